Source: an optimization exercise on an open RTL-to-GDS flow (aim: small area and a short achievable clock period). Production flows keep margins and buffers that such runs may drop. In this exercise RTL edits were held to simulation tests only and were not proved equivalent to the original. Order is by start time. A run may have started before the one above it ended, and the first run may already hold edits. Some runs may be left out. An edit can pass the tests and still lose a function that they never use. Power and IR drop assume default switching activity.

[flow/config.mk]
export PLATFORM = sky130hd
export DESIGN_NAME = regfile_mp_sb
export DESIGN_NICKNAME = regfile_mp_sb
export VERILOG_FILES = /design/flow/design.v
export SDC_FILE = /design/flow/constraint.sdc
export NUM_CORES = 4
export LEC_CHECK = 0
export CAP_MARGIN = 20
export CORE_MARGIN = 2
export CORE_UTILIZATION = 40
export PLACE_DENSITY = 0.6
export SLEW_MARGIN = 20
[flow/constraint.sdc]
create_clock -name core_clock -period 6.5 [get_ports {clk}]
set_input_delay 1.3000 -clock core_clock [delete_from_list [all_inputs] [get_ports {clk}]]
set_output_delay 1.3000 -clock core_clock [all_outputs]
set_load 0.01 [all_outputs]
[flow/design.v]
package regfile_mp_sb_pkg;
  localparam int RF_DATA_W   = 32;
  localparam int RF_ADDR_W   = 5;
  localparam int RF_NUM_RD   = 2;
  localparam int RF_ZERO_IDX = 0;
  typedef logic [RF_ADDR_W-1:0] rf_addr_t;
  typedef logic [RF_DATA_W-1:0] rf_data_t;
  typedef struct packed {
    rf_addr_t rs;
    rf_addr_t rt;
  } rf_rd_req_t;
  typedef struct packed {
    rf_data_t rs_val;
    rf_data_t rt_val;
  } rf_rd_rsp_t;
endpackage
module regfile_rd_port #(
  parameter int DATA_W   = regfile_mp_sb_pkg::RF_DATA_W,
  parameter int ADDR_W   = regfile_mp_sb_pkg::RF_ADDR_W,
  parameter int ZERO_REG = 1,
  parameter int BYPASS   = 1
) (
  input  logic [ADDR_W-1:0]                   raddr,
  input  logic [2**ADDR_W-1:0][DATA_W-1:0]    regs,
  input  logic [2**ADDR_W-1:0]                busy,
  input  logic                                wren,
  input  logic [ADDR_W-1:0]                   waddr,
  input  logic [DATA_W-1:0]                   wdata,
  output logic [DATA_W-1:0]                   rdata,
  output logic                                rbusy
);
  always_comb begin
    rdata = regs[raddr];
    rbusy = busy[raddr];
    if (BYPASS != 0 && wren && waddr == raddr) begin
      rdata = wdata;
      rbusy = 1'b0;
    end
    if (ZERO_REG != 0 && raddr == ADDR_W'(regfile_mp_sb_pkg::RF_ZERO_IDX)) begin
      rdata = '0;
      rbusy = 1'b0;
    end
  end
endmodule
module regfile_mp_sb #(
  parameter int DATA_W   = regfile_mp_sb_pkg::RF_DATA_W,
  parameter int ADDR_W   = regfile_mp_sb_pkg::RF_ADDR_W,
  parameter int NUM_RD   = regfile_mp_sb_pkg::RF_NUM_RD,
  parameter int ZERO_REG = 1,
  parameter int BYPASS   = 1
) (
  input  logic                     clk,
  input  logic                     rst_n,
  input  logic [NUM_RD*ADDR_W-1:0] raddr,
  output logic [NUM_RD*DATA_W-1:0] rdata,
  output logic [NUM_RD-1:0]        rbusy,
  input  logic                     wren,
  input  logic [ADDR_W-1:0]        waddr,
  input  logic [DATA_W-1:0]        wdata,
  input  logic                     alloc_en,
  input  logic [ADDR_W-1:0]        alloc_addr,
  input  logic                     flush,
  output logic [ADDR_W:0]          busy_cnt
);
  localparam int DEPTH = 2**ADDR_W;
  logic [DEPTH-1:0][DATA_W-1:0] regs;
  logic [DEPTH-1:0]  busy;
  logic [DEPTH-1:0]  busy_nxt;
  logic [ADDR_W:0]   busy_cnt_q;
  logic [ADDR_W:0]   cnt_nxt;
  logic              wr_ok;
  logic              alloc_ok;
  assign wr_ok    = wren && !(ZERO_REG != 0 && waddr == ADDR_W'(regfile_mp_sb_pkg::RF_ZERO_IDX));
  assign alloc_ok = alloc_en && !(ZERO_REG != 0 && alloc_addr == ADDR_W'(regfile_mp_sb_pkg::RF_ZERO_IDX));
  always_ff @(posedge clk or negedge rst_n) begin
    if (!rst_n) begin
      regs <= '0;
    end else if (wr_ok) begin
      regs[waddr] <= wdata;
    end
  end
  always_comb begin
    busy_nxt = flush ? '0 : busy;
    if (wren) busy_nxt[waddr] = 1'b0;
    if (alloc_ok) busy_nxt[alloc_addr] = 1'b1;
    cnt_nxt = '0;
    for (int i = 0; i < DEPTH; i++) cnt_nxt = cnt_nxt + {{ADDR_W{1'b0}}, busy_nxt[i]};
  end
  always_ff @(posedge clk or negedge rst_n) begin
    if (!rst_n) begin
      busy       <= '0;
      busy_cnt_q <= '0;
    end else begin
      busy       <= busy_nxt;
      busy_cnt_q <= cnt_nxt;
    end
  end
  assign busy_cnt = busy_cnt_q;
  for (genvar k = 0; k < NUM_RD; k++) begin : g_rd
    regfile_rd_port #(
      .DATA_W  (DATA_W),
      .ADDR_W  (ADDR_W),
      .ZERO_REG(ZERO_REG),
      .BYPASS  (BYPASS)
    ) u_rd (
      .raddr(raddr[k*ADDR_W +: ADDR_W]),
      .regs (regs),
      .busy (busy),
      .wren (wren),
      .waddr(waddr),
      .wdata(wdata),
      .rdata(rdata[k*DATA_W +: DATA_W]),
      .rbusy(rbusy[k])
    );
  end
endmodule
[flow/run.sh]
#!/bin/bash
# synth_recipe.tcl (not shown) runs the flow's synth.tcl, then flattens the netlist and writes it again
# the make line also repeats each setting of config.mk as NAME=value (left out here)
make -C /OpenROAD-flow-scripts/flow DESIGN_CONFIG=/design/flow/config.mk WORK_HOME=/design/flow/orfs CLKGATE_MAP_FILE= SYNTH_SCRIPT=/design/flow/synth_recipe.tcl finish
==> impl_metrics.yaml, run 1 <==
floorplan:
  core_um2: 145600
  ios: 129
  die-height_um: 386.9
  die-area_um2: 149700
  num_rows: 140
  die_w_um: 386.9
  start_util_pct: 40.29
detailed_routing:
  antenna_left: 0
  detail_route.wl_per_cell_um: 31.83
  route.detailed.drc: 0
  viasPerCell: 6.354
  drt_wl_total_um: 199600
  vias: 39850
  dr.first_iter.drc_count: 3935
  dr.pass1.iters: 5
setup_path:
  crit_path_start_kind: "input port"
  path_max_fanout: 5
  slowest_stage: "fa_1"
  reg2reg_slack_ns: 1.45
  cp-end-kind: "flop"
  path_class: "in2reg"
  max_stage_delay_ns: 0.54
  arrival_ns: 6.97
  cp.required_ns: 7.14
  crit_path_frequent_cell: "fa_1"
synth:
  ys_top_cells_by_area: "dfrtp_1 (45%), mux2_2 (20%), mux4_2 (16%)"
  avgSynthCellArea_um2: 14.03
  synth-seq-cells: 1062
  synth_nets: 4277
  syn-cell-area_um2: 58650
  synth_top_area_share_pct: 45.31
  synthArstFlopShare_pct: 100.0
  ys_seq_area_share_pct: 45.31
  yosysTopAreaCell: "dfrtp_1"
  synthCells: 4181
  synth_warnings: 2
  synthFlopType: "dfrtp_1"
  synth_edf_count: 0
  synthDistinctLibCells: 71
global_routing:
  track_usage_pct: 26.46
  grt_pass1_vias: 40967
  grt_overflow_total: 0
  grt_pass1_wl_um: 292000
  antenna_found_initial: 6
  grt_max_degree: 154
finish:
  layout.nets: 4355
  stdcell_count: 6272
  final_area_um2: 67220
  drive_above_1_share_pct: 47.85
  final_util_pct: 46.18
  seq_area_um2: 26580
  multiInputGateArea_um2: 30230
  fillerInstances: 12944
  area_delta_synth_final_pct: 14.61
sta:
  relSlewSlack_pct: 20.01
  tns_ns: 0
  post-route-period-util_pct: 97.35
  timing.hold.ws_ns: 0.3932
  fmax_ghz: 0.1580
  drv_slew: 0
  fin_ws_ns: 0.1720
  finClkSkew_ns: 0.02999
  setup_viol: 0
  hold_violations: 0
  period_needed_ns: 6.328
  worstMarginPinSlew_ns: 1.189
placed_design:
  place_hpwl_um: 124600
  dp.cells: 6045
  port_buffers: 128
  dpl_cell_area_um2: 62990
  place_ws_ns: -1.050
  place_congestion: 0.8752
clocking:
  path_clk_slew_ns: 0.06
  cts_made_buffers: 114
  root_buffer: "clkbuf_16"
  clkLatencyLatePin_ns: 0.75
  clk_path_buf_depth: 3
  htree_levels: 3
  cts_sinks: 1062
  cts_tree: "built"
power_and_ir_drop:
  p_per_area_nw_per_um2: 313.7
  p_leak_nw: 29.45
  ir_drop_uv: 199.9
  total_power_mw: 21.09
flow_run:
  max_cap_viol_count: 0
outcome:
  status: "timing/DRC/antenna clean"
worst_hold_path:
  hold_class: "reg2reg"
cell usage in the layout, fill, tap and decap left out, types with 27 or more instances in the layout:
| cell type | count |
|---|---|
| a221oi_1 | 61 |
| a22oi_1 | 42 |
| buf_12 | 39 |
| buf_4 | 245 |
| clkbuf_16 | 117 |
| clkbuf_8 | 27 |
| clkdlybuf4s50_1 | 106 |
| clkinv_2 | 33 |
| dfrtp_1 | 1062 |
| inv_1 | 38 |
| mux2_2 | 1060 |
| mux2i_1 | 182 |
| mux4_2 | 424 |
| nand2_1 | 66 |
| nand3_1 | 44 |
| nor2_1 | 80 |
| nor3_1 | 28 |
| o211ai_1 | 31 |
| o21ai_0 | 77 |
| o22ai_1 | 84 |
power by group:
| group | total, mW | internal [mW] | switching, mW | leakage, nW |
|---|---|---|---|---|
| sequential | 9.28 | 8.18 | 1.10 | 13.8 |
| clock | 6.84 | 3.98 | 2.86 | 1.96 |
| combinational | 4.97 | 2.96 | 2.01 | 13.7 |
| total | 21.1 | 15.1 | 5.97 | 29.5 |
repair_timing:
item	in CTS	in global routing
pin swaps	20	27
gates cloned	0	0
resized for setup	19	60
endpoints found under the setup margin	5	4
hold buffers	0	0
setup buffers	8	7
critical path: cells and delay by family:
family	cells	cell delay [ns]
AND/OR/NAND/NOR	4	0.46
AO/OA/AOI/OAI	4	0.76
buffers and inverters	6	0.39
adder cells (fa/ha/maj)	10	3.94
XOR/XNOR	1	0.12
registers in the layout (all words and copies together) (netlist names):
| register | flops |
|---|---|
| busy | 32 |
| regs | 1024 |
| busy_cnt_q | 6 |
path summary, 6_finish.rpt:
check                                          endpoint  depth (start not counted)                  from
worst max-delay path            busy_cnt_q[4]$_DFF_PN0_                         25              waddr[0]
worst min-delay path               regs[22]$_DFFE_PN0P_                          0  regs[22]$_DFFE_PN0P_
worst max register to register  busy_cnt_q[4]$_DFF_PN0_                         16     busy[0]$_DFF_PN0_
worst min register to register     regs[22]$_DFFE_PN0P_                          0  regs[22]$_DFFE_PN0P_
max in group asynchronous        regs[1002]$_DFFE_PN0P_                          2                 rst_n
min in group asynchronous          regs[49]$_DFFE_PN0P_                          1                 rst_n
routing by layer:
metal / part of all wire, % / global-route usage, % / vias up
met2: 46 / 40.81 / 1681
met4: 3.6 / 9.119 / 4
met3: 7.8 / 5.473 / 375
li1: - / - / 16241
met1: 43 / 37.14 / 21549
met5: 0.015 / 0 / -
cell families after synthesis:
kind of cell / Yosys count / synth area share [%]
and+or+nand+nor: 387 / 3.403
xor gates and xnor gates: 19 / 0.2837
AOI/OAI and AO/OA: 497 / 6.082
adders and majority gates: 39 / 1.139
muxes: 1679 / 39.99
DFF: 1062 / 45.31
buffers and inverters: 498 / 3.787
synth_stat cells, types with 6 or more instances:
cell type / instances
nand3_1: 45
o221ai_1: 24
buf_4: 46
o32ai_1: 6
xnor2_1: 12
mux4_2: 424
mux2i_1: 182
fa_1: 24
a2111oi_0: 11
inv_1: 49
a22o_1: 23
nor2b_1: 21
buf_1: 31
nor4_1: 22
o21a_1: 13
a221oi_1: 61
mux2_1: 13
or2_2: 11
nand2b_1: 13
buf_2: 143
o2bb2ai_1: 7
o211ai_1: 31
dfrtp_1: 1062
ha_1: 15
and3_1: 9
a21oi_1: 23
o21ai_0: 88
mux2_2: 1060
nor3_1: 30
a22oi_1: 42
nor2_1: 87
nand4_1: 6
clkbuf_1: 228
o22ai_1: 84
nor3b_1: 7
o22a_1: 15
and2_1: 7
nand2_1: 90
xor2_1: 7
a211oi_1: 14
a21o_1: 17
or3_1: 11
cell type report:
type / count / share of cell area (%)
timing repair buffer: 410 / 5.828
inverter: 50 / 0.2997
tap: 1917 / 3.568
antenna: 4 / 0.01489
clock inverter: 47 / 0.7836
clock buffer: 161 / 5.003
sequential: 1062 / 39.54
multi-input combinational: 2621 / 44.97
==> inputs of run 2 (changes only) <==
==> flow/design.v (replaced) <==
package regfile_mp_sb_pkg;
  localparam int RF_DATA_W   = 32;
  localparam int RF_ADDR_W   = 5;
  localparam int RF_NUM_RD   = 2;
  localparam int RF_ZERO_IDX = 0;
  typedef logic [RF_ADDR_W-1:0] rf_addr_t;
  typedef logic [RF_DATA_W-1:0] rf_data_t;
  typedef struct packed {
    rf_addr_t rs;
    rf_addr_t rt;
  } rf_rd_req_t;
  typedef struct packed {
    rf_data_t rs_val;
    rf_data_t rt_val;
  } rf_rd_rsp_t;
endpackage
module regfile_rd_port #(
  parameter int DATA_W = regfile_mp_sb_pkg::RF_DATA_W,
  parameter int DEPTH  = 32
) (
  input  logic [DEPTH-1:1][DATA_W-1:0] regs,
  input  logic [DEPTH-1:1]             sel,
  input  logic [DEPTH-1:1]             selv,
  input  logic [DEPTH-1:1]             busy,
  input  logic                         byp,
  input  logic [DATA_W-1:0]            wdata,
  output logic [DATA_W-1:0]            rdata,
  output logic                         rbusy
);
  always_comb begin
    rdata = byp ? wdata : '0;
    rbusy = 1'b0;
    for (int i = 1; i < DEPTH; i++) begin
      rdata = rdata | (regs[i] & {DATA_W{selv[i]}});
      rbusy = rbusy | (busy[i] & sel[i]);
    end
  end
endmodule
module regfile_mp_sb #(
  parameter int DATA_W   = regfile_mp_sb_pkg::RF_DATA_W,
  parameter int ADDR_W   = regfile_mp_sb_pkg::RF_ADDR_W,
  parameter int NUM_RD   = regfile_mp_sb_pkg::RF_NUM_RD
) (
  input  logic                     clk,
  input  logic                     rst_n,
  input  logic [NUM_RD*ADDR_W-1:0] raddr,
  output logic [NUM_RD*DATA_W-1:0] rdata,
  output logic [NUM_RD-1:0]        rbusy,
  input  logic                     wren,
  input  logic [ADDR_W-1:0]        waddr,
  input  logic [DATA_W-1:0]        wdata,
  input  logic                     alloc_en,
  input  logic [ADDR_W-1:0]        alloc_addr,
  input  logic                     flush,
  output logic [ADDR_W:0]          busy_cnt
);
  localparam int DEPTH = 2**ADDR_W;
  logic [DEPTH-1:1][DATA_W-1:0] regs;
  logic [DEPTH-1:1] valid;
  logic [DEPTH-1:1] busy;
  logic [DEPTH-1:1] busy_nxt;
  logic [DEPTH-1:1] busy_ret;
  logic [DEPTH-1:1] wdec;
  logic [DEPTH-1:1] adec;
  logic [ADDR_W:0]  busy_cnt_q;
  logic [ADDR_W:0]  cnt_nxt;
  logic             cnt_inc;
  logic             cnt_dec;
  logic             alloc_any;
  always_comb begin
    for (int i = 1; i < DEPTH; i++) begin
      wdec[i] = wren && (waddr == ADDR_W'(i));
      adec[i] = alloc_en && (alloc_addr == ADDR_W'(i));
    end
  end
  always_ff @(posedge clk) begin
    for (int i = 1; i < DEPTH; i++)
      if (wdec[i]) regs[i] <= wdata;
  end
  always_ff @(posedge clk or negedge rst_n) begin
    if (!rst_n) valid <= '0;
    else        valid <= valid | wdec;
  end
  assign busy_ret  = busy & ~wdec;
  assign busy_nxt  = (flush ? '0 : busy_ret) | adec;
  assign cnt_dec   = |(busy & wdec);
  assign cnt_inc   = |(adec & ~busy_ret);
  assign alloc_any = |adec;
  always_comb begin
    if (flush)
      cnt_nxt = {{ADDR_W{1'b0}}, alloc_any};
    else if (cnt_inc && !cnt_dec)
      cnt_nxt = busy_cnt_q + 1'b1;
    else if (cnt_dec && !cnt_inc)
      cnt_nxt = busy_cnt_q - 1'b1;
    else
      cnt_nxt = busy_cnt_q;
  end
  always_ff @(posedge clk or negedge rst_n) begin
    if (!rst_n) begin
      busy       <= '0;
      busy_cnt_q <= '0;
    end else begin
      busy       <= busy_nxt;
      busy_cnt_q <= cnt_nxt;
    end
  end
  assign busy_cnt = busy_cnt_q;
  for (genvar k = 0; k < NUM_RD; k++) begin : g_rd
    logic [ADDR_W-1:0] a;
    logic [DEPTH-1:1]  rdec;
    logic [DEPTH-1:1]  sel;
    logic [DEPTH-1:1]  selv;
    logic              byp;
    assign a = raddr[k*ADDR_W +: ADDR_W];
    always_comb begin
      for (int i = 1; i < DEPTH; i++) rdec[i] = (a == ADDR_W'(i));
    end
    assign sel  = rdec & ~wdec;
    assign selv = sel & valid;
    assign byp  = |(rdec & wdec);
    regfile_rd_port #(
      .DATA_W(DATA_W),
      .DEPTH (DEPTH)
    ) u_rd (
      .regs (regs),
      .sel  (sel),
      .selv (selv),
      .busy (busy),
      .byp  (byp),
      .wdata(wdata),
      .rdata(rdata[k*DATA_W +: DATA_W]),
      .rbusy(rbusy[k])
    );
  end
endmodule
==> run 2 against run 1 <==
The layout now fails its checks (negative setup slack); utilization up 3.0 points; sequential cell count fell by 2; routed wire length rose by 16%; combinational power shrank about 70%; sequential power shrank 17%; clock-buffer cell count decreased by 36; cell count down 18%; global-route usage increased by 12 points; die area decreased by 21%; fmax fell by 3.5%; first-iteration DRC count up 130%; design area is 16% lower; critical endpoint is now rdata[19]; largest cell class is now sequential cells.
==> impl_metrics.yaml, run 2 <==
placed_design:
  place_hpwl_um: 129200
  dp.cells: 4914
  place_congestion: 0.9925
  port_buffers: 128
clocking:
  cts_tree: "built"
  htree_levels: 3
  cts_sinks: 1060
  cts_made_buffers: 109
  cts_setup_buffers: 0
  clk_path_buf_depth: 3
  root_buffer: "clkbuf_16"
  clkLatencyLatePin_ns: 0.71
  path_clk_slew_ns: 0.06
synth:
  yosysTopAreaCell: "edfxtp_1"
  synth-seq-cells: 1060
  avgSynthCellArea_um2: 14.59
  ys_seq_area_share_pct: 68.24
  yosys-top-cells-count: "edfxtp_1 (992), a221oi_1 (326), a22o_1 (323)"
  synth_top_area_share_pct: 64.55
  synthArstFlopShare_pct: 6.415
  synth.most_common_cell: "edfxtp_1"
  syn-cell-area_um2: 46150
  ys_top_cells_by_area: "edfxtp_1 (65%), a221oi_1 (6.2%), a22o_1 (6.1%)"
  synth_warnings: 2
  synth_edf_count: 992
  synth_nets: 3224
  synthDistinctLibCells: 85
  synthFlopType: "edfxtp_1"
  synthCells: 3162
sta:
  rsz0062_at_grt: "false"
  worstMarginPinSlew_ns: 1.293
  post-route-period-util_pct: 100.9
  fmax_ghz: 0.1525
  hold_violations: 0
  drv_slew: 0
  fin_ws_ns: -0.05726
  tns_ns: -0.06821
  period_needed_ns: 6.557
  setup_viol: 2
  relSlewSlack_pct: 13.34
  finClkSkew_ns: 0.01506
setup_path:
  crit_path_start_kind: "input port"
  rr_worst_depth: 13
  arrival_ns: 5.26
  r2r_start: "busy[9]$_DFF_PN0_"
  path_max_fanout: 13
  path_class: "in2out"
  cp.required_ns: 5.20
  r2r_end: "busy_cnt_q[3]$_DFFE_PN0P_"
  reg2reg_slack_ns: 2.65
  cp-end-kind: "primary output"
power_and_ir_drop:
  p_leak_nw: 18.55
  p_per_area_nw_per_um2: 280.4
  ir_drop_uv: 263.8
  total_power_mw: 15.77
worst_hold_path:
  min_from: "valid[10]$_DFF_PN0_"
  worstHoldEndpoint: "valid[10]$_DFF_PN0_"
  hold_class: "reg2reg"
  whs_path_depth: 1
finish:
  layout.nets: 3575
  drive_above_1_share_pct: 19.25
  final_cell_mix: "edfxtp_1 (992), a221oi_1 (324), a22o_1 (323)"
  largest_reg_flops: 992
  reg_top3: "regs: 992 flops, busy: 31 flops, valid: 31 flops"
  fillerInstances: 9680
  final_common_cell: "edfxtp_1"
  top_register: "regs"
  area_delta_synth_final_pct: 21.88
  stdcell_count: 5124
detailed_routing:
  viasPerCell: 7.759
  detail_route.wl_per_cell_um: 45.27
  dr.first_iter.drc_count: 9179
  antenna_left: 0
  drt_wl_total_um: 232000
  dr.pass1.iters: 12
  route.detailed.drc: 0
  vias: 39758
global_routing:
  grt_overflow_total: 0
  grt_pass1_wl_um: 311000
  grt_max_degree: 69
  grt_pass1_vias: 37201
  track_usage_pct: 38.33
  antenna_found_initial: 8
floorplan:
  die_w_um: 343.7
  core_um2: 114300
  ios: 129
  start_util_pct: 40.36
  die-height_um: 343.7
  num_rows: 124
  die-area_um2: 118100
flow_run:
  max_cap_viol_count: 0
outcome:
  so_faults: "negative setup slack"
  status: "complete, but fails checks"
run 2: repair_timing:
| item | 4_1_cts | 5_1_grt |
|---|---|---|
| endpoints found under the setup margin | 20 | 16 |
| pin swaps | 0 | 2 |
| hold buffers | 0 | 0 |
| gates resized for setup | 11 | 18 |
run 2: cell families (layout without fill, tap and decap cells):
kind of cell	count (synthesis)	in the layout	synth area share, %
AOI/OAI and AO/OA	1223	1223	21.49
xor gates and xnor gates	5	5	0.1247
adders and majority gates	5	5	0.1518
buffers and inverters	319	763	2.871
DFF	1060	1060	68.24
muxes	13	13	0.3010
other	0	6	0
and+or+nand+nor	537	537	6.825
run 2: final cells by class:
cell class	count	area [µm²]	area share (%)
flip-flops and latches	1060	31490	55.99
multi-input cells	1783	13930	24.76
repair buffers	502	4984	8.861
clock buffers	125	2788	4.956
well taps	1512	1892	3.364
clock inverters	79	930.9	1.655
inverters	57	216.5	0.3849
diodes	6	15.01	0.02670
run 2: metal layers:
metal	vias to the layer above	wire (µm)	GRT usage (%)
met5	-	191	1.282
met4	18	19720	23.44
met3	1384	40020	15.06
met2	4656	93900	54.68
met1	19225	78150	48.85
li1	14475	-	-
run 2: how the worst max path moves through the flow:
stage | start | endpoint | depth (start not counted)
2_1_floorplan | waddr[0] | rdata[10] | 12
3_3_place_gp | waddr[2] | rdata[61] | 13
3_5_place_dp | waddr[2] | rdata[61] | 13
4_1_cts | waddr[0] | rdata[54] | 15
5_1_grt | waddr[2] | rdata[19] | 11
6_report | waddr[2] | rdata[19] | 11
run 2: metrics by stage:
stage | area (µm²) | setup WS (ns) | hold WS (ns) | utilization, %
floorplan | 46150 | 0.4371 | 0.4261 | -
global placement | 52390 | -0.4036 | 0.4456 | 45.82
detailed placement | 52410 | -0.3845 | 0.4452 | 45.83
CTS | 56170 | 0.02442 | 0.4634 | 49.12
global route | 56230 | 0.01193 | 0.4699 | 49.17
finish | 56240 | -0.05726 | 0.4617 | 49.19
run 2: critical path: stages:
cell             delay, ns
dlygate4sd2_1         0.54
nand4b_4              0.25
o21ai_0               0.12
buf_4                 0.17
nor3_2                1.02
buf_4                 0.53
a22o_1                0.23
a221oi_1              0.05
nand4_1               0.13
a211o_1               0.29
clkdlybuf4s50_1       0.62
run 2: power by group:
part           leakage [nW]  switching (mW)  internal (mW)
Combinational          6.95           0.904          0.565
Sequential             9.79          0.0841           7.60
Clock                  1.81            2.85           3.77
Total                  18.6            3.83           11.9
==> inputs of run 3 (changes only) <==
--- a/flow/design.v
+++ b/flow/design.v
@@ -20,7 +20,8 @@
 ) (
-  input  logic [DEPTH-1:1][DATA_W-1:0] regs,
-  input  logic [DEPTH-1:1]             sel,
-  input  logic [DEPTH-1:1]             selv,
+  input  logic [4:0]                   raddr,
+  input  logic [DEPTH-1:1][DATA_W-1:0] regs_n,   
+  input  logic [DEPTH-1:1]             valid,
   input  logic [DEPTH-1:1]             busy,
-  input  logic                         byp,
+  input  logic [4:0]                   waddr,
+  input  logic                         wren,
   input  logic [DATA_W-1:0]            wdata,
@@ -29,10 +30,95 @@
 );
-  always_comb begin
-    rdata = byp ? wdata : '0;
-    rbusy = 1'b0;
-    for (int i = 1; i < DEPTH; i++) begin
-      rdata = rdata | (regs[i] & {DATA_W{selv[i]}});
-      rbusy = rbusy | (busy[i] & sel[i]);
+  logic [3:0] lo;
+  logic [7:0] hi;
+  for (genvar j = 0; j < 4; j++) begin : g_lo
+    rf_g_dec2 #(.V(j)) u_lo (.a(raddr[1:0]), .y(lo[j]));
+  end
+  for (genvar m = 0; m < 8; m++) begin : g_hi
+    rf_g_dec3 #(.V(m)) u_hi (.a(raddr[4:2]), .y(hi[m]));
+  end
+  logic [4:0] eq;
+  logic       hit_n0, hit_n1, a_zero, byp;
+  for (genvar j = 0; j < 5; j++) begin : g_eq
+    rf_g_xnor2 u_eq (.a(raddr[j]), .b(waddr[j]), .y(eq[j]));
+  end
+  rf_g_nand3 u_hn0 (.a(eq[0]), .b(eq[1]), .c(eq[2]), .y(hit_n0));
+  rf_g_nand3 u_hn1 (.a(eq[3]), .b(eq[4]), .c(wren),  .y(hit_n1));
+  rf_g_and2  u_az  (.a(lo[0]), .b(hi[0]), .y(a_zero));
+  rf_g_nor3  u_byp (.a(hit_n0), .b(hit_n1), .c(a_zero), .y(byp));
+  logic [DEPTH-1:1] nsel;
+  for (genvar i = 1; i < DEPTH; i++) begin : g_sel
+    rf_g_nand3 u_sel (.a(lo[i%4]), .b(hi[i/4]), .c(valid[i]), .y(nsel[i]));
+  end
+  for (genvar b = 0; b < DATA_W; b++) begin : g_bit
+    logic [15:0] t;
+    for (genvar g = 0; g < 15; g++) begin : g_oai
+      rf_g_oai22 u_oai (.a0(nsel[2*g+1]), .a1(regs_n[2*g+1][b]), .b0(nsel[2*g+2]), .b1(regs_n[2*g+2][b]), .y(t[g]));
     end
-  end
+    rf_g_nor2 u_last (.a(nsel[31]), .b(regs_n[31][b]), .y(t[15]));
+    logic z;
+    rf_g_or16c u_o (.a(t), .c(byp), .y(z));
+    rf_g_a21o  u_m (.a0(byp), .a1(wdata[b]), .b(z), .y(rdata[b]));
+  end
+  logic [7:0] gb;
+  logic [3:0] x;
+  for (genvar m = 0; m < 8; m++) begin : g_bg
+    logic [1:0] p;
+    rf_g_aoi22 u_p0 (.a0(lo[0]), .a1(m == 0 ? 1'b0 : busy[4*m+0]), .b0(lo[1]), .b1(busy[4*m+1]), .y(p[0]));
+    rf_g_aoi22 u_p1 (.a0(lo[2]), .a1(busy[4*m+2]),                 .b0(lo[3]), .b1(busy[4*m+3]), .y(p[1]));
+    rf_g_nand2 u_g  (.a(p[0]), .b(p[1]), .y(gb[m]));
+  end
+  for (genvar q = 0; q < 4; q++) begin : g_bx
+    rf_g_aoi22 u_x (.a0(hi[2*q]), .a1(gb[2*q]), .b0(hi[2*q+1]), .b1(gb[2*q+1]), .y(x[q]));
+  end
+  rf_g_aoi41 u_rb (.a(x[0]), .b(x[1]), .c(x[2]), .d(x[3]), .e(byp), .y(rbusy));
+endmodule
+module rf_g_aoi22 (input logic a0, a1, b0, b1, output logic y);
+  assign y = ~((a0 & a1) | (b0 & b1));
+endmodule
+module rf_g_aoi41 (input logic a, b, c, d, e, output logic y);
+  assign y = ~((a & b & c & d) | e);
+endmodule
+module rf_g_nand4 (input logic a, b, c, d, output logic y);
+  assign y = ~(a & b & c & d);
+endmodule
+module rf_g_nand3 (input logic a, b, c, output logic y);
+  assign y = ~(a & b & c);
+endmodule
+module rf_g_nand2 (input logic a, b, output logic y);
+  assign y = ~(a & b);
+endmodule
+module rf_g_nor3 (input logic a, b, c, output logic y);
+  assign y = ~(a | b | c);
+endmodule
+module rf_g_oai22 (input logic a0, a1, b0, b1, output logic y);
+  assign y = ~((a0 | a1) & (b0 | b1));
+endmodule
+module rf_g_or16c (input logic [15:0] a, input logic c, output logic y);
+  logic [3:0] u;
+  assign u[0] = ~|a[3:0];
+  assign u[1] = ~|a[7:4];
+  assign u[2] = ~|a[11:8];
+  assign u[3] = ~|a[15:12];
+  assign y    = ~((&u) | c);
+endmodule
+module rf_g_a21o (input logic a0, a1, b, output logic y);
+  assign y = (a0 & a1) | b;
+endmodule
+module rf_g_nor2 (input logic a, b, output logic y);
+  assign y = ~(a | b);
+endmodule
+module rf_g_and2 (input logic a, b, output logic y);
+  assign y = a & b;
+endmodule
+module rf_g_xnor2 (input logic a, b, output logic y);
+  assign y = ~(a ^ b);
+endmodule
+module rf_g_dec2 #(parameter int V = 0) (input logic [1:0] a, output logic y);
+  assign y = (a == 2'(V));
+endmodule
+module rf_g_dec3 #(parameter int V = 0) (input logic [2:0] a, output logic y);
+  assign y = (a == 3'(V));
+endmodule
+module rf_g_dec3e #(parameter int V = 0) (input logic [2:0] a, input logic e, output logic y);
+  assign y = e && (a == 3'(V));
 endmodule
@@ -57,3 +143,4 @@
   localparam int DEPTH = 2**ADDR_W;
-  logic [DEPTH-1:1][DATA_W-1:0] regs;
+  logic [DEPTH-1:1][DATA_W-1:0] regs_n;    
+  logic [DATA_W-1:0] wdata_n;
   logic [DEPTH-1:1] valid;
@@ -63,5 +150,10 @@
   logic [DEPTH-1:1] wdec;
+  logic [DEPTH-1:1] nwdec;
   logic [DEPTH-1:1] adec;
+  logic [3:0]       wlo;
+  logic [7:0]       whi;
   logic [ADDR_W:0]  busy_cnt_q;
   logic [ADDR_W:0]  cnt_nxt;
+  logic [ADDR_W:0]  cnt_up;
+  logic [ADDR_W:0]  cnt_dn;
   logic             cnt_inc;
@@ -69,11 +161,20 @@
   logic             alloc_any;
+  for (genvar j = 0; j < 4; j++) begin : g_wlo
+    rf_g_dec2 #(.V(j)) u_wlo (.a(waddr[1:0]), .y(wlo[j]));
+  end
+  for (genvar m = 0; m < 8; m++) begin : g_whi
+    rf_g_dec3e #(.V(m)) u_whi (.a(waddr[4:2]), .e(wren), .y(whi[m]));
+  end
+  for (genvar i = 1; i < DEPTH; i++) begin : g_wdec
+    rf_g_and2  u_wd  (.a(wlo[i%4]), .b(whi[i/4]), .y(wdec[i]));
+    rf_g_nand2 u_nwd (.a(wlo[i%4]), .b(whi[i/4]), .y(nwdec[i]));
+  end
   always_comb begin
-    for (int i = 1; i < DEPTH; i++) begin
-      wdec[i] = wren && (waddr == ADDR_W'(i));
+    for (int i = 1; i < DEPTH; i++)
       adec[i] = alloc_en && (alloc_addr == ADDR_W'(i));
-    end
-  end
+  end
+  assign wdata_n = ~wdata;
   always_ff @(posedge clk) begin
     for (int i = 1; i < DEPTH; i++)
-      if (wdec[i]) regs[i] <= wdata;
+      if (wdec[i]) regs_n[i] <= wdata_n;
   end
@@ -83,3 +184,3 @@
   end
-  assign busy_ret  = busy & ~wdec;
+  assign busy_ret  = busy & nwdec;
   assign busy_nxt  = (flush ? '0 : busy_ret) | adec;
@@ -88,2 +189,4 @@
   assign alloc_any = |adec;
+  assign cnt_up    = busy_cnt_q + 1'b1;
+  assign cnt_dn    = busy_cnt_q - 1'b1;
   always_comb begin
@@ -92,5 +195,5 @@
     else if (cnt_inc && !cnt_dec)
-      cnt_nxt = busy_cnt_q + 1'b1;
+      cnt_nxt = cnt_up;
     else if (cnt_dec && !cnt_inc)
-      cnt_nxt = busy_cnt_q - 1'b1;
+      cnt_nxt = cnt_dn;
     else
@@ -109,14 +212,2 @@
   for (genvar k = 0; k < NUM_RD; k++) begin : g_rd
-    logic [ADDR_W-1:0] a;
-    logic [DEPTH-1:1]  rdec;
-    logic [DEPTH-1:1]  sel;
-    logic [DEPTH-1:1]  selv;
-    logic              byp;
-    assign a = raddr[k*ADDR_W +: ADDR_W];
-    always_comb begin
-      for (int i = 1; i < DEPTH; i++) rdec[i] = (a == ADDR_W'(i));
-    end
-    assign sel  = rdec & ~wdec;
-    assign selv = sel & valid;
-    assign byp  = |(rdec & wdec);
     regfile_rd_port #(
@@ -125,7 +216,8 @@
     ) u_rd (
-      .regs (regs),
-      .sel  (sel),
-      .selv (selv),
+      .raddr(raddr[k*ADDR_W +: ADDR_W]),
+      .regs_n(regs_n),
+      .valid(valid),
       .busy (busy),
-      .byp  (byp),
+      .waddr(waddr),
+      .wren (wren),
       .wdata(wdata),
--- a/flow/config.mk
+++ b/flow/config.mk
@@ -9,4 +9,7 @@
 export CORE_MARGIN = 2
-export CORE_UTILIZATION = 40
-export PLACE_DENSITY = 0.6
+export CORE_UTILIZATION = 50
+export CTS_BUF_LIST = sky130_fd_sc_hd__clkbuf_4 sky130_fd_sc_hd__clkbuf_8
+export PLACE_DENSITY = 0.65
+export SETUP_SLACK_MARGIN = 1.4
 export SLEW_MARGIN = 20
+export SYNTH_HIERARCHICAL = 1
==> run 3 against run 2 <==
The run now finishes clean; fmax rose by 26%; hold slack better by 0.077 ns; routed wire length down 20%; sequential power rose by 0.7%; sequential cell count stayed put; critical endpoint is now rdata[57]; global-route usage increased by 0.85 points; critical path depth is 1 lower; sequential share of layout area rose by 1.4 points; critical path type unchanged; die area down 24%; first-iteration DRC count fell by 26%.
==> impl_metrics.yaml, run 3 <==
synth:
  synthCells: 2966
  yosysTopAreaCell: "edfxtp_1"
  yosys-top-cells-count: "edfxtp_1 (992), o22ai_1 (992), nor4_1 (256)"
  synth-seq-cells: 1060
  syn-cell-area_um2: 43670
  synthFlopType: "edfxtp_1"
  synth_warnings: 7
  synth_edf_count: 992
  synthArstFlopShare_pct: 6.415
  synth_nets: 3028
  synthDistinctLibCells: 63
  ys_seq_area_share_pct: 72.12
  ys_top_cells_by_area: "edfxtp_1 (68%), o22ai_1 (14%), dfrtp_1 (3.9%)"
  avgSynthCellArea_um2: 14.72
  synth_top_area_share_pct: 68.22
clocking:
  clkLatencyLatePin_ns: 0.88
  cts_tree: "built"
  cts_made_buffers: 168
  htree_levels: 4
  path_clk_slew_ns: 0.05
  cts_hold_buf: 0
  root_buffer: "clkbuf_8"
  clk_path_buf_depth: 3
  cts_sinks: 1060
finish:
  top_register: "regs_n"
  layout.nets: 3575
  area_delta_synth_final_pct: 25.59
  drive_above_1_share_pct: 24.92
  final_area_um2: 54840
  final_util_pct: 63.31
  reg_top3: "regs_n: 992 flops, busy: 31 flops, valid: 31 flops"
  final_cell_mix: "edfxtp_1 (992), o22ai_1 (976), clkbuf_8 (171)"
  largest_reg_flops: 992
  final_common_cell: "edfxtp_1"
detailed_routing:
  met1_length_um: 60410
  drt_wl_total_um: 186400
  antenna_left: 0
  detail_route.wl_per_cell_um: 38.78
  viasPerCell: 7.661
  vias: 36827
  top_layer: "met5"
  dr.pass1.iters: 10
  dr_wl_met2_um: 79360
  route.detailed.drc: 0
  dr.first_iter.drc_count: 6759
  route.met3.wl_um: 31650
worst_hold_path:
  hold_class: "reg2reg"
  min_from: "valid[27]$_DFF_PN0_"
  worstHoldEndpoint: "valid[27]$_DFF_PN0_"
  whs_path_depth: 1
global_routing:
  grt_overflow_total: 0
  grt_pass1_vias: 35957
  grt_max_degree: 69
  antenna_found_initial: 10
  grt_pass1_wl_um: 248800
  track_usage_pct: 39.18
setup_path:
  arrival_ns: 3.89
  slowest_stage: "nor4_2"
  cp-end-kind: "primary output"
  r2r_end: "busy_cnt_q[5]$_DFFE_PN0P_"
  max_stage_delay_ns: 0.49
  crit_path_start_kind: "input port"
  worstSetupPathDepth: 10
  reg2reg_slack_ns: 2.82
  rr_worst_depth: 13
  cp.required_ns: 5.20
  path_class: "in2out"
  r2r_start: "busy[1]$_DFF_PN0_"
  path_delay_family: "buffers and inverters"
  path_max_fanout: 9
  path_cells: "clkbuf_4 -> and3b_2 -> buf_6 -> nand3_4 -> buf_16 -> o22ai_1 -> nor4_2 -> a41oi_2 -> a21o_1 -> clkdlybuf4s50_1"
  crit_buf_inv: 4
sta:
  fin_ws_ns: 1.311
  post-route-period-util_pct: 79.83
  finClkSkew_ns: 0.01157
  fmax_ghz: 0.1927
  rsz0062_at_grt: "true"
  relSlewSlack_pct: 27.75
  tns_ns: 0
  setup_viol: 0
  hold_violations: 0
  period_needed_ns: 5.189
  worstMarginPinSlew_ns: 1.080
  drv_slew: 0
floorplan:
  die-area_um2: 89710
  num_rows: 108
  start_util_pct: 50.41
  core_um2: 86620
  die_w_um: 299.5
  ios: 129
  die-height_um: 299.5
power_and_ir_drop:
  total_power_mw: 14.67
  p_per_area_nw_per_um2: 267.5
  ir_drop_uv: 208.9
  p_leak_nw: 18.03
placed_design:
  port_buffers: 128
  place_hpwl_um: 94590
  place_congestion: 0.9561
  place_ws_ns: 0.4288
  dpl_cell_area_um2: 48350
outcome:
  status: "timing/DRC/antenna clean"
flow_run:
  max_cap_viol_count: 0
-- run 3: changes by cell type in the layout (fill, tap and decap cells not counted), moves of 49 or more --
cell | before | now
nand4_1 | 151 | 3
nor4_2 | 11 | 124
clkbuf_8 | 0 | 171
clkbuf_4 | 0 | 49
a21o_1 | 3 | 66
a221oi_1 | 324 | 1
nor4_1 | 4 | 123
a22o_1 | 323 | 2
a22oi_1 | 255 | 13
o21ai_0 | 72 | 1
o22ai_1 | 42 | 976
a222oi_1 | 64 | 4
buf_4 | 303 | 143
clkbuf_16 | 109 | 12
-- run 3: worst max path at each step --
stage             start                        end  slack (ns)
2_1_floorplan  waddr[0]  busy_cnt_q[5]$_DFFE_PN0P_        1.44
5_1_grt        raddr[0]                  rdata[15]        1.30
3_3_place_gp   raddr[3]                  rdata[13]        0.49
3_5_place_dp   raddr[3]                   rdata[0]        0.43
6_report       raddr[8]                  rdata[57]        1.31
4_1_cts        raddr[0]                   rdata[0]        1.36
-- run 3: cells by family after synthesis --
kind of cell | share of synthesized area [%]
compound gates | 18.70
xor+xnor | 0.2608
fa+ha+maj | 0.1605
buf+inv | 0.5100
flops | 72.12
mux | 0.04871
other cells | 0.01720
simple gates | 8.184
-- run 3: Yosys stat by module, one instance, submodules excluded, excerpt --
module	times used	cells inside	cell area, µm²
rf_g_xnor2	10	1	8.758
rf_g_nand2	47	1	3.754
rf_g_aoi41	2	1	16.27
rf_g_nand3	66	1	5.005
regfile_mp_sb	1	1320	33050
rf_g_aoi22	40	1	12.51
rf_g_oai22	960	1	6.256
rf_g_a21o	64	1	7.507
rf_g_or16c	64	5	33.78
rf_g_nor3	2	1	10.01
rf_g_nor2	64	1	3.754
rf_g_and2	33	1	6.256
-- run 3: through the flow --
stage          hold WS [ns]  std cells
3_3_place_gp         0.5201       4396
5_1_grt              0.5580       4801
4_1_cts              0.5429       4737
6_report             0.5382       4807
3_5_place_dp         0.5251       4396
2_1_floorplan        0.4615       2966
-- run 3: area by class of cell --
class / count / area [µm²]
tap: 1155 / 1445
sequential: 1060 / 31490
inverter: 38 / 142.6
timing repair buffer: 392 / 4743
multi-input combinational: 1853 / 13730
clock inverter: 85 / 583.1
clock buffer: 215 / 2684
antenna: 9 / 22.52
fill: 6104 / 31780
-- run 3: repair_timing --
| item | in CTS | in global routing |
|---|---|---|
| setup endpoints to repair | 66 | 62 |
| gates resized for setup | 245 | 124 |
| cloned | 13 | 13 |
| pin swaps | 38 | 48 |
| setup buffers | 28 | 48 |
-- run 3: report_power, final --
part | internal (mW) | leakage (nW) | switching [mW]
sequential | 7.60 | 9.80 | 0.123
clock | 2.95 | 1.71 | 2.70
combinational | 0.542 | 6.52 | 0.743
-- run 3: per-layer routing --
metal	global-route usage, %	vias up
met1	48.22	17901
li1	-	14249
met3	15.53	893
met5	0	-
met4	26.65	10
met2	57.06	3774
-- run 3: worst register-to-register path: cells and delay by family (launching register included) --
kind                     cells  cell delay [ns]
buffers and inverters        1             0.09
adder cells (fa/ha/maj)      1             0.28
flip-flops                   1             0.52
multiplexers                 2             0.57
AO/OA/AOI/OAI                7             1.37
AND/OR/NAND/NOR              2             0.72
==> inputs of run 4 (changes only) <==
==> flow/flow/run.sh (new file) <==
#!/bin/bash
# Layout: the standard flow (standard.sh, all steps), except that the port buffers
# that buffer_ports adds during placement are a plain buffer (sky130_fd_sc_hd__buf_2)
# rather than the delay-cell buffer it picks by itself. make's and every ORFS step's
# full output is in standard.log here and in orfs/logs/.
set -euo pipefail
export BUFFER_PORTS_ARGS="-buffer_cell sky130_fd_sc_hd__buf_2"
bash standard.sh finish > standard.log 2>&1
==> flow/standard.sh (new file) <==
#!/bin/bash
# synth_recipe.tcl (not shown) runs the flow's synth.tcl, then flattens the netlist and writes it again
# the make line also repeats each setting of config.mk as NAME=value (left out here)
make -C /OpenROAD-flow-scripts/flow DESIGN_CONFIG=/design/flow/config.mk WORK_HOME=/design/flow/orfs CLKGATE_MAP_FILE= SYNTH_SCRIPT=/design/flow/synth_recipe.tcl "${@:-finish}"
removed: flow/run.sh
==> run 4 against run 3 <==
Still clean; clock power down 2%; global-route usage down 0.48 points; utilization down 4.3 points; first-iteration DRC count down 5.9%; hold slack better by 0.0066 ns; clock-buffer cell count up 9; cell count down 2.2%; fmax down 1.1%; design area down 6.8%; die area unchanged; power down 2.2%; critical path type unchanged; largest cell class unchanged.
==> impl_metrics.yaml, run 4 <==
outcome:
  status: "timing/DRC/antenna clean"
synth:
  synth-seq-cells: 1060
  synth_nets: 3028
  synth_edf_count: 992
  yosys-mux-area-fraction_pct: 0.04871
  synth_warnings: 7
  synth_compound_area_share_pct: 18.70
  synthDistinctLibCells: 63
  synthXorXnorAreaFrac_pct: 0.2608
  synthFlopType: "edfxtp_1"
  ys_seq_area_share_pct: 72.12
  synthArstFlopShare_pct: 6.415
  synthAdderAreaFrac_pct: 0.1605
  ys_top_cells_by_area: "edfxtp_1 (68%), o22ai_1 (14%), dfrtp_1 (3.9%)"
  synth_comb_area_leader: "compound AO/OA/AOI/OAI gates"
  avgSynthCellArea_um2: 14.72
  synthCells: 2966
  yosys-top-cells-count: "edfxtp_1 (992), o22ai_1 (992), nor4_1 (256)"
  synth_top_area_share_pct: 68.22
  yosysTopAreaCell: "edfxtp_1"
  syn-cell-area_um2: 43670
  yosys.area_share.simple_pct: 8.184
finish:
  top_register: "regs_n"
  area_delta_synth_final_pct: 17.04
  final_util_pct: 59.00
  fillerInstances: 6591
  largest_reg_flops: 992
  reg_top3: "regs_n: 992 flops, busy: 31 flops, valid: 31 flops"
  final_cell_mix: "o22ai_1 (992), edfxtp_1 (992), nor4_1 (221)"
  drive_above_1_share_pct: 21.94
  layout.nets: 3467
power_and_ir_drop:
  total_power_mw: 14.34
  ir_drop_uv: 237.8
  p_leak_nw: 16.56
  p_per_area_nw_per_um2: 280.7
setup_path:
  crit_buf_inv: 4
  cp-end-kind: "primary output"
  arrival_ns: 3.95
  max_stage_delay_ns: 0.50
  crit_path_start_kind: "input port"
  crit_path_frequent_cell: "buf_2"
  path_max_fanout: 15
  path_cells: "buf_2 -> and2_2 -> buf_4 -> nand3_2 -> buf_6 -> o22ai_1 -> nor4_2 -> a41oi_1 -> a21o_1 -> buf_2"
  path_delay_family: "simple AND/OR/NAND/NOR gates"
  cp.required_ns: 5.20
  path_class: "in2out"
  slowest_stage: "nor4_2"
sta:
  drv_slew: 0
  finClkSkew_ns: 0.01986
  relSlewSlack_pct: 30.82
  hold_violations: 0
  rsz0062_at_grt: "true"
  setup_viol: 0
  fin_ws_ns: 1.251
  worstMarginPinSlew_ns: 1.037
  period_needed_ns: 5.249
  post-route-period-util_pct: 80.75
  fmax_ghz: 0.1905
  tns_ns: 0
clocking:
  htree_levels: 4
  cts_sinks: 1060
  cts_hold_buf: 0
  cts_tree: "built"
  cts_made_buffers: 167
  path_clk_slew_ns: 0.06
  clk_path_buf_depth: 3
  root_buffer: "clkbuf_8"
  clkLatencyLatePin_ns: 0.86
floorplan:
  start_util_pct: 50.41
  ios: 129
  die-area_um2: 89710
  num_rows: 108
  die_w_um: 299.5
  core_um2: 86620
  die-height_um: 299.5
global_routing:
  met3_usage_pct: 13.90
  antenna_found_initial: 5
  grt_max_degree: 69
  grt-busiest-layer: "met2"
  grt_util_met1_pct: 50.22
  track_usage_pct: 38.69
  grt_pass1_vias: 35398
  grt_pass1_wl_um: 246900
  grt_overflow_total: 0
  use_met2_pct: 56.43
detailed_routing:
  detail_route.wl_per_cell_um: 37.57
  route.detailed.drc: 0
  dr.pass1.iters: 6
  drt_wl_total_um: 176700
  viasPerCell: 7.737
  vias: 36387
  antenna_left: 0
  dr.first_iter.drc_count: 6361
placed_design:
  place_ws_ns: 0.9757
  place_congestion: 0.9493
  place_hpwl_um: 99920
  port_buffers: 128
flow_run:
  max_cap_viol_count: 0
worst_hold_path:
  hold_class: "reg2reg"
## run 4: cell counts after synthesis
Identical to the previous run, type by type.
## run 4: metal layers
metal / routed length [µm] / vias to the layer above / share of wire [%]
met4: 12340 / 8 / 7.0
li1: - / 14043 / -
met2: 75460 / 3895 / 43
met5: 91 / - / 0.051
met3: 29620 / 920 / 17
met1: 59190 / 17521 / 33
## run 4: final cells by class
cell class	instances	area, µm²	share of cell area, %
inverter	38	142.6	0.2791
tap	1155	1445	2.828
multi-input combinational	1853	12770	24.99
antenna	6	15.01	0.02938
clock inverter	82	467.9	0.9157
sequential	1060	31490	61.62
timing repair buffer	285	2028	3.969
clock buffer	224	2745	5.372
## run 4: repair_timing
action | CTS | global route
pin swaps | 0 | 5
setup buffers | 0 | 14
cloned | 0 | 0
endpoints found under the setup margin | 64 | 50
endpoints found under the hold margin | 0 | 0
gates resized for setup | 44 | 42
## run 4: per-module statistics from Yosys (local to each module, per instance), excerpt
module,flip-flops and latches,cells inside
regfile_mp_sb,1060,1320
rf_g_a21o,0,1
rf_g_and2,0,1
rf_g_aoi22,0,1
rf_g_aoi41,0,1
rf_g_nand2,0,1
rf_g_nand3,0,1
rf_g_nor2,0,1
rf_g_nor3,0,1
rf_g_oai22,0,1
rf_g_or16c,0,5
rf_g_xnor2,0,1
## run 4: through the flow
step / hold WS (ns) / instances / area (µm²)
after global placement: 0.5210 / 4377 / 47190
after global routing: 0.5613 / 4698 / 51090
after detailed placement: 0.5226 / 4377 / 47190
final: 0.5447 / 4703 / 51110
after CTS: 0.5430 / 4683 / 50690
after floorplan: 0.4615 / 2966 / 43680
## run 4: worst paths after layout
kind                                          start                         to  slack [ns]  depth (start not counted)
worst max-delay path                       raddr[0]                  rdata[18]        1.25                         10
worst min-delay path            valid[24]$_DFF_PN0_        valid[24]$_DFF_PN0_        0.54                          1
worst max register to register    busy[6]$_DFF_PN0_  busy_cnt_q[5]$_DFFE_PN0P_        2.67                         14
worst min register to register  valid[24]$_DFF_PN0_        valid[24]$_DFF_PN0_        0.54                          1
max in group asynchronous                     rst_n        valid[22]$_DFF_PN0_        5.19                          2
min in group asynchronous                     rst_n  busy_cnt_q[4]$_DFFE_PN0P_        0.67                          2
## run 4: power breakdown
| part | internal, mW | switching, mW | leakage, nW |
|---|---|---|---|
| logic | 0.365 | 0.705 | 5.07 |
| clock network | 2.87 | 2.68 | 1.69 |
| registers | 7.60 | 0.122 | 9.80 |
## run 4: kinds of logic after synthesis
| family | Yosys count |
|---|---|
| xor+xnor | 13 |
| other cells | 2 |
| buf+inv | 53 |
| fa+ha+maj | 5 |
| flops | 1060 |
| compound gates | 1217 |
| mux | 2 |
| simple gates | 614 |
==> inputs of run 5 (changes only) <==
--- a/flow/design.v
+++ b/flow/design.v
@@ -27,2 +27,3 @@
   input  logic [DATA_W-1:0]            wdata,
+  input  logic [DATA_W-1:0]            wdata_n,   
   output logic [DATA_W-1:0]            rdata,
@@ -39,3 +40,3 @@
   logic [4:0] eq;
-  logic       hit_n0, hit_n1, a_zero, byp;
+  logic       hit_n0, hit_n1, a_zero, byp, nbyp;
   for (genvar j = 0; j < 5; j++) begin : g_eq
@@ -47,2 +48,3 @@
   rf_g_nor3  u_byp (.a(hit_n0), .b(hit_n1), .c(a_zero), .y(byp));
+  rf_g_or3   u_nbp (.a(hit_n0), .b(hit_n1), .c(a_zero), .y(nbyp));
   logic [DEPTH-1:1] nsel;
@@ -53,2 +55,3 @@
     logic [15:0] t;
+    logic        c;
     for (genvar g = 0; g < 15; g++) begin : g_oai
@@ -56,6 +59,5 @@
     end
-    rf_g_nor2 u_last (.a(nsel[31]), .b(regs_n[31][b]), .y(t[15]));
-    logic z;
-    rf_g_or16c u_o (.a(t), .c(byp), .y(z));
-    rf_g_a21o  u_m (.a0(byp), .a1(wdata[b]), .b(z), .y(rdata[b]));
+    rf_g_oai22 u_last (.a0(nsel[31]), .a1(regs_n[31][b]), .b0(nbyp), .b1(wdata_n[b]), .y(t[15]));
+    rf_g_nor2  u_c (.a(nbyp), .b(wdata[b]), .y(c));
+    rf_g_or16c u_o (.a(t), .c(c), .y(rdata[b]));
   end
@@ -103,4 +105,4 @@
 endmodule
-module rf_g_a21o (input logic a0, a1, b, output logic y);
-  assign y = (a0 & a1) | b;
+module rf_g_or3 (input logic a, b, c, output logic y);
+  assign y = a | b | c;
 endmodule
@@ -223,2 +225,3 @@
       .wdata(wdata),
+      .wdata_n(wdata_n),
       .rdata(rdata[k*DATA_W +: DATA_W]),
--- a/flow/config.mk
+++ b/flow/config.mk
@@ -12,3 +12,3 @@
 export PLACE_DENSITY = 0.65
-export SETUP_SLACK_MARGIN = 1.4
+export SETUP_SLACK_MARGIN = 1.8
 export SLEW_MARGIN = 20
==> run 5 against run 4 <==
Synthesized cell count about the same; via count grew 3.7%; cell count is 2.9% higher; sequential share of layout area decreased by 3.3 points; first-iteration DRC count rose by 9.4%; critical path type unchanged; clock-buffer cell count down 1; utilization increased by 3.3 points; highest routed layer unchanged; non-clock buffer count grew 119; synthesized area fell by 0.15%; sequential cell count is the same; die area down 0.15%; combinational power up 7%.
==> impl_metrics.yaml, run 5 <==
floorplan:
  die-height_um: 299.3
  num_rows: 108
  ios: 129
  start_util_pct: 50.33
  die-area_um2: 89570
  core_um2: 86620
  die_w_um: 299.3
setup_path:
  crit_path_start_kind: "input port"
  path_max_fanout: 14
  slowest_stage: "nor4_2"
  cp.required_ns: 5.20
  path_delay_family: "simple AND/OR/NAND/NOR gates"
  path_class: "in2out"
  cp-end-kind: "primary output"
  max_stage_delay_ns: 0.42
  crit_buf_inv: 3
  path_cells: "clkbuf_4 -> and3b_2 -> nand3_4 -> buf_8 -> o22ai_1 -> nor4_2 -> a41oi_2 -> buf_2"
  arrival_ns: 3.53
finish:
  final_cell_mix: "o22ai_1 (1052), edfxtp_1 (992), buf_4 (205)"
  drive_above_1_share_pct: 28.44
  largest_reg_flops: 992
  reg_top3: "regs_n: 992 flops, busy: 31 flops, valid: 31 flops"
  top_register: "regs_n"
  area_delta_synth_final_pct: 23.77
  layout.nets: 3602
  final_common_cell: "o22ai_1"
detailed_routing:
  drt_wl_total_um: 183000
  detail_route.wl_per_cell_um: 37.83
  met1_length_um: 59840
  viasPerCell: 7.796
  antenna_left: 0
  top_layer: "met5"
  dr.first_iter.drc_count: 6961
  dr.pass1.iters: 10
  vias: 37716
  route.met3.wl_um: 32260
  dr_wl_met2_um: 76760
  route.detailed.drc: 0
synth:
  synth.most_common_cell: "o22ai_1"
  synth_nets: 3030
  yosysTopAreaCell: "edfxtp_1"
  ys_seq_area_share_pct: 72.23
  avgSynthCellArea_um2: 14.69
  synth-seq-cells: 1060
  synthCells: 2968
  synth_top_area_share_pct: 68.33
  synthDistinctLibCells: 64
  syn-cell-area_um2: 43600
  ys_top_cells_by_area: "edfxtp_1 (68%), o22ai_1 (15%), dfrtp_1 (3.9%)"
  synthArstFlopShare_pct: 6.415
  yosys-top-cells-count: "o22ai_1 (1056), edfxtp_1 (992), nor4_1 (256)"
  synth_edf_count: 992
  synth_warnings: 7
  synthFlopType: "edfxtp_1"
power_and_ir_drop:
  p_per_area_nw_per_um2: 274.3
  p_leak_nw: 17.26
  ir_drop_uv: 237.3
flow_run:
  max_cap_viol_count: 0
clocking:
  cts_hold_buf: 0
  clk_path_buf_depth: 3
  cts_sinks: 1060
  clkLatencyLatePin_ns: 0.86
  cts_tree: "built"
  path_clk_slew_ns: 0.06
  htree_levels: 4
  root_buffer: "clkbuf_8"
  cts_made_buffers: 172
global_routing:
  antenna_found_initial: 6
  grt_max_degree: 69
  grt_pass1_vias: 36597
  grt_overflow_total: 0
  grt_pass1_wl_um: 251500
  track_usage_pct: 39.41
sta:
  hold_violations: 0
  worstMarginPinSlew_ns: 1.167
  setup_viol: 0
  relSlewSlack_pct: 21.92
  fmax_ghz: 0.2071
  rsz0062_at_grt: "true"
  tns_ns: 0
  post-route-period-util_pct: 74.29
  period_needed_ns: 4.829
  finClkSkew_ns: 0.01828
  drv_slew: 0
  fin_ws_ns: 1.671
outcome:
  status: "timing/DRC/antenna clean"
placed_design:
  place_ws_ns: 0.8875
  place_hpwl_um: 100400
  port_buffers: 128
  place_congestion: 0.9754
worst_hold_path:
  hold_class: "reg2reg"
[run 5: repair_timing]
action,in CTS,in global routing
gates cloned,7,4
endpoints found under the setup margin,65,64
pin swaps,36,29
setup buffers,97,36
resized for setup,216,106
endpoints found under the hold margin,0,0
[run 5: cell type report]
cell class / count / area [µm²]
antenna: 2 / 5.005
clock buffer: 223 / 2763
clock inverter: 92 / 705.7
fill: 6183 / 32660
inverter: 38 / 142.6
multi-input combinational: 1864 / 14000
sequential: 1060 / 31490
tap: 1155 / 1445
timing repair buffer: 404 / 3415
[run 5: final timing paths]
kind / start / endpoint / slack [ns] / depth (start not counted)
max in group asynchronous: rst_n / busy_cnt_q[2]$_DFFE_PN0P_ / 5.20 / 2
worst min-delay path: valid[31]$_DFF_PN0_ / valid[31]$_DFF_PN0_ / 0.55 / 1
worst min register to register: valid[31]$_DFF_PN0_ / valid[31]$_DFF_PN0_ / 0.55 / 1
worst max-delay path: raddr[7] / rdata[49] / 1.67 / 8
min in group asynchronous: rst_n / valid[4]$_DFF_PN0_ / 0.67 / 2
worst max register to register: busy[1]$_DFF_PN0_ / busy_cnt_q[5]$_DFFE_PN0P_ / 2.82 / 13
[run 5: Yosys stat by module (local to each module, per instance), excerpt]
module | area [µm²] | copies in the design
rf_g_or3 | 6.256 | 2
rf_g_nor3 | 10.01 | 2
rf_g_xnor2 | 8.758 | 10
regfile_mp_sb | 33050 | 1
rf_g_or16c | 33.78 | 64
rf_g_aoi22 | 12.51 | 40
rf_g_nor2 | 3.754 | 64
rf_g_oai22 | 6.256 | 1024
rf_g_nand2 | 3.754 | 47
rf_g_and2 | 6.256 | 33
rf_g_aoi41 | 16.27 | 2
rf_g_nand3 | 5.005 | 66
[run 5: routing by layer]
metal | GRT usage [%] | vias up
li1 | - | 14412
met1 | 49.81 | 18247
met2 | 55.85 | 4069
met3 | 16.40 | 973
met4 | 25.62 | 15
met5 | 0.7407 | -
[run 5: cell families after synthesis]
| kind of cell | synth area share, % |
|---|---|
| flip-flops | 72.23 |
| AND/OR/NAND/NOR | 8.225 |
| AO/OA/AOI/OAI | 18.55 |
| XOR/XNOR | 0.2612 |
| buffers and inverters | 0.5108 |
| multiplexers | 0.04879 |
| other | 0.01723 |
| adder cells (fa/ha/maj) | 0.1607 |
[run 5: where the power goes]
group          switching, mW  internal (mW)
combinational          0.740          0.404
clock                   2.77           3.13
sequential             0.158           7.60
total                   3.67           11.1
[run 5: through the flow]
stage	utilization, %	hold WS [ns]	instances	area [µm²]	power [mW]
after floorplan	-	0.4615	2968	43730	8.320
after global placement	54.34	0.5224	4377	47070	8.765
after detailed placement	54.34	0.5247	4377	47070	8.793
after CTS	61.15	0.5547	4796	52970	14.68
after global routing	62.30	0.5709	4837	53960	15.14
final	62.30	0.5547	4838	53960	14.80
==> inputs of run 6 (changes only) <==
--- a/flow/design.v
+++ b/flow/design.v
@@ -36,2 +36,6 @@
   end
+  logic [3:0] lob;
+  for (genvar j = 0; j < 4; j++) begin : g_lob
+    rf_g_dec2 #(.V(j)) u_lob (.a(raddr[1:0]), .y(lob[j]));
+  end
   for (genvar m = 0; m < 8; m++) begin : g_hi
@@ -46,3 +50,3 @@
   rf_g_nand3 u_hn1 (.a(eq[3]), .b(eq[4]), .c(wren),  .y(hit_n1));
-  rf_g_and2  u_az  (.a(lo[0]), .b(hi[0]), .y(a_zero));
+  rf_g_and2  u_az  (.a(lob[0]), .b(hi[0]), .y(a_zero));
   rf_g_nor3  u_byp (.a(hit_n0), .b(hit_n1), .c(a_zero), .y(byp));
@@ -67,4 +71,4 @@
     logic [1:0] p;
-    rf_g_aoi22 u_p0 (.a0(lo[0]), .a1(m == 0 ? 1'b0 : busy[4*m+0]), .b0(lo[1]), .b1(busy[4*m+1]), .y(p[0]));
-    rf_g_aoi22 u_p1 (.a0(lo[2]), .a1(busy[4*m+2]),                 .b0(lo[3]), .b1(busy[4*m+3]), .y(p[1]));
+    rf_g_aoi22 u_p0 (.a0(lob[0]), .a1(m == 0 ? 1'b0 : busy[4*m+0]), .b0(lob[1]), .b1(busy[4*m+1]), .y(p[0]));
+    rf_g_aoi22 u_p1 (.a0(lob[2]), .a1(busy[4*m+2]),                 .b0(lob[3]), .b1(busy[4*m+3]), .y(p[1]));
     rf_g_nand2 u_g  (.a(p[0]), .b(p[1]), .y(gb[m]));
==> run 6 against run 5 <==
Still clean on timing, DRC and antenna; global-route usage grew 0.56 points; clock power is 1% higher; hold slack better by 0.0061 ns; power grew 0.90%; via count up 0.62%; sequential power barely moved; critical endpoint is now rdata[16].
==> impl_metrics.yaml, run 6 <==
outcome:
  status: "timing/DRC/antenna clean"
finish:
  layout.nets: 3619
  final_util_pct: 62.67
  largest_reg_flops: 992
  reg_top3: "regs_n: 992 flops, busy: 31 flops, valid: 31 flops"
  area_delta_synth_final_pct: 24.29
  final_common_cell: "o22ai_1"
  final_cell_mix: "o22ai_1 (1050), edfxtp_1 (992), buf_4 (200)"
  top_register: "regs_n"
  drive_above_1_share_pct: 28.47
sta:
  fmax_ghz: 0.2066
  rsz0062_at_grt: "true"
  relSlewSlack_pct: 31.21
  hold_violations: 0
  period_needed_ns: 4.840
  timing.hold.ws_ns: 0.5607
  setup_viol: 0
  finClkSkew_ns: 0.02384
  tns_ns: 0
  drv_slew: 0
  worstMarginPinSlew_ns: 1.031
  post-route-period-util_pct: 74.46
  fin_ws_ns: 1.660
setup_path:
  arrival_ns: 3.54
  cp.required_ns: 5.20
  cp-end-kind: "primary output"
  path_cells: "clkbuf_4 -> and3b_4 -> buf_4 -> nand3_4 -> buf_4 -> o22ai_1 -> nor4_1 -> a41oi_2 -> buf_2"
  crit_path_frequent_cell: "buf_4"
  slowest_stage: "nor4_1"
  r2r_start: "busy[1]$_DFF_PN0_"
  path_class: "in2out"
  reg2reg_slack_ns: 2.75
  crit_path_start_kind: "input port"
  r2r_end: "busy_cnt_q[5]$_DFFE_PN0P_"
  path_max_fanout: 9
  rr_worst_depth: 14
  max_stage_delay_ns: 0.65
synth:
  synthArstFlopShare_pct: 6.415
  yosys-mux-area-fraction_pct: 0.04870
  synth_warnings: 7
  ys_top_cells_by_area: "edfxtp_1 (68%), o22ai_1 (15%), dfrtp_1 (3.9%)"
  synth_compound_area_share_pct: 18.52
  syn-cell-area_um2: 43670
  yosys.area_share.simple_pct: 8.383
  yosysTopAreaCell: "edfxtp_1"
  synth_nets: 3038
  synth_top_area_share_pct: 68.21
  synth_edf_count: 992
  avgSynthCellArea_um2: 14.68
  synth_comb_area_leader: "compound AO/OA/AOI/OAI gates"
  synthDistinctLibCells: 64
  yosys-top-cells-count: "o22ai_1 (1056), edfxtp_1 (992), nor4_1 (256)"
  synthCells: 2976
  synth.most_common_cell: "o22ai_1"
  ys_seq_area_share_pct: 72.10
  synthXorXnorAreaFrac_pct: 0.2607
  synthAdderAreaFrac_pct: 0.1604
  synth-seq-cells: 1060
  synthFlopType: "edfxtp_1"
placed_design:
  place_ws_ns: 0.7737
  place_congestion: 0.9672
  port_buffers: 128
  place_hpwl_um: 100400
flow_run:
  max_cap_viol_count: 0
clocking:
  cts_sinks: 1060
  cts_tree: "built"
  root_buffer: "clkbuf_8"
  path_clk_slew_ns: 0.06
  clk_path_buf_depth: 3
  cts_made_buffers: 171
  clkLatencyLatePin_ns: 0.88
  cts_hold_buf: 0
  htree_levels: 4
detailed_routing:
  dr.first_iter.drc_count: 7552
  dr.pass1.iters: 11
  vias: 37951
  antenna_left: 0
  detail_route.wl_per_cell_um: 38.22
  drt_wl_total_um: 185300
  viasPerCell: 7.828
  route.detailed.drc: 0
power_and_ir_drop:
  total_power_mw: 14.93
  p_leak_nw: 17.35
  p_per_area_nw_per_um2: 275.1
  ir_drop_uv: 230.0
global_routing:
  antenna_found_initial: 5
  grt_max_degree: 69
  track_usage_pct: 39.97
  grt_overflow_total: 0
  grt_pass1_vias: 36396
  grt_pass1_wl_um: 253400
floorplan:
  die-height_um: 299.5
  num_rows: 108
  die_w_um: 299.5
  start_util_pct: 50.42
  core_um2: 86620
  die-area_um2: 89730
  ios: 129
worst_hold_path:
  min_from: "valid[18]$_DFF_PN0_"
  worstHoldEndpoint: "valid[18]$_DFF_PN0_"
  hold_class: "reg2reg"
  whs_path_depth: 1
run 6: per-stage QoR:
step	area, µm²	cells
2_1_floorplan	43680	2976
3_3_place_gp	47120	4385
3_5_place_dp	47120	4385
4_1_cts	53060	4790
5_1_grt	54280	4847
6_report	54280	4848
run 6: worst max path at each step:
stage	start	endpoint	slack [ns]	cells past startpoint
after floorplan	waddr[2]	busy_cnt_q[5]$_DFFE_PN0P_	1.49	15
after global placement	raddr[8]	rdata[55]	0.95	9
after detailed placement	raddr[8]	rdata[55]	0.77	9
after CTS	raddr[6]	rdata[43]	1.74	11
after global routing	raddr[4]	rdata[10]	1.73	8
final	raddr[3]	rdata[16]	1.66	9
run 6: power breakdown:
| group | internal [mW] | switching [mW] | leakage (nW) |
|---|---|---|---|
| Combinational | 0.411 | 0.754 | 5.71 |
| Sequential | 7.60 | 0.186 | 9.80 |
| Clock | 3.23 | 2.76 | 1.83 |
run 6: modules after synthesis (local to each module, per instance), excerpt:
module         cells inside  flip-flops and latches  area (µm²)  copies in the design
rf_g_aoi41                1                       0       16.27                     2
rf_g_nand2                1                       0       3.754                    47
rf_g_and2                 1                       0       6.256                    33
rf_g_or3                  1                       0       6.256                     2
rf_g_nor3                 1                       0       10.01                     2
rf_g_xnor2                1                       0       8.758                    10
rf_g_oai22                1                       0       6.256                  1024
regfile_mp_sb          1320                    1060       33050                     1
rf_g_or16c                5                       0       33.78                    64
rf_g_aoi22                1                       0       12.51                    40
rf_g_nand3                1                       0       5.005                    66
rf_g_nor2                 1                       0       3.754                    64
run 6: routing by layer:
metal / part of all wire (%) / up-vias / track usage (%)
met5: 0.31 / - / 2.381
met4: 7.7 / 22 / 25.35
met3: 18 / 1076 / 16.69
met2: 42 / 4220 / 57.13
met1: 32 / 18174 / 50.13
li1: - / 14459 / -
run 6: layout make-up:
cell class                      count  area [µm²]
Timing Repair Buffer              407        3558
Multi-Input combinational cell   1879       14140
Clock inverter                     77       683.2
Antenna cell                        5       12.51
Fill cell                        6219       32340
Sequential cell                  1060       31490
Inverter                           38       146.4
Tap cell                         1155        1445
Clock buffer                      227        2805
run 6: cell families (layout without fill, tap and decap cells):
group	count (synthesis)	count (layout)
buf+inv	53	749
other cells	2	7
flops	1060	1060
fa+ha+maj	5	5
xor+xnor	13	13
compound gates	1217	1217
mux	2	2
simple gates	624	640
run 6: worst max-delay path, delay by kind of cell:
| kind | cells | cell delay, ns |
|---|---|---|
| compound gates | 2 | 0.36 |
| buf+inv | 4 | 0.77 |
| simple gates | 3 | 1.11 |
run 6: what timing repair did:
action                                  CTS  global route
gates resized for setup                 241           115
setup buffers                            87            48
cloned                                   14             5
pin swaps                                60            31
endpoints found under the setup margin   64            65
hold endpoints to repair                  0             0
==> inputs of run 7 (changes only) <==
--- a/flow/design.v
+++ b/flow/design.v
@@ -44,3 +44,3 @@
   logic [4:0] eq;
-  logic       hit_n0, hit_n1, a_zero, byp, nbyp;
+  logic       hit_n0, hit_n1, byp, nbyp, a_nz;
   for (genvar j = 0; j < 5; j++) begin : g_eq
@@ -50,5 +50,5 @@
   rf_g_nand3 u_hn1 (.a(eq[3]), .b(eq[4]), .c(wren),  .y(hit_n1));
-  rf_g_and2  u_az  (.a(lob[0]), .b(hi[0]), .y(a_zero));
-  rf_g_nor3  u_byp (.a(hit_n0), .b(hit_n1), .c(a_zero), .y(byp));
-  rf_g_or3   u_nbp (.a(hit_n0), .b(hit_n1), .c(a_zero), .y(nbyp));
+  rf_g_nor2  u_byp (.a(hit_n0), .b(hit_n1), .y(byp));
+  rf_g_or2   u_nbp (.a(hit_n0), .b(hit_n1), .y(nbyp));
+  rf_g_or5   u_nz  (.a(raddr), .y(a_nz));
   logic [DEPTH-1:1] nsel;
@@ -64,3 +64,3 @@
     rf_g_oai22 u_last (.a0(nsel[31]), .a1(regs_n[31][b]), .b0(nbyp), .b1(wdata_n[b]), .y(t[15]));
-    rf_g_nor2  u_c (.a(nbyp), .b(wdata[b]), .y(c));
+    rf_g_aoi21 u_c (.a0(wdata[b]), .a1(a_nz), .b(nbyp), .y(c));
     rf_g_or16c u_o (.a(t), .c(c), .y(rdata[b]));
@@ -95,5 +95,2 @@
 endmodule
-module rf_g_nor3 (input logic a, b, c, output logic y);
-  assign y = ~(a | b | c);
-endmodule
 module rf_g_oai22 (input logic a0, a1, b0, b1, output logic y);
@@ -109,4 +106,10 @@
 endmodule
-module rf_g_or3 (input logic a, b, c, output logic y);
-  assign y = a | b | c;
+module rf_g_or2 (input logic a, b, output logic y);
+  assign y = a | b;
+endmodule
+module rf_g_or5 (input logic [4:0] a, output logic y);
+  assign y = |a;
+endmodule
+module rf_g_aoi21 (input logic a0, a1, b, output logic y);
+  assign y = ~((a0 & a1) | b);
 endmodule
--- a/flow/config.mk
+++ b/flow/config.mk
@@ -10,3 +10,5 @@
 export CORE_UTILIZATION = 50
-export CTS_BUF_LIST = sky130_fd_sc_hd__clkbuf_4 sky130_fd_sc_hd__clkbuf_8
+export CTS_BUF_LIST = sky130_fd_sc_hd__clkbuf_16
+export CTS_CLUSTER_DIAMETER = 80
+export CTS_CLUSTER_SIZE = 24
 export PLACE_DENSITY = 0.65
==> run 7 against run 6 <==
Still clean on timing, DRC and antenna; clock skew decreased by 0.0088 ns; cell count fell by 4.2%; routed wire length is 0.63% lower; sequential share of layout area rose by 1.6 points; sequential cell count is the same; first-iteration DRC count is 5.0% lower; global-route usage fell by 0.42 points; design area fell by 2.8%; register-to-register slack improved by 0.05 ns; synthesized cell count increased by 0.13%; sequential power about the same; critical endpoint is now rdata[25].
==> impl_metrics.yaml, run 7 <==
sta:
  period_needed_ns: 4.825
  setup_viol: 0
  worstMarginPinSlew_ns: 1.056
  drv_slew: 0
  relSlewSlack_pct: 29.53
  finClkSkew_ns: 0.01501
  post-route-period-util_pct: 74.23
  tns_ns: 0
  hold_violations: 0
  fmax_ghz: 0.2073
  rsz0062_at_grt: "true"
placed_design:
  place_congestion: 0.9798
  dpl_cell_area_um2: 47430
  port_buffers: 128
  place_hpwl_um: 102400
synth:
  synthFlopType: "edfxtp_1"
  synth_top_area_share_pct: 67.71
  yosys-top-cells-count: "o22ai_1 (1056), edfxtp_1 (992), nor4_1 (256)"
  synthDistinctLibCells: 65
  ys_seq_area_share_pct: 71.58
  yosysTopAreaCell: "edfxtp_1"
  synth_edf_count: 992
  synthArstFlopShare_pct: 6.415
  synth.most_common_cell: "o22ai_1"
  synth_warnings: 7
  syn-cell-area_um2: 43990
  synth-seq-cells: 1060
  synth_nets: 3042
  synthCells: 2980
  ys_top_cells_by_area: "edfxtp_1 (68%), o22ai_1 (15%), dfrtp_1 (3.9%)"
  avgSynthCellArea_um2: 14.76
power_and_ir_drop:
  seqPwrFrac_pct: 60.6
  ir_drop_uv: 274.4
  p_sw_mw: 3.156
  p_leak_nw: 16.34
  swShare_pct: 24.61
  p_comb_share_pct: 9.2
  internal_power_mw: 9.670
  p_per_area_nw_per_um2: 243.0
  clkPwrFrac_pct: 30.3
detailed_routing:
  vias: 37569
  route.detailed.drc: 0
  detail_route.wl_per_cell_um: 39.67
  dr.pass1.iters: 13
  antenna_left: 0
  drt_wl_total_um: 184100
  viasPerCell: 8.093
  dr.first_iter.drc_count: 7178
setup_path:
  arrival_ns: 3.52
  path_cells: "clkbuf_4 -> nor2_4 -> buf_4 -> nand3_4 -> buf_4 -> o22ai_1 -> nor4_2 -> a41oi_1 -> buf_2"
  path_class: "in2out"
  crit_path_start_kind: "input port"
  crit_path_frequent_cell: "buf_4"
  path_max_fanout: 13
  slowest_stage: "buf_4"
  cp-end-kind: "primary output"
  cp.required_ns: 5.20
  max_stage_delay_ns: 0.37
floorplan:
  ios: 129
  core_um2: 87020
  start_util_pct: 50.55
  die-area_um2: 90380
  die-height_um: 300.6
  die_w_um: 300.6
  num_rows: 108
global_routing:
  antenna_found_initial: 5
  grt_overflow_total: 0
  grt_pass1_vias: 35752
  track_usage_pct: 39.55
  grt_pass1_wl_um: 254100
  grt_max_degree: 69
clocking:
  clkLatencyLatePin_ns: 0.66
  cts_sinks: 1060
  clk_path_buf_depth: 3
  cts_tree: "built"
  htree_levels: 2
  path_clk_slew_ns: 0.09
  cts_made_buffers: 54
  root_buffer: "clkbuf_16"
flow_run:
  max_cap_viol_count: 0
worst_hold_path:
  hold_class: "reg2reg"
outcome:
  status: "timing/DRC/antenna clean"
finish:
  reg_top3: "regs_n: 992 flops, busy: 31 flops, valid: 31 flops"
  drive_above_1_share_pct: 26.76
  area_delta_synth_final_pct: 19.97
  top_register: "regs_n"
  final_util_pct: 60.65
  final_common_cell: "o22ai_1"
  final_area_um2: 52780
  layout.nets: 3513
  final_cell_mix: "o22ai_1 (1050), edfxtp_1 (992), buf_4 (210)"
  largest_reg_flops: 992
run 7: kinds of logic after synthesis:
logic type / synth area share, %
buf+inv: 0.5062
compound gates: 19.66
xor+xnor: 0.2588
other cells: 0.01707
flops: 71.58
fa+ha+maj: 0.1593
mux: 0.04835
simple gates: 7.776
run 7: power by group through the flow:
stage | clock network, mW | registers (mW) | logic [mW]
2_1_floorplan | 0 | 7.81 | 0.514
3_3_place_gp | 0 | 7.84 | 0.938
3_5_place_dp | 0 | 7.85 | 0.959
4_1_cts | 3.87 | 7.75 | 1.07
5_1_grt | 4.10 | 7.78 | 1.21
6_report | 3.88 | 7.77 | 1.17
run 7: final cells by class:
class	count	area, µm²
inverter	38	150.1
multi-input combinational	1882	14460
sequential	1060	31490
tap	1155	1445
clock inverter	28	254.0
antenna	8	20.02
timing repair buffer	415	3558
fill	6424	34240
clock buffer	56	1401
run 7: path summary, 6_finish.rpt:
check / start / to / slack (ns) / cells after the start
worst min-delay path: valid[18]$_DFF_PN0_ / valid[18]$_DFF_PN0_ / 0.61 / 1
max in group asynchronous: rst_n / valid[4]$_DFF_PN0_ / 5.03 / 2
min in group asynchronous: rst_n / busy[24]$_DFF_PN0_ / 0.87 / 2
worst max-delay path: raddr[0] / rdata[25] / 1.68 / 9
worst min register to register: valid[18]$_DFF_PN0_ / valid[18]$_DFF_PN0_ / 0.61 / 1
worst max register to register: busy[1]$_DFF_PN0_ / busy_cnt_q[5]$_DFFE_PN0P_ / 2.80 / 14
run 7: critical path, delay by kind of cell:
family,cells,cell delay [ns]
buffers and inverters,4,0.98
AND/OR/NAND/NOR,3,0.66
AO/OA/AOI/OAI,2,0.56
run 7: per-layer routing:
layer / global-route usage (%) / wire, µm / up-vias
met2: 56.78 / 77590 / 3982
met4: 22.22 / 13100 / 12
met1: 49.98 / 60340 / 18329
met5: 0.6878 / 269 / -
li1: - / - / 14242
met3: 17.58 / 32830 / 1004
run 7: Yosys stat by module, one instance, submodules excluded, excerpt:
| module | cell area [µm²] | cells inside |
|---|---|---|
| regfile_mp_sb | 33050 | 1320 |
| rf_g_or16c | 33.78 | 5 |
| rf_g_aoi41 | 16.27 | 1 |
| rf_g_aoi22 | 12.51 | 1 |
| rf_g_or5 | 12.51 | 3 |
| rf_g_aoi21 | 8.758 | 1 |
| rf_g_xnor2 | 8.758 | 1 |
| rf_g_and2 | 6.256 | 1 |
| rf_g_oai22 | 6.256 | 1 |
| rf_g_or2 | 6.256 | 1 |
| rf_g_nand3 | 5.005 | 1 |
| rf_g_nand2 | 3.754 | 1 |
| rf_g_nor2 | 3.754 | 1 |
run 7: repair_timing:
action,in CTS,in global routing
hold buffers,0,0
setup buffers,109,38
pin swaps,39,32
gates resized for setup,211,125
endpoints found under the setup margin,65,65
gates cloned,15,0
run 7: metrics by stage:
stage | power [mW] | std cells | setup slack, ns | hold WS [ns]
finish | 12.83 | 4642 | 1.675 | 0.6052
global route | 13.09 | 4635 | 1.693 | 0.6243
CTS | 12.69 | 4595 | 1.724 | 0.5743
detailed placement | 8.810 | 4387 | 0.8833 | 0.5265
global placement | 8.783 | 4387 | 0.9139 | 0.5263
floorplan | 8.320 | 2980 | 1.553 | 0.4615
==> inputs of run 8 (changes only) <==
--- a/flow/design.v
+++ b/flow/design.v
@@ -79,2 +79,5 @@
   rf_g_aoi41 u_rb (.a(x[0]), .b(x[1]), .c(x[2]), .d(x[3]), .e(byp), .y(rbusy));
+endmodule
+module rf_g_ao22 (input logic a0, a1, b0, b1, output logic y);
+  assign y = (a0 & a1) | (b0 & b1);
 endmodule
@@ -185,5 +188,10 @@
   assign wdata_n = ~wdata;
+  logic [DEPTH-1:1][DATA_W-1:0] regs_d;
+  for (genvar i = 1; i < DEPTH; i++) begin : g_wr
+    for (genvar b = 0; b < DATA_W; b++) begin : g_b
+      rf_g_ao22 u_h (.a0(wdec[i]), .a1(wdata_n[b]), .b0(nwdec[i]), .b1(regs_n[i][b]), .y(regs_d[i][b]));
+    end
+  end
   always_ff @(posedge clk) begin
-    for (int i = 1; i < DEPTH; i++)
-      if (wdec[i]) regs_n[i] <= wdata_n;
+    regs_n <= regs_d;
   end
--- a/flow/config.mk
+++ b/flow/config.mk
@@ -14,3 +14,3 @@
 export PLACE_DENSITY = 0.65
-export SETUP_SLACK_MARGIN = 1.8
+export SETUP_SLACK_MARGIN = 1.6
 export SLEW_MARGIN = 20
==> run 8 against run 7 <==
Power up 20%; global-route usage up 11 points; synthesized cell count up 33%; sequential cell count unchanged; synthesized area down 2.8%; cell count up 22%; clock power about the same; non-clock buffer count up 44; clock-buffer cell count down 1; hold slack worse by 0.10 ns; via count up 26%; die area down 2.8%; critical endpoint is now rdata[59]; largest cell class is now multi-input gates; highest routed layer unchanged.
==> impl_metrics.yaml, run 8 <==
global_routing:
  grt_max_degree: 69
  grt_overflow_total: 0
  grt_pass1_wl_um: 317800
  antenna_found_initial: 20
  track_usage_pct: 50.30
  grt_pass1_vias: 43466
finish:
  area_delta_synth_final_pct: 19.14
  layout.nets: 4539
  top_register: "regs_n"
  largest_reg_flops: 992
  final_area_um2: 50950
  final_cell_mix: "o22ai_1 (1055), a22o_1 (996), dfxtp_1 (992)"
  reg_top3: "regs_n: 992 flops, busy: 31 flops, valid: 31 flops"
  final_common_cell: "o22ai_1"
  drive_above_1_share_pct: 20.90
sta:
  post-route-period-util_pct: 78.00
  fmax_ghz: 0.1972
  tns_ns: 0
  finClkSkew_ns: 0.01388
  worstMarginPinSlew_ns: 1.232
  relSlewSlack_pct: 17.89
  drv_slew: 0
  period_needed_ns: 5.070
  setup_viol: 0
  rsz0062_at_grt: "true"
  hold_violations: 0
power_and_ir_drop:
  p_leak_nw: 20.46
  p_per_area_nw_per_um2: 303.2
  ir_drop_uv: 246.2
placed_design:
  dpl_cell_area_um2: 47180
  place_hpwl_um: 128000
  place_congestion: 0.9748
  port_buffers: 128
worst_hold_path:
  min_from: "regs_n[178]$_DFF_P_"
  worstHoldEndpoint: "regs_n[178]$_DFF_P_"
  whs_path_depth: 1
  hold_class: "reg2reg"
setup_path:
  arrival_ns: 3.77
  max_stage_delay_ns: 0.59
  crit_buf_inv: 3
  crit_path_start_kind: "input port"
  reg2reg_slack_ns: 2.92
  worstSetupPathDepth: 8
  path_max_fanout: 32
  r2r_start: "busy[1]$_DFF_PN0_"
  cp-end-kind: "primary output"
  r2r_end: "busy_cnt_q[5]$_DFFE_PN0P_"
  slowest_stage: "nor4_2"
  cp.required_ns: 5.20
  path_delay_family: "simple AND/OR/NAND/NOR gates"
  path_cells: "clkbuf_4 -> and3b_1 -> nand3_2 -> buf_6 -> o22ai_1 -> nor4_2 -> a41oi_2 -> buf_2"
  path_class: "in2out"
  rr_worst_depth: 12
clocking:
  root_buffer: "clkbuf_16"
  htree_levels: 2
  clk_path_buf_depth: 3
  clkLatencyLatePin_ns: 0.67
  cts_tree: "built"
  cts_hold_buf: 0
  path_clk_slew_ns: 0.09
  cts_sinks: 1060
  cts_made_buffers: 53
synth:
  synthArstFlopShare_pct: 6.415
  syn-cell-area_um2: 42760
  yosysTopAreaCell: "dfxtp_1"
  synth_edf_count: 0
  ys_seq_area_share_pct: 50.42
  synthDistinctLibCells: 67
  synthFlopType: "dfxtp_1"
  synth-seq-cells: 1060
  avgSynthCellArea_um2: 10.77
  synth.most_common_cell: "o22ai_1"
  synth_nets: 4032
  synth_warnings: 7
  synth_top_area_share_pct: 46.44
  synthCells: 3970
  ys_top_cells_by_area: "dfxtp_1 (46%), a22o_1 (20%), o22ai_1 (15%)"
  yosys-top-cells-count: "o22ai_1 (1055), a22o_1 (996), dfxtp_1 (992)"
detailed_routing:
  vias: 47153
  antenna_left: 0
  route.detailed.drc: 0
  detail_route.wl_per_cell_um: 40.53
  viasPerCell: 8.338
  drt_wl_total_um: 229200
  dr.pass1.iters: 8
  dr.first_iter.drc_count: 8433
floorplan:
  start_util_pct: 50.30
  die-area_um2: 87880
  ios: 129
  num_rows: 107
  die_w_um: 296.4
  die-height_um: 296.4
  core_um2: 85010
outcome:
  status: "timing/DRC/antenna clean"
flow_run:
  max_cap_viol_count: 0
## run 8: worst max-delay path by stage
| stage | from | end | slack [ns] |
|---|---|---|---|
| detailed placement | raddr[5] | rdata[60] | 0.86 |
| global route | raddr[1] | rdata[8] | 1.55 |
| CTS | raddr[7] | rdata[60] | 1.45 |
| global placement | raddr[5] | rdata[60] | 0.80 |
| finish | raddr[9] | rdata[59] | 1.43 |
| floorplan | waddr[2] | busy_cnt_q[5]$_DFFE_PN0P_ | 1.56 |
## run 8: power by group
group,switching [mW],internal (mW),total (mW),leakage [nW]
Combinational,1.35,1.36,2.71,10.6
Sequential,1.09,7.77,8.85,9.12
Clock,2.29,1.59,3.88,0.785
## run 8: cell type report
type	instances	area (µm²)
antenna	14	35.03
clock buffer	55	1376
clock inverter	20	170.2
fill	7057	34070
inverter	40	152.6
multi-input combinational	2863	22560
sequential	1060	21560
tap	1144	1431
timing repair buffer	459	3659
## run 8: cell families after synthesis
group / Yosys count / synth area share [%]
other: 2 / 0.01756
adders and majority gates: 5 / 0.1639
and+or+nand+nor: 563 / 7.994
buffers and inverters: 53 / 0.5237
DFF: 1060 / 50.42
xor gates and xnor gates: 13 / 0.2663
AOI/OAI and AO/OA: 2272 / 40.56
muxes: 2 / 0.04974
## run 8: stage by stage
| step | instances | hold WS [ns] | setup WS, ns | utilization, % | total power, mW |
|---|---|---|---|---|---|
| CTS | 5598 | 0.5053 | 1.453 | 58.77 | 15.18 |
| detailed placement | 5476 | 0.4777 | 0.8623 | 55.50 | 11.35 |
| global route | 5644 | 0.5184 | 1.547 | 59.90 | 15.87 |
| global placement | 5476 | 0.4757 | 0.7971 | 55.50 | 11.27 |
| finish | 5655 | 0.5041 | 1.430 | 59.93 | 15.45 |
| floorplan | 3970 | 0.4615 | 1.565 | - | 10.26 |
## run 8: worst register-to-register path: cells and delay by family (launching register included)
kind	cells	cell delay, ns
compound gates	7	1.82
fa+ha+maj	1	0.29
flops	1	0.53
simple gates	2	0.27
mux	2	0.54
## run 8: modules after synthesis (local to each module, per instance), excerpt
module | copies in the design | cell area [µm²] | flip-flops and latches
regfile_mp_sb | 1 | 23130 | 1060
rf_g_and2 | 31 | 6.256 | 0
rf_g_ao22 | 992 | 8.758 | 0
rf_g_aoi21 | 64 | 8.758 | 0
rf_g_aoi22 | 40 | 12.51 | 0
rf_g_aoi41 | 2 | 16.27 | 0
rf_g_nand2 | 47 | 3.754 | 0
rf_g_nand3 | 66 | 5.005 | 0
rf_g_oai22 | 1024 | 6.256 | 0
rf_g_or16c | 64 | 33.78 | 0
rf_g_or5 | 2 | 12.51 | 0
rf_g_xnor2 | 10 | 8.758 | 0
## run 8: timing repair
action | CTS | global route
setup endpoints to repair | 64 | 61
resized for setup | 132 | 76
pin swaps | 14 | 18
setup buffers | 42 | 41
gates cloned | 5 | 1
## run 8: per-layer routing
metal	track usage, %	up-vias	part of all wire, %
met5	0.9978	-	0.20
met2	66.86	4960	38
met4	37.09	26	9.7
met3	26.22	1480	18
li1	-	18302	-
met1	61.14	22385	35
==> inputs of run 9 (changes only) <==
--- a/flow/config.mk
+++ b/flow/config.mk
@@ -14,3 +14,3 @@
 export PLACE_DENSITY = 0.65
-export SETUP_SLACK_MARGIN = 1.6
+export SETUP_SLACK_MARGIN = 1.3
 export SLEW_MARGIN = 20
==> run 9 against run 8 <==
Sequential share of layout area rose by 0.90 points; utilization fell by 1.2 points; clock power is essentially flat; fmax is 5.7% lower; synthesized cell count is the same; power is 0.39% lower; design area fell by 2.1%; sequential cell count unchanged.
==> impl_metrics.yaml, run 9 <==
synth:
  synth.most_common_cell: "o22ai_1"
  avgSynthCellArea_um2: 10.77
  synth_nets: 4032
  synth_warnings: 7
  synthArstFlopShare_pct: 6.415
  synthFlopType: "dfxtp_1"
  yosys-top-cells-count: "o22ai_1 (1055), a22o_1 (996), dfxtp_1 (992)"
  yosysTopAreaCell: "dfxtp_1"
  synth_edf_count: 0
  synth-seq-cells: 1060
  synth_top_area_share_pct: 46.44
  ys_top_cells_by_area: "dfxtp_1 (46%), a22o_1 (20%), o22ai_1 (15%)"
  synthDistinctLibCells: 67
  ys_seq_area_share_pct: 50.42
  syn-cell-area_um2: 42760
  synthCells: 3970
setup_path:
  path_delay_family: "simple AND/OR/NAND/NOR gates"
  crit_path_frequent_cell: "buf_2"
  path_class: "in2out"
  arrival_ns: 4.08
  crit_path_start_kind: "input port"
  max_stage_delay_ns: 0.86
  cp-end-kind: "primary output"
  r2r_start: "busy[2]$_DFF_PN0_"
  startpoint: "raddr[4]"
  crit_buf_inv: 3
  path_max_fanout: 14
  path_cells: "buf_2 -> and3b_2 -> nand3_2 -> buf_4 -> o22ai_1 -> nor4_1 -> a41oi_1 -> buf_2"
  cp.required_ns: 5.20
  slowest_stage: "nor4_1"
sta:
  period_needed_ns: 5.377
  post-route-period-util_pct: 82.73
  hold_violations: 0
  timing.hold.ws_ns: 0.5026
  worstMarginPinSlew_ns: 1.166
  setup_viol: 0
  tns_ns: 0
  fmax_ghz: 0.1860
  rsz0062_at_grt: "true"
  drv_slew: 0
  relSlewSlack_pct: 22.21
  finClkSkew_ns: 0.02107
clocking:
  clk_path_buf_depth: 3
  clkLatencyLatePin_ns: 0.69
  cts_hold_buf: 0
  cts_tree: "built"
  root_buffer: "clkbuf_16"
  cts_made_buffers: 53
  cts_sinks: 1060
  htree_levels: 2
  path_clk_slew_ns: 0.09
finish:
  fillerInstances: 7206
  drive_above_1_share_pct: 18.95
  final_util_pct: 58.68
  area_delta_synth_final_pct: 16.66
  final_common_cell: "o22ai_1"
  top_register: "regs_n"
  largest_reg_flops: 992
  final_cell_mix: "o22ai_1 (1055), a22o_1 (996), dfxtp_1 (992)"
  layout.nets: 4499
  reg_top3: "regs_n: 992 flops, busy: 31 flops, valid: 31 flops"
placed_design:
  place_congestion: 1.039
  place_hpwl_um: 134200
  port_buffers: 128
global_routing:
  antenna_found_initial: 20
  track_usage_pct: 49.49
  grt_pass1_wl_um: 312900
  grt_pass1_vias: 42592
  grt_max_degree: 69
  grt_overflow_total: 0
floorplan:
  ios: 129
  die-area_um2: 87880
  die_w_um: 296.4
  die-height_um: 296.4
  start_util_pct: 50.30
  num_rows: 107
  core_um2: 85010
detailed_routing:
  vias: 46805
  drt_wl_total_um: 226500
  dr.first_iter.drc_count: 8403
  dr.pass1.iters: 14
  antenna_left: 0
  route.detailed.drc: 0
  detail_route.wl_per_cell_um: 40.35
  viasPerCell: 8.337
power_and_ir_drop:
  clkPwrFrac_pct: 25.0
  p_sw_mw: 4.761
  ir_drop_uv: 251.5
  p_comb_share_pct: 17.2
  p_leak_nw: 20.02
  internal_power_mw: 10.62
  seqPwrFrac_pct: 57.8
  swShare_pct: 30.95
  p_per_area_nw_per_um2: 308.4
worst_hold_path:
  min_from: "regs_n[570]$_DFF_P_"
  hold_class: "reg2reg"
flow_run:
  max_cap_viol_count: 0
outcome:
  status: "timing/DRC/antenna clean"
run 9: cell counts after synthesis:
Identical to the previous run, type by type.
run 9: what timing repair did:
action                     CTS  global route
cloned                       2             0
pin swaps                    2             5
resized for setup           54            50
setup buffers               10            13
setup endpoints to repair   57            54
run 9: layout make-up:
type,count,area (µm²),area share (%)
antenna,12,30.03,0.06020
clock buffer,53,1326,2.659
clock inverter,23,183.9,0.3687
inverter,40,152.6,0.3060
multi-input combinational,2859,22050,44.21
sequential,1060,21560,43.22
tap,1144,1431,2.869
timing repair buffer,423,3147,6.308
run 9: final timing paths:
kind / to / slack, ns / cells after the start
setup / recovery: rdata[5] / 1.12 / 8
hold / removal: regs_n[570]$_DFF_P_ / 0.50 / 1
setup reg to reg: busy_cnt_q[5]$_DFFE_PN0P_ / 2.55 / 12
hold reg to reg: regs_n[570]$_DFF_P_ / 0.50 / 1
max in group asynchronous: valid[24]$_DFF_PN0_ / 5.08 / 2
min in group asynchronous: valid[7]$_DFF_PN0_ / 0.81 / 2
run 9: stage by stage:
stage	power [mW]	instance area, µm²	cells	setup WS, ns
floorplan	10.26	42760	3970	1.536
global placement	11.32	47420	5500	0.9312
detailed placement	11.39	47420	5500	0.8879
CTS	15.11	49400	5588	1.182
global route	15.80	49860	5605	1.293
finish	15.39	49890	5614	1.123
run 9: layer usage:
layer,vias up,GRT usage [%],part of all wire [%]
met1,21989,61.15,35
met2,5103,65.68,38
li1,18221,-,-
met3,1460,25.13,18
met4,32,35.01,9.4
met5,-,1.940,0.24
run 9: power by group through the flow:
stage	Sequential (mW)	Combinational [mW]	Clock [mW]
2_1_floorplan	8.63	1.64	0
3_3_place_gp	8.93	2.39	0
3_5_place_dp	8.93	2.46	0
4_1_cts	8.82	2.48	3.80
5_1_grt	9.02	2.74	4.04
6_report	8.89	2.64	3.85
run 9: kinds of logic (layout without fill, tap and decap cells):
| kind of cell | Yosys count | in the layout | share of synthesized area, % |
|---|---|---|---|
| fa+ha+maj | 5 | 5 | 0.1639 |
| simple gates | 563 | 565 | 7.994 |
| buf+inv | 53 | 539 | 0.5237 |
| compound gates | 2272 | 2272 | 40.56 |
| flops | 1060 | 1060 | 50.42 |
| mux | 2 | 2 | 0.04974 |
| other cells | 2 | 14 | 0.01756 |
| xor+xnor | 13 | 13 | 0.2663 |
run 9: modules after synthesis (local to each module, per instance), a selection:
module         area (µm²)  copies in the design  flip-flops and latches  cells inside
rf_g_nor2           3.754                     2                       0             1
regfile_mp_sb       23130                     1                    1060          1318
rf_g_and2           6.256                    31                       0             1
rf_g_aoi21          8.758                    64                       0             1
rf_g_aoi41          16.27                     2                       0             1
rf_g_nand3          5.005                    66                       0             1
rf_g_ao22           8.758                   992                       0             1
==> inputs of run 10 (changes only) <==
--- a/flow/config.mk
+++ b/flow/config.mk
@@ -14,3 +14,3 @@
 export PLACE_DENSITY = 0.65
-export SETUP_SLACK_MARGIN = 1.3
+export SETUP_SLACK_MARGIN = 1.8
 export SLEW_MARGIN = 20
==> run 10 against run 9 <==
Still clean; sequential cell count unchanged; power increased by 1.3%; largest power group unchanged; utilization increased by 3.0 points.
==> impl_metrics.yaml, run 10 <==
synth:
  synth_top_area_share_pct: 46.44
  yosys-top-cells-count: "o22ai_1 (1055), a22o_1 (996), dfxtp_1 (992)"
  synth-seq-cells: 1060
  synthArstFlopShare_pct: 6.415
  synth_nets: 4032
  avgSynthCellArea_um2: 10.77
  synth.most_common_cell: "o22ai_1"
  syn-cell-area_um2: 42760
  synthCells: 3970
  synth_edf_count: 0
  synthFlopType: "dfxtp_1"
  synthDistinctLibCells: 67
  ys_top_cells_by_area: "dfxtp_1 (46%), a22o_1 (20%), o22ai_1 (15%)"
  yosysTopAreaCell: "dfxtp_1"
  synth_warnings: 7
  ys_seq_area_share_pct: 50.42
setup_path:
  max_stage_delay_ns: 0.51
  crit_path_start_kind: "input port"
  path_class: "in2out"
  arrival_ns: 3.60
  slowest_stage: "nor4_4"
  path_cells: "buf_4 -> and3b_2 -> nand3_4 -> buf_12 -> o22ai_1 -> nor4_4 -> a41oi_4 -> buf_2"
  crit_buf_inv: 3
  path_delay_family: "simple AND/OR/NAND/NOR gates"
  cp.required_ns: 5.20
  cp-end-kind: "primary output"
  path_max_fanout: 16
global_routing:
  grt_pass1_vias: 44153
  antenna_found_initial: 23
  grt_overflow_total: 0
  grt_max_degree: 69
  track_usage_pct: 51.13
  grt_pass1_wl_um: 322600
finish:
  top_register: "regs_n"
  area_delta_synth_final_pct: 22.58
  layout.nets: 4589
  stdcell_count: 5706
  final_cell_mix: "o22ai_1 (1048), a22o_1 (996), dfxtp_1 (992)"
  fillerInstances: 6858
  drive_above_1_share_pct: 23.42
  reg_top3: "regs_n: 992 flops, busy: 31 flops, valid: 31 flops"
  final_common_cell: "o22ai_1"
  largest_reg_flops: 992
power_and_ir_drop:
  ir_drop_uv: 245.6
  internal_power_mw: 10.78
  seqPwrFrac_pct: 56.9
  p_sw_mw: 4.803
  p_comb_share_pct: 18.1
  p_leak_nw: 21.07
  p_per_area_nw_per_um2: 297.4
  clkPwrFrac_pct: 25.0
  swShare_pct: 30.81
floorplan:
  die-height_um: 296.4
  num_rows: 107
  start_util_pct: 50.30
  core_um2: 85010
  ios: 129
  die-area_um2: 87880
  die_w_um: 296.4
clocking:
  cts_hold_buf: 0
  clk_path_buf_depth: 3
  cts_sinks: 1060
  htree_levels: 2
  clkLatencyLatePin_ns: 0.67
  cts_made_buffers: 53
  path_clk_slew_ns: 0.09
  cts_tree: "built"
  root_buffer: "clkbuf_16"
placed_design:
  dp.cells: 5476
  place_hpwl_um: 128000
  port_buffers: 128
  place_congestion: 0.9748
sta:
  setup_viol: 0
  relSlewSlack_pct: 24.45
  drv_slew: 0
  rsz0062_at_grt: "true"
  hold_violations: 0
  period_needed_ns: 4.897
  fmax_ghz: 0.2042
  post-route-period-util_pct: 75.34
  worstMarginPinSlew_ns: 1.133
  tns_ns: 0
  finClkSkew_ns: 0.01591
detailed_routing:
  viasPerCell: 8.364
  route.detailed.drc: 0
  detail_route.wl_per_cell_um: 41.04
  antenna_left: 0
  vias: 47724
  drt_wl_total_um: 234200
  dr.first_iter.drc_count: 8994
  dr.pass1.iters: 12
worst_hold_path:
  hold_class: "reg2reg"
flow_run:
  max_cap_viol_count: 0
outcome:
  status: "timing/DRC/antenna clean"
-- run 10: changes by cell type in the layout (fill, tap and decap cells not counted), sizes merged --
cell,change
buf,+84
clkbuf,+4
inv,-4
nand3,+4
diode,+3
clkinvlp,+1
-- run 10: timing repair --
action | 4_1_cts | 5_1_grt
resized for setup | 244 | 134
setup buffers | 89 | 42
cloned | 6 | 3
endpoints found under the setup margin | 65 | 65
pin swaps | 32 | 40
-- run 10: worst register-to-register path, delay by kind of cell (launching register included) --
family / cells / cell delay [ns]
adder cells (fa/ha/maj): 1 / 0.29
AO/OA/AOI/OAI: 7 / 1.83
AND/OR/NAND/NOR: 2 / 0.28
multiplexers: 2 / 0.55
flip-flops: 1 / 0.53
-- run 10: worst paths after layout --
| check | from | to | slack, ns | cells past startpoint |
|---|---|---|---|---|
| max | raddr[2] | rdata[2] | 1.60 | 8 |
| min | regs_n[680]$_DFF_P_ | regs_n[680]$_DFF_P_ | 0.50 | 1 |
| max reg2reg | busy[1]$_DFF_PN0_ | busy_cnt_q[5]$_DFFE_PN0P_ | 2.89 | 12 |
| min reg2reg | regs_n[680]$_DFF_P_ | regs_n[680]$_DFF_P_ | 0.50 | 1 |
| max in group asynchronous | rst_n | valid[22]$_DFF_PN0_ | 5.03 | 2 |
| min in group asynchronous | rst_n | busy_cnt_q[0]$_DFFE_PN0P_ | 0.81 | 2 |
-- run 10: routing by layer --
layer	share of wire [%]	global-route usage (%)	wire (µm)
met1	34	61.37	79220
met5	0.098	1.829	230
met2	38	67.16	88880
met3	18	27.20	41870
met4	10	40.38	23970
-- run 10: modules after synthesis, one instance, submodules excluded, a selection --
module	cell area, µm²	flip-flops and latches	cells	times used
rf_g_nand3	5.005	0	1	66
rf_g_ao22	8.758	0	1	992
rf_g_aoi21	8.758	0	1	64
rf_g_or16c	33.78	0	5	64
rf_g_aoi41	16.27	0	1	2
rf_g_aoi22	12.51	0	1	40
rf_g_nand2	3.754	0	1	47
rf_g_xnor2	8.758	0	1	10
rf_g_or2	6.256	0	1	2
-- run 10: kinds of logic after synthesis --
family	Yosys count	share of synthesized area, %
AO/OA/AOI/OAI	2272	40.56
XOR/XNOR	13	0.2663
adder cells (fa/ha/maj)	5	0.1639
buffers and inverters	53	0.5237
flip-flops	1060	50.42
multiplexers	2	0.04974
other	2	0.01756
AND/OR/NAND/NOR	563	7.994
-- run 10: area by class of cell --
cell class | instances | area [µm²] | share of cell area (%)
multi-input combinational | 2863 | 23330 | 44.50
inverter | 40 | 160.2 | 0.3055
sequential | 1060 | 21560 | 41.13
tap | 1144 | 1431 | 2.731
clock buffer | 55 | 1376 | 2.626
timing repair buffer | 509 | 4353 | 8.305
antenna | 15 | 37.54 | 0.07161
clock inverter | 20 | 170.2 | 0.3246
-- run 10: power groups by stage --
| stage | Clock, mW | Sequential (mW) | Combinational (mW) |
|---|---|---|---|
| floorplan | 0 | 8.63 | 1.64 |
| finish | 3.90 | 8.87 | 2.82 |
| detailed placement | 0 | 8.89 | 2.45 |
| CTS | 3.85 | 8.79 | 2.61 |
| global route | 4.07 | 9.00 | 2.92 |
| global placement | 0 | 8.88 | 2.39 |
-- run 10: metrics by stage --
stage	util [%]	hold WS (ns)	total power, mW	worst slack [ns]	instance area [µm²]
floorplan	-	0.4615	10.26	1.565	42760
detailed placement	55.50	0.4777	11.35	0.8623	47180
global route	61.62	0.5187	15.99	1.696	52390
finish	61.66	0.5035	15.59	1.603	52420
global placement	55.50	0.4757	11.27	0.7971	47180
CTS	60.13	0.5053	15.25	1.734	51110
==> inputs of run 11 (changes only) <==
--- a/flow/config.mk
+++ b/flow/config.mk
@@ -13,2 +13,3 @@
 export CTS_CLUSTER_SIZE = 24
+export GPL_ROUTABILITY_DRIVEN = 0
 export PLACE_DENSITY = 0.65
==> run 11 against run 10 <==
Fmax hardly changed; register-to-register slack better by 0.02 ns; global-route usage decreased by 1.7 points; utilization decreased by 0.83 points; highest routed layer unchanged; routed wire length fell by 2.6%; clock skew decreased by 0.012 ns; critical path type unchanged; non-clock buffer count is 58 lower; largest power group unchanged; still clean.
==> impl_metrics.yaml, run 11 <==
outcome:
  status: "timing/DRC/antenna clean"
clocking:
  cts_made_buffers: 52
  root_buffer: "clkbuf_16"
  clkLatencyLatePin_ns: 0.67
  clk_path_buf_depth: 3
  path_clk_slew_ns: 0.09
  cts_hold_buf: 0
  cts_tree: "built"
  htree_levels: 2
  cts_sinks: 1060
finish:
  final_common_cell: "o22ai_1"
  layout.nets: 4526
  largest_reg_flops: 992
  area_delta_synth_final_pct: 20.94
  top_register: "regs_n"
  final_cell_mix: "o22ai_1 (1051), a22o_1 (996), dfxtp_1 (992)"
  drive_above_1_share_pct: 21.88
  reg_top3: "regs_n: 992 flops, busy: 31 flops, valid: 31 flops"
sta:
  rsz0062_at_grt: "true"
  fin_ws_ns: 1.607
  setup_viol: 0
  period_needed_ns: 4.893
  post-route-period-util_pct: 75.28
  fmax_ghz: 0.2044
  finClkSkew_ns: 0.004152
  relSlewSlack_pct: 24.01
  hold_violations: 0
  tns_ns: 0
  worstMarginPinSlew_ns: 1.139
  drv_slew: 0
setup_path:
  reg2reg_slack_ns: 2.91
  path_class: "in2out"
  cp.required_ns: 5.20
  cp-end-kind: "primary output"
  path_max_fanout: 32
  crit_path_start_kind: "input port"
  arrival_ns: 3.59
synth:
  synthArstFlopShare_pct: 6.415
  synth_top_area_share_pct: 46.44
  yosysTopAreaCell: "dfxtp_1"
  avgSynthCellArea_um2: 10.77
  synth.most_common_cell: "o22ai_1"
  yosys-top-cells-count: "o22ai_1 (1055), a22o_1 (996), dfxtp_1 (992)"
  synthDistinctLibCells: 67
  synth_edf_count: 0
  synthFlopType: "dfxtp_1"
  synth_warnings: 7
  synthCells: 3970
  synth_nets: 4032
  ys_top_cells_by_area: "dfxtp_1 (46%), a22o_1 (20%), o22ai_1 (15%)"
  synth-seq-cells: 1060
  syn-cell-area_um2: 42760
  ys_seq_area_share_pct: 50.42
global_routing:
  grt_max_degree: 69
  grt_pass1_wl_um: 314500
  antenna_found_initial: 12
  track_usage_pct: 49.43
  grt_pass1_vias: 43516
  grt_overflow_total: 0
placed_design:
  place_hpwl_um: 125000
  port_buffers: 128
  place_ws_ns: 0.9927
floorplan:
  die_w_um: 296.4
  num_rows: 107
  core_um2: 85010
  start_util_pct: 50.30
  die-height_um: 296.4
  die-area_um2: 87880
  ios: 129
detailed_routing:
  antenna_left: 0
  vias: 46990
  dr.first_iter.drc_count: 8592
  dr.pass1.iters: 11
  drt_wl_total_um: 228000
  detail_route.wl_per_cell_um: 40.50
  route.detailed.drc: 0
  viasPerCell: 8.348
power_and_ir_drop:
  p_comb_share_pct: 17.9
  ir_drop_uv: 297.9
  p_per_area_nw_per_um2: 297.6
  swShare_pct: 30.54
  p_sw_mw: 4.699
  internal_power_mw: 10.69
  clkPwrFrac_pct: 24.6
  seqPwrFrac_pct: 57.5
  p_leak_nw: 20.82
flow_run:
  max_cap_viol_count: 0
worst_hold_path:
  hold_class: "reg2reg"
## run 11: cell types whose count changed in the layout (fill, tap and decap cells not counted), moves of 7 or more
cell / before / now
diode_2: 15 / 6
nor4_2: 99 / 88
a41oi_4: 9 / 2
buf_6: 29 / 21
buf_12: 43 / 51
nand3_4: 34 / 27
a41oi_1: 32 / 39
buf_8: 14 / 6
buf_4: 302 / 246
## run 11: final timing paths
| path | start | endpoint | cells after the start |
|---|---|---|---|
| max in group asynchronous | rst_n | valid[22]$_DFF_PN0_ | 2 |
| min in group asynchronous | rst_n | busy_cnt_q[2]$_DFFE_PN0P_ | 2 |
| max reg2reg | busy[30]$_DFF_PN0_ | busy_cnt_q[5]$_DFFE_PN0P_ | 12 |
| min reg2reg | regs_n[612]$_DFF_P_ | regs_n[612]$_DFF_P_ | 1 |
| max | raddr[2] | rdata[2] | 9 |
| min | regs_n[612]$_DFF_P_ | regs_n[612]$_DFF_P_ | 1 |
## run 11: area by class of cell
type                    count  area, µm²
diodes                      6      15.01
clock buffers              53       1326
clock inverters            16      131.4
fillers                  6924      33300
inverters                  40      152.6
multi-input cells        2859      23110
flip-flops and latches   1060      21560
well taps                1144       1431
repair buffers            451       3989
## run 11: power by group through the flow
stage / Sequential [mW] / Combinational [mW] / Clock [mW]
3_3_place_gp: 8.88 / 2.38 / 0
6_report: 8.85 / 2.75 / 3.79
2_1_floorplan: 8.63 / 1.64 / 0
3_5_place_dp: 8.88 / 2.45 / 0
4_1_cts: 8.78 / 2.57 / 3.73
5_1_grt: 8.99 / 2.86 / 3.96
## run 11: Yosys stat by module (local to each module, per instance), a selection
module      cell area, µm²  cells  times used
rf_g_aoi21           8.758      1          64
rf_g_or2             6.256      1           2
rf_g_nand3           5.005      1          66
rf_g_and2            6.256      1          31
rf_g_or16c           33.78      5          64
rf_g_ao22            8.758      1         992
rf_g_aoi41           16.27      1           2
rf_g_xnor2           8.758      1          10
rf_g_nor2            3.754      1           2
rf_g_or5             12.51      3           2
rf_g_oai22           6.256      1        1024
rf_g_aoi22           12.51      1          40
## run 11: layer usage
metal | wire length (µm) | up-vias | global-route usage (%)
li1 | - | 18274 | -
met1 | 78000 | 22260 | 59.94
met2 | 86050 | 4910 | 66.62
met3 | 40470 | 1518 | 25.00
met4 | 22910 | 28 | 35.88
met5 | 537 | - | 2.217
## run 11: cells by family (layout without fill, tap and decap cells)
logic type                 Yosys count  count (layout)  synth area share [%]
buffers and inverters               53             560                0.5237
and+or+nand+nor                    563             565                 7.994
other                                2               8               0.01756
adders and majority gates            5               5                0.1639
muxes                                2               2               0.04974
DFF                               1060            1060                 50.42
xor gates and xnor gates            13              13                0.2663
AOI/OAI and AO/OA                 2272            2272                 40.56
## run 11: what timing repair did
item / CTS / global route
gates cloned: 2 / 7
pin swaps: 24 / 23
gates resized for setup: 236 / 112
endpoints found under the setup margin: 65 / 61
setup buffers: 57 / 26
## run 11: stage by stage
step | util [%] | total power [mW] | instances | cell area (µm²) | hold slack (ns)
after CTS | 59.58 | 15.09 | 5590 | 50650 | 0.5043
after global routing | 60.82 | 15.80 | 5625 | 51700 | 0.5181
after detailed placement | 55.47 | 11.34 | 5462 | 47160 | 0.4773
after global placement | 55.47 | 11.27 | 5462 | 47160 | 0.4749
after floorplan | - | 10.26 | 3970 | 42760 | 0.4615
final | 60.83 | 15.39 | 5629 | 51710 | 0.5043
## run 11: critical path, cell delays in order
cell and delay [ns]:
buf_4 0.18, nor3b_4 0.20, buf_4 0.15, nand3_2 0.06, buf_6 0.50, o22ai_1 0.20, nor4_2 0.44, a41oi_2 0.29
buf_2 0.22

-- static timing again, ports no longer ideal --
The flow's constraints put no driver on any port. The routed layouts listed below were extracted and timed again, unchanged, in two steps.
Step 1, drivers: a clkbuf_16 drives clk and a buf_2 each remaining input, both assumed.
Step 2, shift: input delay + t, output delay - t, t = (earliest + latest rising clock arrival at the registers) / 2. This alone moves slack from input paths to output paths.
Slacks: no drivers / after step 1 / after step 2; pairs: no drivers / after step 1.
run	shift t [ns]	setup WS [ns]	worst setup path after step 2	slew at the worst register clock pin (ns)
run 1	0.810	0.172 / 0.213 / -0.597	input to register	0.07 / 0.07
run 2	0.789	-0.057 / -0.076 / -0.076	input to output	0.07 / 0.07
run 3	0.922	1.311 / 1.218 / 0.863	input to register	0.07 / 0.07
run 4	0.896	1.251 / 1.182 / 1.091	input to register	0.07 / 0.07
run 5	0.934	1.671 / 1.647 / 0.880	input to register	0.07 / 0.07
run 6	0.938	1.660 / 1.632 / 1.180	input to register	0.07 / 0.07
run 7	0.727	1.675 / 1.649 / 1.273	input to register	0.11 / 0.11
run 8	0.732	1.430 / 1.402 / 1.080	input to register	0.10 / 0.10
run 9	0.768	1.123 / 1.090 / 0.897	input to register	0.11 / 0.11
run 10	0.754	1.603 / 1.570 / 1.253	input to register	0.11 / 0.11
run 11	0.744	1.607 / 1.578 / 1.215	input to register	0.11 / 0.11
Met with ideal ports but missed after step 2: setup timing in run 1. The setup slack of run 5, which loses most, moves by -0.024 ns with the drivers and by -0.791 ns with both steps.
